Context: an optimization exercise on an open-source flow, tuned for small area. The choices shown serve that exercise and are no tape-out recipe.
The RTL was checked by simulation tests, not by an equivalence proof against the original design.
Order is by start time. A run may have started before the one above it ended, and the first run may already hold edits.
Not every run is shown, and edits may drop behaviour that the tests do not exercise.
Power and IR drop assume default switching activity.

===== flow/run.sh =====
#!/bin/bash
# synth_recipe.tcl (not shown) runs the flow's synth.tcl, then flattens the netlist and writes it again
# the make line also repeats each setting of config.mk as NAME=value (left out here)
make -C /OpenROAD-flow-scripts/flow DESIGN_CONFIG=/design/flow/config.mk WORK_HOME=/design/flow/orfs CLKGATE_MAP_FILE= SYNTH_SCRIPT=/design/flow/synth_recipe.tcl finish

===== flow/config.mk =====
export PLATFORM = sky130hd
export DESIGN_NAME = regfile_mp
export DESIGN_NICKNAME = regfile_mp
export VERILOG_FILES = /design/flow/design.v
export SDC_FILE = /design/flow/constraint.sdc
export NUM_CORES = 8
export LEC_CHECK = 0
export CAP_MARGIN = 20
export CELL_PAD_IN_SITES_DETAIL_PLACEMENT = 1
export CORE_MARGIN = 2
export CORE_UTILIZATION = 35
export SETUP_SLACK_MARGIN = 0.4
export SLEW_MARGIN = 20

===== flow/constraint.sdc =====
create_clock -name core_clock -period 7.0 [get_ports {clk}]
set_input_delay 1.4000 -clock core_clock [delete_from_list [all_inputs] [get_ports {clk}]]
set_output_delay 1.4000 -clock core_clock [all_outputs]
set_load 0.01 [all_outputs]

===== flow/design.v =====
package regfile_pkg;
  localparam int DEF_DATA_WIDTH = 64;
  localparam int DEF_ADDR_WIDTH = 5;
  localparam int DEF_ZERO_IDX = 31;
  function automatic int depth_of(input int aw);
    depth_of = 1 << aw;
  endfunction
  function automatic int count_width(input int depth);
    count_width = $clog2(depth) + 1;
  endfunction
endpackage
import regfile_pkg::*;
module regfile_scoreboard #(
  parameter int ADDR_WIDTH = DEF_ADDR_WIDTH,
  parameter int NUM_READ = 2,
  parameter int BYPASS = 1
) (
  input  logic                           clk,
  input  logic                           reset_n,
  input  logic                           wr_en,
  input  logic [ADDR_WIDTH-1:0]          wr_idx,
  input  logic                           rsv_en,
  input  logic [ADDR_WIDTH-1:0]          rsv_idx,
  input  logic [NUM_READ*ADDR_WIDTH-1:0] rd_idx,
  output logic [NUM_READ-1:0]            rd_busy,
  output logic [ADDR_WIDTH:0]            busy_count
);
  localparam int DEPTH = 1 << ADDR_WIDTH;
  localparam int CW = $clog2(DEPTH) + 1;
  logic [DEPTH-1:0] busy;
  logic clr, inc, dec;
  always_comb begin
    clr = wr_en && !(rsv_en && rsv_idx == wr_idx);
    inc = rsv_en && !busy[rsv_idx];
    dec = clr && busy[wr_idx];
  end
  always_ff @(posedge clk or negedge reset_n) begin
    if (!reset_n) begin
      busy <= '0;
      busy_count <= '0;
    end else begin
      if (clr) busy[wr_idx] <= 1'b0;
      if (rsv_en) busy[rsv_idx] <= 1'b1;
      busy_count <= busy_count + CW'(inc) - CW'(dec);
    end
  end
  always_comb begin
    rd_busy = '0;
    for (int p = 0; p < NUM_READ; p++)
      rd_busy[p] = busy[rd_idx[p*ADDR_WIDTH +: ADDR_WIDTH]] &&
                   !(BYPASS != 0 && clr && wr_idx == rd_idx[p*ADDR_WIDTH +: ADDR_WIDTH]);
  end
endmodule
import regfile_pkg::*;
module regfile_mp #(
  parameter int DATA_WIDTH = DEF_DATA_WIDTH,
  parameter int ADDR_WIDTH = DEF_ADDR_WIDTH,
  parameter int NUM_READ = 2,
  parameter int ZERO_EN = 1,
  parameter int ZERO_IDX = (1 << ADDR_WIDTH) - 1,
  parameter int BYPASS = 1
) (
  input  logic                           clk,
  input  logic                           reset_n,
  input  logic                           RegWrite,
  input  logic [ADDR_WIDTH-1:0]          WriteRegister,
  input  logic [DATA_WIDTH-1:0]          WriteData,
  input  logic                           Reserve,
  input  logic [ADDR_WIDTH-1:0]          ReserveRegister,
  input  logic [NUM_READ*ADDR_WIDTH-1:0] ReadRegister,
  output logic [NUM_READ*DATA_WIDTH-1:0] ReadData,
  output logic [NUM_READ-1:0]            ReadBusy,
  output logic [ADDR_WIDTH:0]            BusyCount
);
  localparam int DEPTH = 1 << ADDR_WIDTH;
  localparam logic [ADDR_WIDTH-1:0] ZI = ADDR_WIDTH'(ZERO_IDX);
  logic [DATA_WIDTH-1:0] regs [DEPTH];
  logic wr_eff, rsv_eff;
  logic [ADDR_WIDTH-1:0] ri;
  always_comb begin
    wr_eff = reset_n && RegWrite && !(ZERO_EN != 0 && WriteRegister == ZI);
    rsv_eff = reset_n && Reserve && !(ZERO_EN != 0 && ReserveRegister == ZI);
  end
  always_ff @(posedge clk or negedge reset_n) begin
    if (!reset_n) begin
      for (int i = 0; i < DEPTH; i++) regs[i] <= '0;
    end else if (wr_eff) begin
      regs[WriteRegister] <= WriteData;
    end
  end
  always_comb begin
    ReadData = '0;
    ri = '0;
    for (int p = 0; p < NUM_READ; p++) begin
      ri = ReadRegister[p*ADDR_WIDTH +: ADDR_WIDTH];
      ReadData[p*DATA_WIDTH +: DATA_WIDTH] =
        (ZERO_EN != 0 && ri == ZI) ? '0 :
        (BYPASS != 0 && wr_eff && WriteRegister == ri) ? WriteData : regs[ri];
    end
  end
  regfile_scoreboard #(
    .ADDR_WIDTH(ADDR_WIDTH),
    .NUM_READ(NUM_READ),
    .BYPASS(BYPASS)
  ) u_sb (
    .clk(clk),
    .reset_n(reset_n),
    .wr_en(wr_eff),
    .wr_idx(WriteRegister),
    .rsv_en(rsv_eff),
    .rsv_idx(ReserveRegister),
    .rd_idx(ReadRegister),
    .rd_busy(ReadBusy),
    .busy_count(BusyCount)
  );
endmodule

==> results of run 1 <==
[state kept, by name, indices dropped and copies added (netlist names)]
register / flops
u_sb.busy_count: 6
u_sb.busy: 32
regs: 1984
[power breakdown]
| part | switching [mW] | total, mW | internal, mW |
|---|---|---|---|
| logic | 2.72 | 4.92 | 2.20 |
| registers | 1.74 | 15.0 | 13.3 |
| clock network | 5.37 | 12.6 | 7.26 |
| total | 9.83 | 32.6 | 22.7 |
[through the flow]
step | cell area, sq um | std cells | utilization (%)
after floorplan | 103900 | 8691 | -
after global placement | 113400 | 12540 | 38.29
after detailed placement | 113400 | 12550 | 38.31
after CTS | 121000 | 12950 | 40.88
after global routing | 121200 | 12980 | 40.94
final | 121400 | 13060 | 41.02
[area by class of cell]
class | instances | area (sq um)
clock inverters | 74 | 1109
multi-input cells | 5754 | 49390
well taps | 3939 | 4928
repair buffers | 831 | 8645
flip-flops and latches | 2022 | 50600
fillers | 30900 | 174600
diodes | 98 | 245.2
clock buffers | 324 | 6427
inverters | 21 | 78.83
[cell families (layout without fill, tap and decap cells)]
| kind of cell | after synthesis | after routing |
|---|---|---|
| XOR/XNOR | 25 | 25 |
| AO/OA/AOI/OAI | 2248 | 2248 |
| other | 0 | 98 |
| adder cells (fa/ha/maj) | 16 | 16 |
| AND/OR/NAND/NOR | 1256 | 1256 |
| buffers and inverters | 915 | 1250 |
| flip-flops | 2022 | 2022 |
| multiplexers | 2209 | 2209 |
[final timing paths]
| kind | slack, ns | cells after the start | to |
|---|---|---|---|
| setup / recovery | 0.11 | 13 | ReadData[42] |
| hold / removal | 0.38 | 1 | u_sb.busy[12] |
| setup reg to reg | 3.70 | 13 | u_sb.busy_count[4] |
| hold reg to reg | 0.52 | 1 | regs[22][61] |
| max in group asynchronous | 2.45 | 5 | regs[22][24] |
| min in group core_clock | 0.52 | 1 | regs[22][61] |
[layer usage]
metal	vias up	wire length (um)	share of wire, %	GRT usage [%]
li1	33980	-	-	-
met2	11900	241900	38	53.49
met1	50760	214900	34	48.17
met3	4227	108900	17	21.72
met5	-	847	0.13	0.8864
met4	74	66450	10	33.12
[cell usage after synthesis, types with 20 or more instances]
cell       number  area share [%]
dfrtp_1      2022              49
mux2_2       1973              21
a22oi_1      1276             9.2
clkbuf_1      372             1.3
buf_2         361             1.7
nand4_1       252             1.5
nor2_1        241            0.87
nand2_1       234            0.85
a21oi_1       231             1.1
o21ai_0       169            0.81
a221oi_1      167             1.4
a22o_1        156             1.3
nor3_1        138            0.66
mux2i_1       137             1.3
buf_4         135            0.98
nand3_1       134            0.65
nor4_1         66            0.40
mux2_1         58            0.63
a32oi_1        44            0.37
a2111oi_0      41            0.35
mux4_2         41            0.89
nor2_2         34            0.20
a222oi_1       26            0.25
nor2_4         23            0.25
nand2b_1       22            0.13
o22ai_1        22            0.13
inv_1          21           0.076
a221o_1        20            0.19
[what timing repair did]
item	in CTS	in global routing
hold buffers	0	0
gates resized for setup	1	11
setup buffers	7	11
endpoints found under the setup margin	5	15
hold endpoints to repair	0	0
pin swaps	2	4
==> impl_results.md, run 1 <==
* Tcrit/Tclk final at 98.45%
* Fmax at 145.1 MHz
* Total power at 32.57 mW
* Critical Path AT at 5.49 ns
* Max VDD drop at 204.2 uV
* Detailed Routing Iterations Pass 1 at 11
* Crit Path Max Fanout at 22
* Critical path cell sequence: buf_2 > buf_4 > nand3b_4 > nor2_4 > buf_12 > buf_12 > buf_4 > a21oi_1 > o21ai_0 > a2111oi_0 > a21oi_1 > buf_4 > clkdlybuf4s50_1
* Clock Path Buffers at 4
* Number of library cell types mapped by synthesis at 83
* Endpoints failing hold at 0
* Critical path capture point type: output port
* Post-synthesis cell count at 8691
* Most frequent cells in the layout: dfrtp_1, mux2_2, a22oi_1
* Core footprint at 0.2960 sq mm
* CTS Buf Count at 221
* PD cells at 268.2 mW/mm^2
* Antenna violation net count after detailed routing at 0
* Total wire length at 633000 um
* CP top delay family: buffers and inverters
* Number of clock sinks at 2022
* Simple-gate area share of the yosys netlist at 6.377%
* Area Overhead vs Synth at 16.87%
* Post-synth ARST share at 100.0%
* Largest family of logic cells by synthesized area: multiplexers
* Commonest non-fill, non-tap cell in the layout: dfrtp_1
* Via/cell ratio at 7.727
* Multiplexer share of the synthesized area at 24.22%
* RSZ-0062 raised after global routing: true
* Finish-stage setup viols at 0
* Max-slew violations at 0
* Outcome: finished clean
* Drt first-iter violations at 21360
* CP Class: in -> out
* Clock skew at 0.007664 ns
* Req. time, crit path at 5.60 ns
* Slowest CP cell: nand3b_4
* Max incr delay on CP at 0.59 ns
* # IOs at 224
* First-pass GRT wire length at 846600 um
* Initial Util at 35.10%
* Horiz. Die Dim at 548.8 um
* Setup ws final at 0.1086 ns
* Worst skew pair latency at 0.89 ns
* #FFs+latches synth at 2022
* Largest net degree at the start of global routing at 168
* Post-synthesis xor/xnor area fraction at 0.2108%
* Port buffer count at 223
* Final RePlAce weighted congestion at 1.024
* GRT overflow at 0
* Remaining routing DRC violations at 0
* Clock slew at reported path FFs at 0.06 ns
* Period minus WS final at 6.891 ns
* Cell Rows at 200
* Min Hold Slack at 0.3818 ns
* Post-synth EDFFs at 0
* Worst Setup SP: ReadRegister[2]
* Yosys warnings at 3
* Number of global-route vias before repair at 97250
* Die boundary height at 548.8 um
* Worst setup SP type: input pin
* Worst R2R Start: u_sb.busy[0]
* Syn avg cell area at 11.95 sq um
* CTS tree: done
* Fraction of layout cells with a size suffix above 1 at 34.81%
* Max-Cap Viols at 0
* Final HPWL from detailed placement at 374200 um
* DR vias at 100900
* Drt wl/cell at 48.45 um
* Clock root cell: clkbuf_16
* Initial antenna violation count at 88
* Mapped cell area at 0.1039 sq mm
* Synth Net Count at 8795
* Setup TNS at 0 ns
* Static Leak at 52.64 nW
* Relative slew margins at 8.427%
* Post-synthesis compound-gate area fraction at 15.98%
* Adder-Cell Fraction of Synth Area at 0.1999%
* Max H-tree Level at 4
* Dpl ws at 0.2238 ns
* Worst-Margin Slew at 1.367 ns
* CP bufs+invs at 7
* Die Area at 0.3012 sq mm
* Top_reg_cell synth: dfrtp_1
* # nets final at 8955
* Hold WC Path Type: in -> async
* GRT Util Overall at 40.60%
* Sequential area share after synthesis at 48.70%
* Cell mode on critical path: buf_4
==> run 2, diff against run 1 <==
--- a/flow/design.v
+++ b/flow/design.v
@@ -52,6 +52,52 @@
   end
 endmodule
 import regfile_pkg::*;
+module regfile_wrow #(parameter int W = 64) (
+  input  logic         we,
+  input  logic         hold,
+  input  logic [W-1:0] d,
+  input  logic [W-1:0] q,
+  output logic [W-1:0] y
+);
+  assign y = ({W{we}} & d) | ({W{hold}} & q);
+endmodule
+module regfile_aoi3 #(parameter int W = 64) (
+  input  logic [2:0]   s,
+  input  logic [W-1:0] d0, d1, d2,
+  output logic [W-1:0] yn
+);
+  assign yn = ~(({W{s[0]}} & d0) | ({W{s[1]}} & d1) | ({W{s[2]}} & d2));
+endmodule
+module regfile_aoi2 #(parameter int W = 64) (
+  input  logic [1:0]   s,
+  input  logic [W-1:0] d0, d1,
+  output logic [W-1:0] yn
+);
+  assign yn = ~(({W{s[0]}} & d0) | ({W{s[1]}} & d1));
+endmodule
+module regfile_nand #(parameter int W = 64, parameter int N = 11) (
+  input  logic [N*W-1:0] an,
+  output logic [W-1:0]   y
+);
+  always_comb begin
+    y = '0;
+    for (int k = 0; k < N; k++) y = y | ~an[k*W +: W];
+  end
+endmodule
+module regfile_rdport #(parameter int W = 64) (
+  input  logic [31:0]   sel,
+  input  logic [32*W-1:0] rows,
+  output logic [W-1:0]  y
+);
+  logic [11*W-1:0] pn;
+  for (genvar k = 0; k < 10; k++) begin : g_a3
+    regfile_aoi3 #(.W(W)) u (.s(sel[3*k +: 3]), .d0(rows[(3*k)*W +: W]), .d1(rows[(3*k+1)*W +: W]),
+                             .d2(rows[(3*k+2)*W +: W]), .yn(pn[k*W +: W]));
+  end
+  regfile_aoi2 #(.W(W)) u_a2 (.s(sel[31:30]), .d0(rows[30*W +: W]), .d1(rows[31*W +: W]),
+                              .yn(pn[10*W +: W]));
+  regfile_nand #(.W(W), .N(11)) u_or (.an(pn), .y(y));
+endmodule
 module regfile_mp #(
   parameter int DATA_WIDTH = DEF_DATA_WIDTH,
   parameter int ADDR_WIDTH = DEF_ADDR_WIDTH,
@@ -73,30 +119,38 @@
   output logic [ADDR_WIDTH:0]            BusyCount
 );
   localparam int DEPTH = 1 << ADDR_WIDTH;
-  localparam logic [ADDR_WIDTH-1:0] ZI = ADDR_WIDTH'(ZERO_IDX);
-  logic [DATA_WIDTH-1:0] regs [DEPTH];
+  localparam int W = DATA_WIDTH;
+  logic [W-1:0] regs [DEPTH-1];
+  logic [W-1:0] nxt [DEPTH-1];
+  logic [DEPTH-2:0] valid, we;
   logic wr_eff, rsv_eff;
-  logic [ADDR_WIDTH-1:0] ri;
   always_comb begin
-    wr_eff = reset_n && RegWrite && !(ZERO_EN != 0 && WriteRegister == ZI);
-    rsv_eff = reset_n && Reserve && !(ZERO_EN != 0 && ReserveRegister == ZI);
+    wr_eff = reset_n && RegWrite && WriteRegister != ADDR_WIDTH'(ZERO_IDX);
+    rsv_eff = reset_n && Reserve && ReserveRegister != ADDR_WIDTH'(ZERO_IDX);
+    for (int i = 0; i < DEPTH - 1; i++) we[i] = wr_eff && WriteRegister == ADDR_WIDTH'(i);
   end
   always_ff @(posedge clk or negedge reset_n) begin
-    if (!reset_n) begin
-      for (int i = 0; i < DEPTH; i++) regs[i] <= '0;
-    end else if (wr_eff) begin
-      regs[WriteRegister] <= WriteData;
+    if (!reset_n) valid <= '0;
+    else valid <= valid | we;
+  end
+  for (genvar i = 0; i < DEPTH - 1; i++) begin : g_reg
+    regfile_wrow #(.W(W)) u_w (.we(we[i]), .hold(!we[i]), .d(WriteData), .q(regs[i]), .y(nxt[i]));
+    always_ff @(posedge clk) regs[i] <= nxt[i];
+  end
+  logic [DEPTH*W-1:0] rows;
+  always_comb begin
+    for (int i = 0; i < DEPTH - 1; i++) rows[i*W +: W] = regs[i];
+    rows[(DEPTH-1)*W +: W] = WriteData;
+  end
+  for (genvar p = 0; p < NUM_READ; p++) begin : g_rd
+    logic [ADDR_WIDTH-1:0] ri;
+    logic [DEPTH-1:0] sel;
+    always_comb begin
+      ri = ReadRegister[p*ADDR_WIDTH +: ADDR_WIDTH];
+      for (int i = 0; i < DEPTH - 1; i++) sel[i] = ri == ADDR_WIDTH'(i) && valid[i] && !we[i];
+      sel[DEPTH-1] = wr_eff && WriteRegister == ri;
     end
-  end
-  always_comb begin
-    ReadData = '0;
-    ri = '0;
-    for (int p = 0; p < NUM_READ; p++) begin
-      ri = ReadRegister[p*ADDR_WIDTH +: ADDR_WIDTH];
-      ReadData[p*DATA_WIDTH +: DATA_WIDTH] =
-        (ZERO_EN != 0 && ri == ZI) ? '0 :
-        (BYPASS != 0 && wr_eff && WriteRegister == ri) ? WriteData : regs[ri];
-    end
+    regfile_rdport #(.W(W)) u_rp (.sel(sel), .rows(rows), .y(ReadData[p*W +: W]));
   end
   regfile_scoreboard #(
     .ADDR_WIDTH(ADDR_WIDTH),
--- a/flow/config.mk
+++ b/flow/config.mk
@@ -11,3 +11,4 @@
 export CORE_UTILIZATION = 35
 export SETUP_SLACK_MARGIN = 0.4
 export SLEW_MARGIN = 20
+export SYNTH_HIERARCHICAL = 1
==> run 2 against run 1 <==
Effect of this change: sequential share of layout area up 0.42 points; setup slack better by 0.24 ns; register-to-register slack worse by 0.22 ns; non-clock buffer count down 218.
==> impl_results.md, run 2 <==
* Worst R2R Start: u_sb.busy[6]
* Cell Rows at 185 (-7.5%)
* Top_reg_cell synth: dfxtp_1
* Sequential area share after synthesis at 46.63% (-2.1 points)
* CTS tree: done
* Drt wl/cell at 41.39 um (-15%)
* Max-Cap Viols at 0 (unchanged)
* Placed cell areas at 0.09049 sq mm (-20%)
* Area Overhead vs Synth at 10.78%
* Total wire length at 450500 um (-29%)
* Core footprint at 0.2532 sq mm (-14%)
* Clock Path Buffers at 3 (-1)
* Relative slew margins at 13.22% (+4.8 points)
* #FFs+latches synth at 2053 (+1.5%)
* Placed instance count at 10470 (-17%)
* PD cells at 308.6 mW/mm^2 (+15%)
* Initial Util at 35.10% (about the same)
* GRT overflow at 0 (unchanged)
* Via/cell ratio at 7.868 (+1.8%)
* Multiplexer share of the synthesized area at 0.8305% (-23 points)
* Largest net degree at the start of global routing at 67 (-60%)
* Initial antenna violation count at 40 (-55%)
* Reg with most FFs: regs
* Req. time, crit path at 5.60 ns (about the same)
* Top cell type by total area after synthesis: dfxtp_1
* Max reg flops at 1984 (unchanged)
* Largest family of logic cells by synthesized area: compound AO/OA/AOI/OAI gates
* Critical Path AT at 5.25 ns (-0.24 ns)
* Most frequent cells in the layout: a22o_1, dfxtp_1, a222oi_1
* Max-slew violations at 0 (unchanged)
* Remaining routing DRC violations at 0 (unchanged)
* Worst Setup SP: WriteRegister[4]
* Finish-stage setup viols at 0 (unchanged)
* Post-synthesis cell count at 7423 (-15%)
* Worst skew pair latency at 0.91 ns (+0.02 ns)
* Tcrit/Tclk final at 94.99% (-3.5 points)
* Period minus WS final at 6.649 ns (-0.2420 ns)
* Die Area at 0.2580 sq mm (-14%)
* Crit Path Max Fanout at 16 (-27%)
* Post-synthesis xor/xnor area fraction at 0.3913% (+0.18 points)
* Final RePlAce weighted congestion at 0.9412 (-8.1%)
* Yosys warnings at 12 (+9)
* Port buffer count at 223 (unchanged)
* Drt first-iter violations at 22470 (+5.2%)
* Worst setup SP type: input pin
* Fraction of layout cells with a size suffix above 1 at 12.81% (-22 points)
* Outcome: finished clean
* Clock slew at reported path FFs at 0.06 ns (about the same)
* Yosys top cell area share at 44.68% (-4.0 points)
* Largest regs: regs (1984), u_sb.busy (32), valid (31)
* RSZ-0062 raised after global routing: true
* Post-synth EDFFs at 0 (unchanged)
* Clock skew at 0.01846 ns (+0.01080 ns)
* Clock root cell: clkbuf_16
* Final HPWL from detailed placement at 259300 um (-31%)
* CTS Buf Count at 211 (-4.5%)
* Die boundary height at 508.0 um (-7.4%)
* CP Class: in -> out
* Adder-Cell Fraction of Synth Area at 0.2196% (+0.020 points)
* Setup TNS at 0 ns (unchanged)
* Reg area at 0.04144 sq mm (-18%)
* Fmax at 150.4 MHz (+3.6%)
* Mapped cell area at 0.08889 sq mm (-14%)
* Horiz. Die Dim at 508.0 um (-7.4%)
* Post-Layout Inst Area at 0.09847 sq mm (-19%)
* # IOs at 224 (unchanged)
* Post-synth ARST share at 3.361% (-97 points)
* Critical path capture point type: output port
* Max H-tree Level at 4 (unchanged)
* Multi-input combinational cell area at 0.03861 sq mm (-22%)
* First-pass GRT wire length at 630400 um (-26%)
* Top cells by count, synth: a22o_1, dfxtp_1, a222oi_1, buf_6, nand4_1
* Number of clock sinks at 2053 (+1.5%)
* Antenna violation net count after detailed routing at 0 (unchanged)
* DR vias at 85640 (-15%)
* Synth Net Count at 7526 (-14%)
* Largest cells by area after synthesis: dfxtp_1, a22o_1, a222oi_1, buf_6, dfrtp_1
* Filler instances at 26940 (-13%)
* Detailed Routing Iterations Pass 1 at 22 (+11)
* Total power at 30.39 mW (-6.7%)
* Final Non-Filler Cells at 10880 (-17%)
* Static Leak at 37.80 nW (-28%)
* Syn avg cell area at 11.97 sq um (+0.17%)
* Post-synthesis compound-gate area fraction at 36.01% (+20 points)
* Endpoints failing hold at 0 (unchanged)
* Max VDD drop at 270.1 uV (+32%)
* Simple-gate area share of the yosys netlist at 5.248% (-1.1 points)
* Hold WC Path Type: in -> async
* Number of library cell types mapped by synthesis at 71 (-14%)
* GRT Util Overall at 32.98% (-7.6 points)
* # nets final at 7426 (-17%)
* Number of global-route vias before repair at 86100 (-11%)
* Worst-Margin Slew at 1.302 ns (-0.06573 ns)
## run 2: cell types whose count changed after synthesis, sizes merged, moves of 354 or more
cell / change
a22oi: -1147
buf: +388
clkbuf: -354
dfxtp: +1984
a22o: +1828
dfrtp: -1953
mux2: -2029
a222oi: +1254
## run 2: worst paths after layout
kind | endpoint | slack, ns | cells after the start
min in group core_clock | valid[25] | 0.46 | 1
max | ReadData[37] | 0.35 | 10
max reg2reg | u_sb.busy_count[4] | 3.48 | 13
max in group asynchronous | valid[2] | 5.35 | 2
min reg2reg | valid[25] | 0.46 | 1
min | valid[18] | 0.34 | 1
## run 2: report_power, final
group	switching, mW	internal (mW)	leakage (nW)
clock network	5.20	7.28	3.77
logic	1.48	1.57	16.8
registers	1.49	13.4	17.2
total	8.16	22.2	37.8
## run 2: cells by family after synthesis
| kind of cell | count (synthesis) |
|---|---|
| fa+ha+maj | 15 |
| compound gates | 3505 |
| xor+xnor | 38 |
| mux | 41 |
| simple gates | 791 |
| buf+inv | 980 |
| flops | 2053 |
## run 2: repair_timing
item,CTS,global route
resized for setup,14,32
endpoints found under the hold margin,0,0
endpoints found under the setup margin,74,91
setup buffers,2,3
hold buffers,0,0
gates cloned,1,1
pin swaps,6,8
## run 2: metrics by stage
stage               setup slack, ns  utilization, %  hold WS [ns]
CTS                          0.3465           38.79        0.2916
floorplan                     2.239               -        0.4265
global route                 0.3947           38.87        0.3048
detailed placement           0.1892           35.74        0.4455
finish                       0.3506           38.88        0.3407
global placement             0.1741           35.71        0.4424
## run 2: critical path: stages
cell and delay, ns:
clkdlybuf4s50_1 0.54, and3b_2 0.30, buf_6 0.24, nand3_4 0.19, and4_4 0.41, buf_4 0.31, a222oi_1 0.37, nand4_1 0.43
or3_4 0.53, clkdlybuf4s50_1 0.50
## run 2: metal layers
layer  wire [um]  share of wire [%]  GRT usage [%]  vias up
met4       33210                7.4          21.50       44
met3       68990                 15          12.98     2219
met2      190200                 42          48.66     8517
met5         534               0.12         0.9074        -
met1      157600                 35          39.60    42750
li1            -                  -              -    32100
## run 2: area by class of cell
type / instances / area share [%]
Sequential cell: 2053 / 42.09
Multi-Input combinational cell: 4392 / 39.21
Clock buffer: 307 / 6.374
Timing Repair Buffer: 613 / 6.304
Tap cell: 3366 / 4.277
Clock inverter: 87 / 1.428
Inverter: 52 / 0.2846
Antenna cell: 14 / 0.03558
==> run 3, diff against run 2 <==
==> flow/design.v (replaced) <==
package regfile_pkg;
  localparam int DEF_DATA_WIDTH = 64;
  localparam int DEF_ADDR_WIDTH = 5;
  localparam int DEF_ZERO_IDX = 31;
  function automatic int depth_of(input int aw);
    depth_of = 1 << aw;
  endfunction
  function automatic int count_width(input int depth);
    count_width = $clog2(depth) + 1;
  endfunction
endpackage
import regfile_pkg::*;
module regfile_scoreboard #(
  parameter int N = 31,
  parameter int NUM_READ = 2,
  parameter int CW = 6
) (
  input  logic                  clk,
  input  logic                  reset_n,
  input  logic [N-1:0]          wr_dec,
  input  logic [N-1:0]          rsv_dec,
  input  logic [NUM_READ*N-1:0] rd_dec,
  output logic [NUM_READ-1:0]   rd_busy,
  output logic [CW-1:0]         busy_count
);
  logic [N-1:0] busy, clr;
  logic inc, dec;
  always_comb begin
    clr = wr_dec & ~rsv_dec;
    inc = |(rsv_dec & ~busy);
    dec = |(clr & busy);
  end
  always_ff @(posedge clk or negedge reset_n) begin
    if (!reset_n) begin
      busy <= '0;
      busy_count <= '0;
    end else begin
      busy <= rsv_dec | (busy & ~wr_dec);
      if (inc && !dec) busy_count <= busy_count + 1'b1;
      else if (dec && !inc) busy_count <= busy_count - 1'b1;
    end
  end
  always_comb begin
    for (int p = 0; p < NUM_READ; p++)
      rd_busy[p] = |(rd_dec[p*N +: N] & busy & ~clr);
  end
endmodule
import regfile_pkg::*;
module regfile_wrow #(parameter int W = 64) (
  input  logic         we,
  input  logic         hold,
  input  logic [W-1:0] d,
  input  logic [W-1:0] q,
  output logic [W-1:0] y
);
  assign y = ({W{we}} & d) | ({W{hold}} & q);
endmodule
module regfile_aoi3 #(parameter int W = 64) (
  input  logic [2:0]   s,
  input  logic [W-1:0] d0, d1, d2,
  output logic [W-1:0] yn
);
  assign yn = ~(({W{s[0]}} & d0) | ({W{s[1]}} & d1) | ({W{s[2]}} & d2));
endmodule
module regfile_nand1 #(parameter int W = 64) (
  input  logic         s,
  input  logic [W-1:0] d0,
  output logic [W-1:0] yn
);
  assign yn = ~({W{s}} & d0);
endmodule
module regfile_nand #(parameter int W = 64, parameter int N = 11) (
  input  logic [N*W-1:0] an,
  output logic [W-1:0]   y
);
  always_comb begin
    y = '0;
    for (int k = 0; k < N; k++) y = y | ~an[k*W +: W];
  end
endmodule
module regfile_rdport #(parameter int W = 64) (
  input  logic [30:0]     sel,
  input  logic [31*W-1:0] rows,
  output logic [W-1:0]    y
);
  logic [11*W-1:0] pn;
  for (genvar k = 0; k < 10; k++) begin : g_a3
    regfile_aoi3 #(.W(W)) u (.s(sel[3*k +: 3]), .d0(rows[(3*k)*W +: W]), .d1(rows[(3*k+1)*W +: W]),
                             .d2(rows[(3*k+2)*W +: W]), .yn(pn[k*W +: W]));
  end
  regfile_nand1 #(.W(W)) u_a1 (.s(sel[30]), .d0(rows[30*W +: W]), .yn(pn[10*W +: W]));
  regfile_nand #(.W(W), .N(11)) u_or (.an(pn), .y(y));
endmodule
module regfile_mp #(
  parameter int DATA_WIDTH = DEF_DATA_WIDTH,
  parameter int ADDR_WIDTH = DEF_ADDR_WIDTH,
  parameter int NUM_READ = 2,
  parameter int ZERO_EN = 1,
  parameter int ZERO_IDX = (1 << ADDR_WIDTH) - 1,
  parameter int BYPASS = 1
) (
  input  logic                           clk,
  input  logic                           reset_n,
  input  logic                           RegWrite,
  input  logic [ADDR_WIDTH-1:0]          WriteRegister,
  input  logic [DATA_WIDTH-1:0]          WriteData,
  input  logic                           Reserve,
  input  logic [ADDR_WIDTH-1:0]          ReserveRegister,
  input  logic [NUM_READ*ADDR_WIDTH-1:0] ReadRegister,
  output logic [NUM_READ*DATA_WIDTH-1:0] ReadData,
  output logic [NUM_READ-1:0]            ReadBusy,
  output logic [ADDR_WIDTH:0]            BusyCount
);
  localparam int DEPTH = 1 << ADDR_WIDTH;
  localparam int N = DEPTH - 1;
  localparam int W = DATA_WIDTH;
  logic [W-1:0] regs [N];
  logic [N*W-1:0] nxt;
  logic [N-1:0] valid, we, rsv, live;
  logic [NUM_READ*N-1:0] rdec;
  logic wr_eff, rsv_eff;
  always_comb begin
    wr_eff = reset_n && RegWrite && WriteRegister != ADDR_WIDTH'(ZERO_IDX);
    rsv_eff = reset_n && Reserve && ReserveRegister != ADDR_WIDTH'(ZERO_IDX);
    for (int i = 0; i < N; i++) begin
      we[i] = wr_eff && WriteRegister == ADDR_WIDTH'(i);
      rsv[i] = rsv_eff && ReserveRegister == ADDR_WIDTH'(i);
    end
    live = valid | we;
  end
  always_ff @(posedge clk or negedge reset_n) begin
    if (!reset_n) valid <= '0;
    else valid <= live;
  end
  for (genvar i = 0; i < N; i++) begin : g_reg
    regfile_wrow #(.W(W)) u_w (.we(we[i]), .hold(!we[i]), .d(WriteData), .q(regs[i]),
                               .y(nxt[i*W +: W]));
    always_ff @(posedge clk) regs[i] <= nxt[i*W +: W];
  end
  for (genvar p = 0; p < NUM_READ; p++) begin : g_rd
    logic [ADDR_WIDTH-1:0] ri;
    logic [N-1:0] sel;
    always_comb begin
      ri = ReadRegister[p*ADDR_WIDTH +: ADDR_WIDTH];
      for (int i = 0; i < N; i++) begin
        rdec[p*N + i] = ri == ADDR_WIDTH'(i);
        sel[i] = ri == ADDR_WIDTH'(i) && live[i];
      end
    end
    regfile_rdport #(.W(W)) u_rp (.sel(sel), .rows(nxt), .y(ReadData[p*W +: W]));
  end
  regfile_scoreboard #(
    .N(N),
    .NUM_READ(NUM_READ),
    .CW(ADDR_WIDTH + 1)
  ) u_sb (
    .clk(clk),
    .reset_n(reset_n),
    .wr_dec(we),
    .rsv_dec(rsv),
    .rd_dec(rdec),
    .rd_busy(ReadBusy),
    .busy_count(BusyCount)
  );
endmodule
==> flow/flow/run.sh (new file) <==
#!/bin/bash
# Standard ORFS layout with two changes: smaller port buffers and a clock tree with clkbuf_16 trunk and
# clkbuf_8 leaf clusters without dummy loads. Each tool's output is kept under orfs/logs;
# make's own output goes to flow.log.
set -euo pipefail
CTS="-sink_clustering_enable -repair_clock_nets -dont_use_dummy_load -buf_list sky130_fd_sc_hd__clkbuf_8 -root_buf sky130_fd_sc_hd__clkbuf_16 -tree_buf sky130_fd_sc_hd__clkbuf_16 -sink_clustering_buffer sky130_fd_sc_hd__clkbuf_8 -sink_clustering_size 14 -sink_clustering_max_diameter 80"
bash standard.sh "CTS_ARGS=$CTS" "BUFFER_PORTS_ARGS=-buffer_cell sky130_fd_sc_hd__buf_1" finish > flow.log 2>&1
==> flow/standard.sh (new file) <==
#!/bin/bash
# synth_recipe.tcl (not shown) runs the flow's synth.tcl, then flattens the netlist and writes it again
# the make line also repeats each setting of config.mk as NAME=value (left out here)
make -C /OpenROAD-flow-scripts/flow DESIGN_CONFIG=/design/flow/config.mk WORK_HOME=/design/flow/orfs CLKGATE_MAP_FILE= SYNTH_SCRIPT=/design/flow/synth_recipe.tcl "${@:-finish}"
--- a/flow/config.mk
+++ b/flow/config.mk
@@ -8,7 +8,7 @@
 export CAP_MARGIN = 20
 export CELL_PAD_IN_SITES_DETAIL_PLACEMENT = 1
 export CORE_MARGIN = 2
-export CORE_UTILIZATION = 35
+export CORE_UTILIZATION = 60
 export SETUP_SLACK_MARGIN = 0.4
 export SLEW_MARGIN = 20
 export SYNTH_HIERARCHICAL = 1
removed: flow/run.sh
==> run 3 against run 2 <==
Effect of this change: still clean; register-to-register slack worse by 0.35 ns; routed wire length is 2.0% lower; first-iteration DRC count is 14% higher; synthesized area is 1.5% lower; die area is 42% lower; power is 21% lower; setup slack worse by 0.079 ns; clock-buffer cell count is 142 lower; worst hold slack better by 0.14 ns; clock power is 49% lower.
==> impl_results.md, run 3 <==
* Outcome: finished clean
* Post-synthesis cell count at 7499 (+1.0%)
* Cell mode on critical path: buf_1
* Max VDD drop at 198.5 uV (-27%)
* CP Class: in -> out
* Endpoints failing hold at 0 (unchanged)
* Top_reg_cell synth: dfxtp_1
* DR vias at 86580 (+1.1%)
* Clock slew at reported path FFs at 0.09 ns (+0.03 ns)
* CP top delay family: simple AND/OR/NAND/NOR gates
* Cell Rows at 140 (-24%)
* Drt wl/cell at 47.74 um (+15%)
* Max-slew violations at 0 (unchanged)
* Post-synth ARST share at 3.314% (-0.047 points)
* Antenna violation net count after detailed routing at 0 (unchanged)
* Horiz. Die Dim at 386.1 um (-24%)
* Initial Util at 60.32% (+25 points)
* #FFs+latches synth at 2052 (-0.049%)
* Syn avg cell area at 11.68 sq um (-2.5%)
* # IOs at 224 (unchanged)
* Slowest CP cell: buf_4
* First-pass GRT wire length at 611300 um (-3.0%)
* Top cell type by total area after synthesis: dfxtp_1
* Relative slew margins at 13.72% (+0.50 points)
* Detailed Routing Iterations Pass 1 at 15 (-32%)
* Number of library cell types mapped by synthesis at 60 (-15%)
* Critical Path AT at 5.33 ns (+0.08 ns)
* Critical path capture point type: output port
* GRT Util Overall at 56.37% (+23 points)
* Largest cells by area after synthesis: dfxtp_1, a22o_1, a222oi_1, buf_6, dfrtp_1
* Final HPWL from detailed placement at 230000 um (-11%)
* Largest regs: regs (1984), u_sb.busy (31), valid (31)
* Initial antenna violation count at 36 (-10%)
* Total power at 23.92 mW (-21%)
* Largest net degree at the start of global routing at 68 (+1.5%)
* CP bufs+invs at 3 (-1)
* Hold WC Path Type: reg -> reg
* Tcrit/Tclk final at 96.11% (+1.1 points)
* Max H-tree Level at 4 (unchanged)
* Clock root cell: clkbuf_16
* Post-synth EDFFs at 0 (unchanged)
* Yosys top cell area share at 45.34% (+0.66 points)
* Worst setup SP type: input pin
* Synth Net Count at 7593 (+0.89%)
* Top cells by count, synth: a22o_1, dfxtp_1, a222oi_1, buf_6, nand4_1
* Worst skew pair latency at 0.78 ns (-0.13 ns)
* CTS Buf Count at 165 (-22%)
* PD cells at 270.0 mW/mm^2 (-13%)
* Die Area at 0.1491 sq mm (-42%)
* Number of clock sinks at 2052 (-0.049%)
* Crit Path Max Fanout at 43 (+27)
* Fmax at 148.6 MHz (-1.2%)
* Port buffer count at 223 (unchanged)
* Remaining routing DRC violations at 0 (unchanged)
* Filler instances at 14820 (-45%)
* GRT overflow at 0 (unchanged)
* Max reg flops at 1984 (unchanged)
* Clock skew at 0.02138 ns (+0.002918 ns)
* CTS Hold Buffers Added at 0 (unchanged)
* Total wire length at 441400 um (-2.0%)
* Area Overhead vs Synth at 1.154%
* Req. time, crit path at 5.60 ns (about the same)
* Worst-Margin Slew at 1.294 ns (-0.007471 ns)
* Number of global-route vias before repair at 84810 (-1.5%)
* Finish-stage setup viols at 0 (unchanged)
* # Post-CTS Setup Buffers at 0 (-2)
* Reg with most FFs: regs
* Setup TNS at 0 ns (unchanged)
* CTS tree: done
* Sequential area share after synthesis at 47.29% (+0.66 points)
* Max-Cap Viols at 0 (unchanged)
* Mapped cell area at 0.08759 sq mm (-1.5%)
* Final RePlAce weighted congestion at 0.9753 (+3.6%)
* Drt first-iter violations at 25520 (+14%)
* Core footprint at 0.1452 sq mm (-43%)
* Clock Path Buffers at 3 (unchanged)
* Via/cell ratio at 9.364 (+19%)
* Critical path cell sequence: buf_1 > and3b_1 > a21oi_1 > nor3_2 > buf_4 > a222oi_1 > nand4_1 > or3_1 > buf_1
* Most frequent cells in the layout: a22o_1, dfxtp_1, a222oi_1
* Max incr delay on CP at 1.01 ns (+0.47 ns)
* RSZ-0062 raised after global routing: false
* Period minus WS final at 6.728 ns (+0.07854 ns)
* # nets final at 7399 (-0.36%)
* Die boundary height at 386.1 um (-24%)
* Static Leak at 34.66 nW (-8.3%)
* Fraction of layout cells with a size suffix above 1 at 8.736% (-4.1 points)
* Yosys warnings at 11 (-1)
## run 3: cell types whose count changed after synthesis, moves of 25 or more
cell,change
nand3_1,+41
a22oi_1,-105
mux4_2,-26
nor3_1,+29
nor2_1,+76
buf_6,-25
nand2_1,+141
inv_1,+55
## run 3: cells by family after synthesis
logic type	synth area share, %
XOR/XNOR	0.05000
AO/OA/AOI/OAI	35.24
multiplexers	0.01285
AND/OR/NAND/NOR	6.382
buffers and inverters	10.93
adder cells (fa/ha/maj)	0.09428
flip-flops	47.29
## run 3: path summary, 6_finish.rpt
path,startpoint,end,slack (ns),depth (start not counted)
max,WriteRegister[0],ReadData[49],0.27,9
min,u_sb.busy_count[5],u_sb.busy_count[5],0.49,1
max reg2reg,u_sb.busy[5],u_sb.busy_count[5],3.13,13
min reg2reg,u_sb.busy_count[5],u_sb.busy_count[5],0.49,1
max in group asynchronous,reset_n,valid[7],5.23,3
min in group asynchronous,reset_n,valid[15],0.71,2
## run 3: power by group
| part | leakage, nW | switching [mW] | internal, mW | total (mW) |
|---|---|---|---|---|
| clock network | 1.27 | 4.06 | 2.34 | 6.40 |
| logic | 16.2 | 2.29 | 1.36 | 3.65 |
| registers | 17.1 | 0.556 | 13.3 | 13.9 |
| total | 34.7 | 6.90 | 17.0 | 23.9 |
## run 3: repair_timing
action | CTS | global route
endpoints found under the setup margin | 0 | 13
resized for setup | 0 | 3
hold endpoints to repair | 0 | 0
## run 3: area by class of cell
cell class / instances / area (sq um) / area share, %
clock buffer: 165 / 2462 / 2.779
sequential: 2052 / 41420 / 46.75
multi-input combinational: 4426 / 37240 / 42.03
inverter: 106 / 440.4 / 0.4971
antenna: 26 / 65.06 / 0.07343
timing repair buffer: 554 / 4582 / 5.171
tap: 1917 / 2399 / 2.707
## run 3: metal layers
layer | vias up | GRT usage, % | wire, um
met2 | 9961 | 75.65 | 171500
li1 | 31550 | - | -
met4 | 36 | 43.89 | 42100
met1 | 42060 | 67.58 | 147600
met5 | - | 3.444 | 635
met3 | 2985 | 28.15 | 79530
## run 3: stage by stage
stage | utilization [%] | worst slack [ns] | hold WS [ns] | area [sq um] | std cells
floorplan | - | 1.964 | 0.4243 | 87590 | 7499
global placement | 59.27 | 0.5512 | 0.4487 | 86070 | 9055
detailed placement | 59.27 | 0.5371 | 0.4661 | 86070 | 9055
CTS | 60.97 | 0.5157 | 0.4879 | 88530 | 9220
global route | 60.98 | 0.4065 | 0.5000 | 88550 | 9226
finish | 61.02 | 0.2721 | 0.4855 | 88610 | 9246
## run 3: worst reg2reg max path, cell delays in order (launching register included)
cell	delay, ns
dfrtp_1	0.44
inv_1	0.12
o22a_1	0.15
o221ai_1	0.19
or4_1	0.55
nor4_1	0.46
buf_4	0.19
ha_1	0.24
inv_1	0.15
ha_1	0.36
or4_1	0.55
o211ai_1	0.12
nor3_1	0.10
xnor2_1	0.14
==> run 4, diff against run 3 <==
==> flow/flow/run.sh (replaced) <==
#!/bin/bash
# Standard ORFS layout with two changes: smaller port buffers and a clock tree with clkbuf_16 trunk and
# clkbuf_8 leaf clusters without dummy loads. Each tool's output is kept under orfs/logs;
# make's own output goes to flow.log.
set -euo pipefail
CTS="-sink_clustering_enable -repair_clock_nets -dont_use_dummy_load -buf_list sky130_fd_sc_hd__clkbuf_8 -root_buf sky130_fd_sc_hd__clkbuf_16 -tree_buf sky130_fd_sc_hd__clkbuf_16 -sink_clustering_buffer sky130_fd_sc_hd__clkbuf_8 -sink_clustering_size 12 -sink_clustering_max_diameter 60"
bash standard.sh "CTS_ARGS=$CTS" "BUFFER_PORTS_ARGS=-buffer_cell sky130_fd_sc_hd__buf_1" finish > flow.log 2>&1
--- a/flow/config.mk
+++ b/flow/config.mk
@@ -5,10 +5,10 @@
 export SDC_FILE = /design/flow/constraint.sdc
 export NUM_CORES = 8
 export LEC_CHECK = 0
-export CAP_MARGIN = 20
+export CAP_MARGIN = 10
 export CELL_PAD_IN_SITES_DETAIL_PLACEMENT = 1
 export CORE_MARGIN = 2
 export CORE_UTILIZATION = 60
 export SETUP_SLACK_MARGIN = 0.4
-export SLEW_MARGIN = 20
+export SLEW_MARGIN = 10
 export SYNTH_HIERARCHICAL = 1
==> run 4 against run 3 <==
Effect of this change: still clean; synthesized area stayed put; worst hold slack worse by 0.0023 ns; die area stayed put; global-route usage is 0.091 points higher; first-iteration DRC count is 0.68% lower; cell count is 0.35% higher; via count is 0.36% higher; largest power group unchanged.
==> impl_results.md, run 4 <==
* Finish-stage setup viols at 0 (unchanged)
* Number of clock sinks at 2052 (unchanged)
* Synth Net Count at 7593 (unchanged)
* Initial antenna violation count at 32 (-11%)
* Fraction of layout cells with a size suffix above 1 at 9.111% (+0.37 points)
* CTS Hold Buffers Added at 0 (unchanged)
* Max reg flops at 1984 (unchanged)
* Port buffer count at 223 (unchanged)
* Hold WC Path Type: reg -> reg
* First-pass GRT wire length at 611500 um (about the same)
* Max VDD drop at 199.4 uV (+0.48%)
* Hold path start: u_sb.busy_count[5]
* Clock skew at 0.01459 ns (-0.006785 ns)
* Post-synth EDFFs at 0 (unchanged)
* Largest cells by area after synthesis: dfxtp_1, a22o_1, a222oi_1, buf_6, dfrtp_1
* Worst skew pair latency at 0.82 ns (+0.04 ns)
* Horiz. Die Dim at 386.1 um (unchanged)
* Post-synth ARST share at 3.314% (unchanged)
* Die Area at 0.1491 sq mm (unchanged)
* Clock root cell: clkbuf_16
* DR vias at 86900 (+0.36%)
* Worst R2R Start: u_sb.busy[5]
* R2r setup slk at 3.16 ns (+0.03 ns)
* CTS tree: done
* Number of global-route vias before repair at 84920 (+0.13%)
* Top_reg_cell synth: dfxtp_1
* Core footprint at 0.1452 sq mm (unchanged)
* Top cells by count, synth: a22o_1, dfxtp_1, a222oi_1, buf_6, nand4_1
* Reg with most FFs: regs
* Tcrit/Tclk final at 95.87% (-0.24 points)
* Syn avg cell area at 11.68 sq um (unchanged)
* PD cells at 273.9 mW/mm^2 (+1.5%)
* Drt first-iter violations at 25340 (-0.68%)
* Cell Rows at 140 (unchanged)
* # IOs at 224 (unchanged)
* Die boundary height at 386.1 um (unchanged)
* Hold depth at 1 (unchanged)
* Crit Path Max Fanout at 30 (-30%)
* Slowest CP cell: and4b_1
* Detailed Routing Iterations Pass 1 at 15 (unchanged)
* CTS Buf Count at 194 (+18%)
* Most frequent cells in the layout: a22o_1, dfxtp_1, a222oi_1
* Largest net degree at the start of global routing at 68 (unchanged)
* Max-slew violations at 0 (unchanged)
* Clock slew at reported path FFs at 0.07 ns (-0.02 ns)
* # resized after CTS at 0 (unchanged)
* Via/cell ratio at 9.366 (about the same)
* Critical path cell sequence: buf_1 > and4b_1 > nand2_4 > inv_4 > buf_4 > buf_4 > a22o_1 > a222oi_1 > nand3_1 > or3_1 > buf_1
* # nets final at 7428 (+0.39%)
* Req. time, crit path at 5.60 ns (about the same)
* Clock Path Buffers at 3 (unchanged)
* Final HPWL from detailed placement at 230000 um (unchanged)
* Hold EP: u_sb.busy_count[5]
* Worst R2R End: u_sb.busy_count[5]
* Antenna violation net count after detailed routing at 0 (unchanged)
* Yosys warnings at 11 (unchanged)
* Max-Cap Viols at 0 (unchanged)
* CP top delay family: buffers and inverters
* Relative slew margins at 17.61% (+3.9 points)
* Area Overhead vs Synth at 1.620%
* # Post-CTS Setup Buffers at 0 (unchanged)
* Endpoints failing hold at 0 (unchanged)
* Top cell type by total area after synthesis: dfxtp_1
* Max incr delay on CP at 0.85 ns (-0.16 ns)
* Critical path capture point type: output port
* Worst-Margin Slew at 1.236 ns (-0.05843 ns)
* Fmax at 149.0 MHz (+0.25%)
* Largest regs: regs (1984), u_sb.busy (31), valid (31)
* Static Leak at 34.86 nW (+0.60%)
* Yosys top cell area share at 45.34% (unchanged)
* Worst setup SP type: input pin
* Final RePlAce weighted congestion at 0.9753 (unchanged)
* CP Class: in -> out
* Critical Path AT at 5.31 ns (-0.02 ns)
* Initial Util at 60.32% (unchanged)
* Reg2reg path depth at 13 (unchanged)
* #FFs+latches synth at 2052 (unchanged)
* Setup TNS at 0 ns (unchanged)
* Outcome: finished clean
* Number of library cell types mapped by synthesis at 60 (unchanged)
* Max H-tree Level at 4 (unchanged)
* Drt wl/cell at 47.60 um (-0.29%)
* Filler instances at 14800 (-0.16%)
* CP bufs+invs at 5 (+2)
* Total wire length at 441600 um (about the same)
* GRT overflow at 0 (unchanged)
* Sequential area share after synthesis at 47.29% (unchanged)
* Total power at 24.38 mW (+1.9%)
* GRT Util Overall at 56.46% (+0.091 points)
* Remaining routing DRC violations at 0 (unchanged)
* Period minus WS final at 6.711 ns (-0.01690 ns)
* Worst Setup SP: WriteRegister[2]
* RSZ-0062 raised after global routing: true
* Post-synthesis cell count at 7499 (unchanged)
* Mapped cell area at 0.08759 sq mm (unchanged)
[run 4: layout make-up]
class	instances	area, sq um	share of cell area (%)
Antenna cell	29	72.57	0.08153
Clock buffer	194	2861	3.215
Sequential cell	2052	41420	46.53
Multi-Input combinational cell	4426	37240	41.83
Inverter	106	440.4	0.4948
Tap cell	1917	2399	2.695
Timing Repair Buffer	554	4582	5.147
[run 4: worst max path at each step]
| stage | end | slack (ns) | cells after the start |
|---|---|---|---|
| after floorplan | ReadBusy[0] | 1.96 | 10 |
| after global placement | ReadData[64] | 0.55 | 10 |
| after detailed placement | ReadData[64] | 0.54 | 10 |
| after CTS | ReadData[64] | 0.52 | 10 |
| after global routing | ReadData[45] | 0.37 | 10 |
| final | ReadData[65] | 0.29 | 11 |
[run 4: cell families (layout without fill, tap and decap cells)]
family	Yosys count	in the layout	synth area share, %
multiplexers	1	1	0.01285
AND/OR/NAND/NOR	1044	1044	6.382
AO/OA/AOI/OAI	3370	3370	35.24
buffers and inverters	1021	854	10.93
flip-flops	2052	2052	47.29
XOR/XNOR	5	5	0.05000
other	0	29	0
adder cells (fa/ha/maj)	6	6	0.09428
[run 4: per-stage QoR]
step | cell area [sq um] | setup WS [ns] | util (%) | hold slack [ns] | cells
6_report | 89010 | 0.2890 | 61.30 | 0.4833 | 9278
2_1_floorplan | 87590 | 1.964 | - | 0.4243 | 7499
4_1_cts | 88930 | 0.5232 | 61.24 | 0.4863 | 9249
3_3_place_gp | 86070 | 0.5512 | 59.27 | 0.4487 | 9055
5_1_grt | 88940 | 0.3708 | 61.25 | 0.4968 | 9250
3_5_place_dp | 86070 | 0.5371 | 59.27 | 0.4661 | 9055
[run 4: report_power, final]
| group | internal [mW] | switching (mW) | leakage, nW |
|---|---|---|---|
| combinational | 1.36 | 2.29 | 16.2 |
| clock | 2.69 | 4.17 | 1.48 |
| sequential | 13.3 | 0.554 | 17.1 |
| total | 17.4 | 7.01 | 34.9 |
[run 4: layer usage]
| metal | up-vias | wire length, um | GRT usage [%] | share of wire (%) |
|---|---|---|---|---|
| li1 | 31630 | - | - | - |
| met1 | 42130 | 147900 | 67.67 | 33 |
| met2 | 10160 | 171200 | 75.29 | 39 |
| met3 | 2946 | 80480 | 28.91 | 18 |
| met4 | 40 | 41590 | 44.40 | 9.4 |
| met5 | - | 490 | 1.137 | 0.11 |
==> run 5, diff against run 4 <==
--- a/flow/design.v
+++ b/flow/design.v
@@ -62,12 +62,12 @@
 );
   assign yn = ~(({W{s[0]}} & d0) | ({W{s[1]}} & d1) | ({W{s[2]}} & d2));
 endmodule
-module regfile_nand1 #(parameter int W = 64) (
-  input  logic         s,
-  input  logic [W-1:0] d0,
+module regfile_aoi2 #(parameter int W = 64) (
+  input  logic [1:0]   s,
+  input  logic [W-1:0] d0, d1,
   output logic [W-1:0] yn
 );
-  assign yn = ~({W{s}} & d0);
+  assign yn = ~(({W{s[0]}} & d0) | ({W{s[1]}} & d1));
 endmodule
 module regfile_nand #(parameter int W = 64, parameter int N = 11) (
   input  logic [N*W-1:0] an,
@@ -79,16 +79,17 @@
   end
 endmodule
 module regfile_rdport #(parameter int W = 64) (
-  input  logic [30:0]     sel,
-  input  logic [31*W-1:0] rows,
-  output logic [W-1:0]    y
+  input  logic [31:0]   sel,
+  input  logic [32*W-1:0] rows,
+  output logic [W-1:0]  y
 );
   logic [11*W-1:0] pn;
   for (genvar k = 0; k < 10; k++) begin : g_a3
     regfile_aoi3 #(.W(W)) u (.s(sel[3*k +: 3]), .d0(rows[(3*k)*W +: W]), .d1(rows[(3*k+1)*W +: W]),
                              .d2(rows[(3*k+2)*W +: W]), .yn(pn[k*W +: W]));
   end
-  regfile_nand1 #(.W(W)) u_a1 (.s(sel[30]), .d0(rows[30*W +: W]), .yn(pn[10*W +: W]));
+  regfile_aoi2 #(.W(W)) u_a2 (.s(sel[31:30]), .d0(rows[30*W +: W]), .d1(rows[31*W +: W]),
+                              .yn(pn[10*W +: W]));
   regfile_nand #(.W(W), .N(11)) u_or (.an(pn), .y(y));
 endmodule
 module regfile_mp #(
@@ -112,45 +113,48 @@
   output logic [ADDR_WIDTH:0]            BusyCount
 );
   localparam int DEPTH = 1 << ADDR_WIDTH;
-  localparam int N = DEPTH - 1;
   localparam int W = DATA_WIDTH;
-  logic [W-1:0] regs [N];
-  logic [N*W-1:0] nxt;
-  logic [N-1:0] valid, we, rsv, live;
-  logic [NUM_READ*N-1:0] rdec;
+  logic [W-1:0] regs [DEPTH-1];
+  logic [W-1:0] nxt [DEPTH-1];
+  logic [DEPTH-2:0] valid, we, rsv;
+  logic [NUM_READ*(DEPTH-1)-1:0] rdec;
   logic wr_eff, rsv_eff;
   always_comb begin
     wr_eff = reset_n && RegWrite && WriteRegister != ADDR_WIDTH'(ZERO_IDX);
     rsv_eff = reset_n && Reserve && ReserveRegister != ADDR_WIDTH'(ZERO_IDX);
-    for (int i = 0; i < N; i++) begin
+    for (int i = 0; i < DEPTH - 1; i++) begin
       we[i] = wr_eff && WriteRegister == ADDR_WIDTH'(i);
       rsv[i] = rsv_eff && ReserveRegister == ADDR_WIDTH'(i);
     end
-    live = valid | we;
   end
   always_ff @(posedge clk or negedge reset_n) begin
     if (!reset_n) valid <= '0;
-    else valid <= live;
+    else valid <= valid | we;
   end
-  for (genvar i = 0; i < N; i++) begin : g_reg
-    regfile_wrow #(.W(W)) u_w (.we(we[i]), .hold(!we[i]), .d(WriteData), .q(regs[i]),
-                               .y(nxt[i*W +: W]));
-    always_ff @(posedge clk) regs[i] <= nxt[i*W +: W];
+  for (genvar i = 0; i < DEPTH - 1; i++) begin : g_reg
+    regfile_wrow #(.W(W)) u_w (.we(we[i]), .hold(!we[i]), .d(WriteData), .q(regs[i]), .y(nxt[i]));
+    always_ff @(posedge clk) regs[i] <= nxt[i];
+  end
+  logic [DEPTH*W-1:0] rows;
+  always_comb begin
+    for (int i = 0; i < DEPTH - 1; i++) rows[i*W +: W] = regs[i];
+    rows[(DEPTH-1)*W +: W] = WriteData;
   end
   for (genvar p = 0; p < NUM_READ; p++) begin : g_rd
     logic [ADDR_WIDTH-1:0] ri;
-    logic [N-1:0] sel;
+    logic [DEPTH-1:0] sel;
     always_comb begin
       ri = ReadRegister[p*ADDR_WIDTH +: ADDR_WIDTH];
-      for (int i = 0; i < N; i++) begin
-        rdec[p*N + i] = ri == ADDR_WIDTH'(i);
-        sel[i] = ri == ADDR_WIDTH'(i) && live[i];
+      for (int i = 0; i < DEPTH - 1; i++) begin
+        rdec[p*(DEPTH-1) + i] = ri == ADDR_WIDTH'(i);
+        sel[i] = ri == ADDR_WIDTH'(i) && valid[i] && !we[i];
       end
+      sel[DEPTH-1] = wr_eff && WriteRegister == ri;
     end
-    regfile_rdport #(.W(W)) u_rp (.sel(sel), .rows(nxt), .y(ReadData[p*W +: W]));
+    regfile_rdport #(.W(W)) u_rp (.sel(sel), .rows(rows), .y(ReadData[p*W +: W]));
   end
   regfile_scoreboard #(
-    .N(N),
+    .N(DEPTH - 1),
     .NUM_READ(NUM_READ),
     .CW(ADDR_WIDTH + 1)
   ) u_sb (
==> flow/flow/run.sh (replaced) <==
#!/bin/bash
# Standard ORFS layout with two changes: smaller port buffers and a clock tree with clkbuf_16 trunk and
# clkbuf_8 leaf clusters without dummy loads. Each tool's output is kept under orfs/logs;
# make's own output goes to flow.log.
set -euo pipefail
CTS="-sink_clustering_enable -repair_clock_nets -dont_use_dummy_load -buf_list sky130_fd_sc_hd__clkbuf_8 -root_buf sky130_fd_sc_hd__clkbuf_16 -tree_buf sky130_fd_sc_hd__clkbuf_16 -sink_clustering_buffer sky130_fd_sc_hd__clkbuf_8 -sink_clustering_size 14 -sink_clustering_max_diameter 80"
bash standard.sh "CTS_ARGS=$CTS" "BUFFER_PORTS_ARGS=-buffer_cell sky130_fd_sc_hd__buf_1" finish > flow.log 2>&1
--- a/flow/config.mk
+++ b/flow/config.mk
@@ -5,10 +5,10 @@
 export SDC_FILE = /design/flow/constraint.sdc
 export NUM_CORES = 8
 export LEC_CHECK = 0
-export CAP_MARGIN = 10
+export CAP_MARGIN = 20
 export CELL_PAD_IN_SITES_DETAIL_PLACEMENT = 1
 export CORE_MARGIN = 2
 export CORE_UTILIZATION = 60
 export SETUP_SLACK_MARGIN = 0.4
-export SLEW_MARGIN = 10
+export SLEW_MARGIN = 20
 export SYNTH_HIERARCHICAL = 1
==> run 5 against run 4 <==
Effect of this change: synthesized cell count shrank 0.37%; critical path depth fell by 1; still clean on timing, DRC and antenna; critical endpoint is now ReadData[52]; synthesized area grew 0.89%; sequential share of layout area is 0.62 points higher; maximum frequency grew 1.8%; die area rose by 0.88%; worst hold slack better by 0.0088 ns; design area is 1.3% lower; highest routed layer unchanged; cell count shrank 1.1%; largest power group unchanged; non-clock buffer count shrank 54.
==> impl_results.md, run 5 <==
* Static Leak at 34.11 nW (-2.2%)
* Drt first-iter violations at 24030 (-5.2%)
* Max H-tree Level at 4 (unchanged)
* Sw Pwr at 6.843 mW (-2.5%)
* # nets final at 7325 (-1.4%)
* Period minus WS final at 6.595 ns (-0.1161 ns)
* GRT Util Overall at 54.58% (-1.9 points)
* Sw Ratio at 28.73% (-0.034 points)
* First-pass GRT wire length at 603400 um (-1.3%)
* #FFs+latches synth at 2052 (unchanged)
* CP Class: in -> out
* Clock Power Share at 26.9% (-1.2 points)
* Hold WC Path Type: reg -> reg
* Comb pwr share at 10.8% (-4.2 points)
* Number of library cell types mapped by synthesis at 60 (unchanged)
* Largest cells by area after synthesis: dfxtp_1, a22o_1, a222oi_1, buf_6, dfrtp_1
* Number of clock sinks at 2052 (unchanged)
* Post-synthesis cell count at 7471 (-0.37%)
* Setup TNS at 0 ns (unchanged)
* Worst setup SP type: input pin
* Max-slew violations at 0 (unchanged)
* Setup ws final at 0.4051 ns (+0.1161 ns)
* Clock root cell: clkbuf_16
* CTS Buf Count at 166 (-14%)
* Largest family of logic cells by synthesized area: compound AO/OA/AOI/OAI gates
* Initial Util at 60.57% (+0.25 points)
* Sequential share of power at 62.3% (+5.4 points)
* CTS Hold Buffers Added at 0 (unchanged)
* Yosys warnings at 12 (+1)
* Fmax at 151.6 MHz (+1.8%)
* CTS tree: done
* Clock Path Buffers at 3 (unchanged)
* Core footprint at 0.1459 sq mm (+0.48%)
* Internal Power at 16.97 mW (-2.3%)
* Fraction of layout cells with a size suffix above 1 at 8.563% (-0.55 points)
* Finish-stage setup viols at 0 (unchanged)
* Syn avg cell area at 11.83 sq um (+1.3%)
* Initial antenna violation count at 29 (-9.4%)
* Critical path capture point type: output port
* Cell Rows at 140 (unchanged)
* Max-Cap Viols at 0 (unchanged)
* Req. time, crit path at 5.60 ns (about the same)
* Antenna violation net count after detailed routing at 0 (unchanged)
* Final HPWL from detailed placement at 241200 um (+4.9%)
* Critical Path AT at 5.19 ns (-0.12 ns)
* Endpoints failing hold at 0 (unchanged)
* Die boundary height at 387.8 um (+0.44%)
* Synth Net Count at 7565 (-0.37%)
* RSZ-0062 raised after global routing: false
* Reg with most FFs: regs
* Total wire length at 435600 um (-1.4%)
* Clock slew at reported path FFs at 0.08 ns (about the same)
* Top_reg_cell synth: dfxtp_1
* Final RePlAce weighted congestion at 1.049 (+7.5%)
* # IOs at 224 (unchanged)
* Sequential area share after synthesis at 46.87% (-0.42 points)
* Adder-Cell Fraction of Synth Area at 0.09344% (-0.00084 points)
* # Post-CTS Setup Buffers at 0 (unchanged)
* Remaining routing DRC violations at 0 (unchanged)
* Post-synth EDFFs at 0 (unchanged)
* Detailed Routing Iterations Pass 1 at 17 (+2)
* Clock skew at 0.04224 ns (+0.02764 ns)
* Die Area at 0.1504 sq mm (+0.88%)
* Largest net degree at the start of global routing at 65 (-4.4%)
* Area Overhead vs Synth at -0.6017%
* DR vias at 86540 (-0.42%)
* Filler instances at 14900 (+0.69%)
* Post-synthesis xor/xnor area fraction at 0.1288% (+0.079 points)
* Multiplexer share of the synthesized area at 0.01274% (-0.00011 points)
* Yosys top cell area share at 44.94% (-0.40 points)
* Outcome: finished clean
* PD cells at 271.1 mW/mm^2 (-1.0%)
* Post-synthesis compound-gate area fraction at 35.96% (+0.71 points)
* Crit Path Max Fanout at 45 (+50%)
* Post-synth ARST share at 3.314% (unchanged)
* Port buffer count at 223 (unchanged)
* Max VDD drop at 219.0 uV (+9.8%)
* Top cell type by total area after synthesis: dfxtp_1
* Most frequent cells in the layout: a22o_1, dfxtp_1, a222oi_1
* Largest regs: regs (1984), u_sb.busy (31), valid (31)
* Relative slew margins at 11.00% (-6.6 points)
* Mapped cell area at 0.08838 sq mm (+0.89%)
* Horiz. Die Dim at 387.8 um (+0.44%)
* Worst skew pair latency at 0.78 ns (-0.04 ns)
* Tcrit/Tclk final at 94.21% (-1.7 points)
* Worst-Margin Slew at 1.335 ns (+0.09927 ns)
* Dpl ws at 0.2483 ns (-0.2888 ns)
* Via/cell ratio at 9.435 (+0.73%)
* Number of global-route vias before repair at 83620 (-1.5%)
* Max reg flops at 1984 (unchanged)
* Top cells by count, synth: a22o_1, dfxtp_1, a222oi_1, buf_6, nand4_1
* GRT overflow at 0 (unchanged)
* Drt wl/cell at 47.50 um (-0.22%)
* Simple-gate area share of the yosys netlist at 6.133% (-0.25 points)
-- run 5: cell types whose count changed in the layout (fill, tap and decap cells not counted), moves of 39 or more --
cell,delta
nand2_1,-136
and3_4,+62
buf_12,-91
buf_4,+39
a22oi_1,+104
nor3_2,-66
-- run 5: what timing repair did --
action                                  in CTS  in global routing
hold endpoints to repair                     0                  0
cloned                                       0                  0
resized for setup                            1                  1
pin swaps                                    0                  0
endpoints found under the setup margin       6                 27
-- run 5: final timing paths --
kind | start | to | slack, ns | cells after the start
worst max-delay path | WriteRegister[4] | ReadData[52] | 0.41 | 10
worst min-delay path | u_sb.busy_count[5] | u_sb.busy_count[5] | 0.49 | 1
worst max register to register | u_sb.busy[5] | u_sb.busy_count[5] | 2.93 | 13
worst min register to register | u_sb.busy_count[5] | u_sb.busy_count[5] | 0.49 | 1
max in group asynchronous | reset_n | valid[2] | 5.49 | 2
min in group asynchronous | reset_n | u_sb.busy_count[3] | 0.50 | 1
-- run 5: worst max-delay path, stage by stage --
cell,delay [ns]
buf_1,0.23
buf_4,0.25
nor3b_2,0.48
nand2_4,0.28
and3_4,0.63
buf_4,0.40
a222oi_1,0.54
nand4_1,0.36
or3_1,0.45
buf_1,0.14
-- run 5: layer usage --
layer  vias to the layer above  share of wire, %  GRT usage [%]
li1                      31650                 -              -
met1                     42270                34          65.41
met2                      9835                40          74.82
met3                      2744                18          27.54
met4                        36               8.4          38.61
met5                         -              0.17          3.668
-- run 5: area by class of cell --
class	count	area, sq um	area share [%]
multi-input cells	4422	38040	43.30
flip-flops and latches	2052	41420	47.15
inverters	89	411.6	0.4686
diodes	26	65.06	0.07406
well taps	1917	2399	2.730
repair buffers	500	3034	3.454
clock buffers	166	2476	2.819
-- run 5: stage by stage --
stage	hold WS [ns]	power (mW)	util [%]	instance area [sq um]	std cells
after floorplan	0.4403	16.22	-	88380	7471
after global placement	0.4737	17.16	58.46	85300	8980
after detailed placement	0.4774	17.39	58.46	85300	8980
after CTS	0.4764	23.46	60.16	87780	9146
after global routing	0.4889	24.36	60.16	87780	9147
final	0.4920	23.82	60.20	87850	9172
-- run 5: cell families (layout without fill, tap and decap cells) --
family	Yosys count	in the layout
adder cells (fa/ha/maj)	6	6
AO/OA/AOI/OAI	3469	3469
multiplexers	1	1
buffers and inverters	997	755
other	0	26
XOR/XNOR	13	13
flip-flops	2052	2052
AND/OR/NAND/NOR	933	933
-- run 5: power by group through the flow --
stage	sequential (mW)	clock [mW]	combinational [mW]
after floorplan	14.5	0	1.70
after global placement	14.8	0	2.33
after detailed placement	14.9	0	2.46
after CTS	14.7	6.28	2.47
after global routing	15.0	6.69	2.71
final	14.8	6.40	2.58
==> run 6, diff against run 5 <==
==> flow/flow/run.sh (replaced) <==
#!/bin/bash
# Standard ORFS layout with three changes: buf_2 port buffers (shrunk to buf_1 on outputs before
# detailed placement, outbuf.tcl), and a clock tree with a clkbuf_16 trunk and clkbuf_8 leaf
# clusters without dummy loads. Each tool's output is kept under orfs/logs; make's own output
# goes to flow.log.
set -euo pipefail
CTS="-sink_clustering_enable -repair_clock_nets -dont_use_dummy_load -buf_list sky130_fd_sc_hd__clkbuf_8 -root_buf sky130_fd_sc_hd__clkbuf_16 -tree_buf sky130_fd_sc_hd__clkbuf_16 -sink_clustering_buffer sky130_fd_sc_hd__clkbuf_8 -sink_clustering_size 14 -sink_clustering_max_diameter 80"
bash standard.sh "CTS_ARGS=$CTS" "BUFFER_PORTS_ARGS=-buffer_cell sky130_fd_sc_hd__buf_2" \
  "PRE_DETAIL_PLACE_TCL=$(pwd)/flow/outbuf.tcl" finish > flow.log 2>&1
==> flow/flow/outbuf.tcl (new file) <==
# Output port buffers drive only the port's load, so the smallest buffer suffices for them;
# input port buffers keep buf_2, which drives the wide fanout behind WriteData and the indices.
set n 0
foreach inst [[ord::get_db_block] getInsts] {
  if {[string match "output*" [$inst getName]] && [[$inst getMaster] getName] eq "sky130_fd_sc_hd__buf_2"} {
    replace_cell [$inst getName] sky130_fd_sc_hd__buf_1
    incr n
  }
}
puts "outbuf.tcl: resized $n output port buffers to buf_1"
==> run 6 against run 5 <==
Effect of this change: global-route usage hardly changed; combinational power hardly changed; via count is 0.87% lower; critical endpoint is now ReadData[54]; highest routed layer unchanged.
==> impl_results.md, run 6 <==
* Static Leak at 33.92 nW (-0.54%)
* Core footprint at 0.1459 sq mm (unchanged)
* M1 WL at 146400 um (-0.81%)
* Fraction of layout cells with a size suffix above 1 at 8.676% (+0.11 points)
* Tcrit/Tclk final at 95.80% (+1.6 points)
* Crit path to: ReadData[54]
* Relative slew margins at 11.82% (+0.82 points)
* Sequential area share after synthesis at 46.87% (unchanged)
* Mapped cell area at 0.08838 sq mm (unchanged)
* Sw Pwr at 6.790 mW (-0.76%)
* Number of clock sinks at 2052 (unchanged)
* Number of library cell types mapped by synthesis at 60 (unchanged)
* Die boundary height at 387.8 um (unchanged)
* Dpl ws at 0.5427 ns (+0.2944 ns)
* Max-slew violations at 0 (unchanged)
* Setup TNS at 0 ns (unchanged)
* Die Area at 0.1504 sq mm (unchanged)
* Sequential share of power at 62.4% (about the same)
* Setup ws final at 0.2943 ns (-0.1108 ns)
* Crit Path Max Fanout at 49 (+8.9%)
* Clock slew at reported path FFs at 0.07 ns (about the same)
* Post-Layout Inst Area at 0.08728 sq mm (-0.65%)
* Worst R2R Start: u_sb.busy[20]
* Final Non-Filler Cells at 9088 (-0.92%)
* Detailed Routing Iterations Pass 1 at 22 (+5)
* # nets final at 7242 (-1.1%)
* Yosys warnings at 12 (unchanged)
* CTS Buf Count at 166 (unchanged)
* Clock Path Buffers at 3 (unchanged)
* Top cells by count, synth: a22o_1, dfxtp_1, a222oi_1, buf_6, nand4_1
* Largest cells by area after synthesis: dfxtp_1, a22o_1, a222oi_1, buf_6, dfrtp_1
* Most frequent cells in the layout: a22o_1, dfxtp_1, a222oi_1
* Post-synth EDFFs at 0 (unchanged)
* Critical path cell sequence: buf_2 > nor2b_1 > nand3_4 > and3_4 > buf_4 > a222oi_1 > nand4_1 > or3_1 > buf_1
* Met3 Wirelength at 78210 um (about the same)
* Total power at 23.74 mW (-0.30%)
* Post-synth ARST share at 3.314% (unchanged)
* Final HPWL from detailed placement at 237800 um (-1.4%)
* GRT overflow at 0 (unchanged)
* Drt wl/cell at 47.72 um (+0.46%)
* Placed cell areas at 0.08469 sq mm (-0.72%)
* R2r setup slk at 3.01 ns (+0.08 ns)
* Finish-stage setup viols at 0 (unchanged)
* Worst setup SP type: input pin
* Worst R2R End: u_sb.busy_count[5]
* Yosys top cell area share at 44.94% (unchanged)
* RSZ-0062 raised after global routing: true
* Critical path capture point type: output port
* Internal Power at 16.95 mW (-0.11%)
* Hold WC Path Type: reg -> reg
* Worst Setup SP: WriteRegister[2]
* Worst skew pair latency at 0.79 ns (about the same)
* Req. time, crit path at 5.60 ns (about the same)
* Max H-tree Level at 4 (unchanged)
* Met2 wire length at 171200 um (-0.74%)
* Top cell type by total area after synthesis: dfxtp_1
* Post-synthesis cell count at 7471 (unchanged)
* DR vias at 85780 (-0.87%)
* Port buffer count at 223 (unchanged)
* CTS tree: done
* CP Class: in -> out
* # IOs at 224 (unchanged)
* Placed instance count at 8895 (-0.95%)
* Endpoints failing hold at 0 (unchanged)
* Number of global-route vias before repair at 83850 (+0.28%)
* Initial antenna violation count at 32 (+10%)
* Cell Rows at 140 (unchanged)
* Worst-Margin Slew at 1.323 ns (-0.01235 ns)
* GRT Util Overall at 54.60% (about the same)
* Sw Ratio at 28.60% (-0.13 points)
* Final RePlAce weighted congestion at 1.045 (-0.37%)
* # resized after CTS at 0 (-1)
* Comb pwr share at 10.8% (about the same)
* Max reg flops at 1984 (unchanged)
* Largest regs: regs (1984), u_sb.busy (31), valid (31)
* Critical Path AT at 5.31 ns (+0.12 ns)
* Drt first-iter violations at 23940 (-0.41%)
* Period minus WS final at 6.706 ns (+0.1108 ns)
* Area Overhead vs Synth at -1.243%
* Max-Cap Viols at 0 (unchanged)
* Min Hold Slack at 0.5045 ns (+0.01246 ns)
* Initial Util at 60.57% (unchanged)
* Remaining routing DRC violations at 0 (unchanged)
* Horiz. Die Dim at 387.8 um (unchanged)
* Max VDD drop at 210.1 uV (-4.1%)
* PD cells at 272.0 mW/mm^2 (+0.35%)
* Fin util at 59.81% (-0.39 points)
* #FFs+latches synth at 2052 (unchanged)
* Max Used Layer: met5
* Largest net degree at the start of global routing at 66 (+1.5%)
* Slowest CP cell: nor2b_1
* Max incr delay on CP at 1.01 ns (+0.38 ns)
* Reg2reg path depth at 12 (-1)
* Clock Power Share at 26.8% (about the same)
* Synth Net Count at 7565 (unchanged)
* Outcome: finished clean
* Clock skew at 0.08588 ns (+0.04364 ns)
* Clock root cell: clkbuf_16
* First-pass GRT wire length at 605800 um (+0.40%)
* Fmax at 149.1 MHz (-1.7%)
* Syn avg cell area at 11.83 sq um (unchanged)
* Reg with most FFs: regs
* Antenna violation net count after detailed routing at 0 (unchanged)
* Total wire length at 433600 um (-0.46%)
* Top_reg_cell synth: dfxtp_1
* Via/cell ratio at 9.439 (about the same)
[run 6: cell counts after synthesis]
No cell type changed its count.
[run 6: final cells by class]
type	instances	area [sq um]
multi-input cells	4422	38040
inverters	89	411.6
diodes	25	62.56
clock buffers	166	2476
flip-flops and latches	2052	41420
repair buffers	417	2470
fillers	14880	58640
well taps	1917	2399
[run 6: what timing repair did]
item / 4_1_cts / 5_1_grt
hold buffers: 0 / 0
endpoints found under the setup margin: 0 / 2
endpoints found under the hold margin: 0 / 0
setup buffers: 0 / 0
[run 6: logic make-up after synthesis]
family,count (synthesis),share of synthesized area (%)
XOR/XNOR,13,0.1288
buffers and inverters,997,10.81
adder cells (fa/ha/maj),6,0.09344
AND/OR/NAND/NOR,933,6.133
flip-flops,2052,46.87
AO/OA/AOI/OAI,3469,35.96
multiplexers,1,0.01274
[run 6: worst min path at each step]
| stage | slack, ns | startpoint | depth (start not counted) | end |
|---|---|---|---|---|
| global placement | 0.47 | regs[9][24] | 1 | regs[9][24] |
| finish | 0.50 | valid[20] | 1 | valid[20] |
| global route | 0.52 | reset_n | 1 | valid[27] |
| CTS | 0.50 | reset_n | 1 | valid[25] |
| detailed placement | 0.48 | regs[12][26] | 1 | regs[12][26] |
| floorplan | 0.44 | valid[0] | 1 | valid[0] |
[run 6: critical path: cells and delay by family]
family | cells | cell delay [ns]
AND/OR/NAND/NOR | 5 | 2.52
buffers and inverters | 3 | 0.77
AO/OA/AOI/OAI | 1 | 0.55
[run 6: power by group through the flow]
stage	Sequential (mW)	Clock, mW	Combinational, mW
finish	14.8	6.36	2.56
global route	14.9	6.69	2.69
CTS	14.7	6.26	2.45
detailed placement	14.9	0	2.44
global placement	14.8	0	2.34
floorplan	14.5	0	1.70
[run 6: metal layers]
layer | track usage [%] | up-vias
li1 | - | 31470
met1 | 66.24 | 41960
met2 | 74.30 | 9630
met3 | 27.43 | 2668
met4 | 38.49 | 49
met5 | 1.276 | -
==> run 7, diff against run 6 <==
==> flow/flow/run.sh (replaced) <==
#!/bin/bash
# Standard ORFS layout with three changes: buf_2 port buffers (shrunk to buf_1 on outputs before
# detailed placement, outbuf.tcl), and a clock tree with a clkbuf_16 trunk and clkbuf_8 leaf
# clusters without dummy loads. Each tool's output is kept under orfs/logs; make's own output
# goes to flow.log.
set -euo pipefail
CTS="-sink_clustering_enable -repair_clock_nets -dont_use_dummy_load -buf_list sky130_fd_sc_hd__clkbuf_8 -root_buf sky130_fd_sc_hd__clkbuf_16 -tree_buf sky130_fd_sc_hd__clkbuf_16 -sink_clustering_buffer sky130_fd_sc_hd__clkbuf_8 -sink_clustering_size 14 -sink_clustering_max_diameter 70"
bash standard.sh "CTS_ARGS=$CTS" "BUFFER_PORTS_ARGS=-buffer_cell sky130_fd_sc_hd__buf_2" \
  "PRE_DETAIL_PLACE_TCL=$(pwd)/flow/outbuf.tcl" finish > flow.log 2>&1
==> run 7 against run 6 <==
Effect of this change: still clean; synthesized area unchanged; register-to-register slack hardly changed; die area unchanged; critical path depth decreased by 1; worst hold slack lost 0.0037 ns.
==> impl_results.md, run 7 <==
* Outcome: finished clean
* Hold depth at 1 (unchanged)
* Synth Net Count at 7565 (unchanged)
* Remaining routing DRC violations at 0 (unchanged)
* GRT overflow at 0 (unchanged)
* CP bufs+invs at 2 (-1)
* Largest regs: regs (1984), u_sb.busy (31), valid (31)
* PD cells at 272.4 mW/mm^2 (+0.14%)
* Cell Rows at 140 (unchanged)
* Number of global-route vias before repair at 83920 (+0.089%)
* Worst R2R Start: u_sb.busy[20]
* Req. time, crit path at 5.60 ns (about the same)
* Die Area at 0.1504 sq mm (unchanged)
* Adder-Cell Fraction of Synth Area at 0.09344% (unchanged)
* Top cell type by total area after synthesis: dfxtp_1
* Syn avg cell area at 11.83 sq um (unchanged)
* Clock slew at reported path FFs at 0.06 ns (about the same)
* Largest cells by area after synthesis: dfxtp_1, a22o_1, a222oi_1, buf_6, dfrtp_1
* Filler instances at 14890 (+0.10%)
* Worst-Margin Slew at 1.361 ns (+0.03782 ns)
* Horiz. Die Dim at 387.8 um (unchanged)
* Post-synth ARST share at 3.314% (unchanged)
* Worst skew pair latency at 0.79 ns (about the same)
* Fmax at 148.4 MHz (-0.49%)
* Initial Util at 60.57% (unchanged)
* # nets final at 7244 (+0.028%)
* Static Leak at 33.94 nW (about the same)
* CTS Buf Count at 168 (+1.2%)
* Clock skew at 0.07649 ns (-0.009386 ns)
* Fraction of layout cells with a size suffix above 1 at 8.716% (+0.040 points)
* Setup TNS at 0 ns (unchanged)
* Clock Path Buffers at 3 (unchanged)
* DR vias at 85690 (-0.10%)
* #FFs+latches synth at 2052 (unchanged)
* Detailed Routing Iterations Pass 1 at 15 (-32%)
* Reg with most FFs: regs
* Total power at 23.78 mW (+0.17%)
* Worst setup SP type: input pin
* Number of library cell types mapped by synthesis at 60 (unchanged)
* Tcrit/Tclk final at 96.27% (+0.47 points)
* Finish-stage setup viols at 0 (unchanged)
* Final RePlAce weighted congestion at 1.045 (unchanged)
* Reg area at 0.04142 sq mm (unchanged)
* Yosys warnings at 12 (unchanged)
* Max VDD drop at 202.9 uV (-3.4%)
* # Post-CTS Setup Buffers at 0 (unchanged)
* Reg2reg path depth at 12 (unchanged)
* Top cells by count, synth: a22o_1, dfxtp_1, a222oi_1, buf_6, nand4_1
* Most frequent cells in the layout: a22o_1, dfxtp_1, a222oi_1
* # resized after CTS at 0 (unchanged)
* R2r setup slk at 3.02 ns (about the same)
* Worst R2R End: u_sb.busy_count[5]
* CTS tree: done
* Max incr delay on CP at 0.86 ns (-0.15 ns)
* Endpoints failing hold at 0 (unchanged)
* Core footprint at 0.1459 sq mm (unchanged)
* CP top delay family: simple AND/OR/NAND/NOR gates
* Period minus WS final at 6.739 ns (+0.03307 ns)
* Drt wl/cell at 47.74 um (about the same)
* Relative slew margins at 9.299% (-2.5 points)
* Top_reg_cell synth: dfxtp_1
* Post-synthesis xor/xnor area fraction at 0.1288% (unchanged)
* Number of clock sinks at 2052 (unchanged)
* Critical Path AT at 5.34 ns (+0.03 ns)
* First-pass GRT wire length at 605400 um (about the same)
* Hold path start: valid[20]
* Post-synth EDFFs at 0 (unchanged)
* Die boundary height at 387.8 um (unchanged)
* Sequential area share after synthesis at 46.87% (unchanged)
* Critical path cell sequence: buf_2 > and3_1 > nand3_4 > and3_4 > a222oi_1 > nand4_1 > or3_1 > buf_1
* Area Overhead vs Synth at -1.210% (about the same)
* Multi-input combinational cell area at 0.03804 sq mm (about the same)
* # IOs at 224 (unchanged)
* Clock root cell: clkbuf_16
* CP Class: in -> out
* Crit Path Max Fanout at 64 (+31%)
* Hold EP: valid[20]
* Slowest CP cell: and3_1
* Mapped cell area at 0.08838 sq mm (unchanged)
* GRT Util Overall at 54.56% (about the same)
* CTS Hold Buffers Added at 0 (unchanged)
* Max reg flops at 1984 (unchanged)
* RSZ-0062 raised after global routing: false
* Max-Cap Viols at 0 (unchanged)
* Post-synthesis cell count at 7471 (unchanged)
* Max H-tree Level at 4 (unchanged)
* Hold WC Path Type: reg -> reg
* Largest family of logic cells by synthesized area: compound AO/OA/AOI/OAI gates
* Final HPWL from detailed placement at 237800 um (unchanged)
* Drt first-iter violations at 24470 (+2.2%)
* Simple-gate area share of the yosys netlist at 6.133% (unchanged)
* Total wire length at 433800 um (about the same)
* Critical path capture point type: output port
* Post-synthesis compound-gate area fraction at 35.96% (unchanged)
* Initial antenna violation count at 40 (+25%)
* Port buffer count at 223 (unchanged)
* Via/cell ratio at 9.429 (-0.10%)
* Yosys top cell area share at 44.94% (unchanged)
* Multiplexer share of the synthesized area at 0.01274% (unchanged)
* Max-slew violations at 0 (unchanged)
* Antenna violation net count after detailed routing at 0 (unchanged)
* Largest net degree at the start of global routing at 66 (unchanged)
## run 7: stage by stage
stage                     util, %  setup slack [ns]  cell area, sq um  hold slack, ns  std cells
after floorplan                 -             2.178             88380          0.4403       7471
after global placement      58.15            0.4057             84850          0.4735       8895
after detailed placement    58.04            0.5427             84690          0.4783       8895
after CTS                   59.75            0.5487             87190          0.5006       9063
after global routing        59.80            0.4214             87260          0.5167       9070
final                       59.83            0.2612             87310          0.5008       9088
## run 7: cells by family (layout without fill, tap and decap cells)
group,count (synthesis),count (layout)
AO/OA/AOI/OAI,3469,3469
XOR/XNOR,13,13
adder cells (fa/ha/maj),6,6
buffers and inverters,997,674
flip-flops,2052,2052
multiplexers,1,1
other,0,23
AND/OR/NAND/NOR,933,933
## run 7: area by class of cell
class	count	area share, %
inverter	89	0.4715
tap	1917	2.747
timing repair buffer	417	2.833
clock buffer	168	2.868
antenna	23	0.06592
sequential	2052	47.44
multi-input combinational	4422	43.57
## run 7: layer usage
metal	global-route usage, %	share of wire (%)	vias to the layer above	routed length (um)
met3	27.43	18	2647	78750
met5	2.871	0.28	-	1196
met2	73.94	39	9574	170200
met1	66.27	34	41920	146900
li1	-	-	31490	-
met4	38.53	8.5	68	36770
## run 7: worst max path at each step
stage               slack (ns)  cells past startpoint                  to               start
floorplan                 2.18                     16  u_sb.busy_count[5]  ReserveRegister[0]
global placement          0.41                      9        ReadData[80]    WriteRegister[3]
detailed placement        0.54                      9        ReadData[54]    WriteRegister[2]
CTS                       0.55                      9        ReadData[65]    WriteRegister[2]
global route              0.42                      8        ReadData[65]    WriteRegister[2]
finish                    0.26                      8        ReadData[65]    WriteRegister[0]
## run 7: worst reg2reg max path: stages (launching register included)
cell	delay, ns
dfrtp_1	0.44
nand3_1	0.34
o2111ai_1	0.31
or4_1	0.46
nor4_1	0.44
buf_4	0.20
ha_1	0.28
inv_1	0.18
ha_1	0.36
or4_1	0.53
o211ai_1	0.10
nor3_1	0.08
xnor2_1	0.14
## run 7: where the power goes
part / switching [mW] / internal (mW) / leakage, nW / total [mW]
registers: 1.48 / 13.3 / 17.1 / 14.8
clock network: 4.03 / 2.38 / 1.30 / 6.41
logic: 1.30 / 1.26 / 15.5 / 2.56

-- re-timing with driven ports --
Ports are ideal in the flow. The routed layouts listed here were re-timed in OpenROAD. Step 1: set_driving_cell puts a clkbuf_16 on clk and a buf_2 on each other input, an assumption about the parent block. Step 2, shift: input delay + t, output delay - t, t = (earliest + latest rising clock arrival at the registers) / 2. This alone moves slack from input paths to output paths. Slacks: no drivers / after step 1 / after step 2; pairs: no drivers / after step 1.
| run | t, ns | setup WS [ns] | hold WS [ns] | worst slew at a driven data input, ns |
|---|---|---|---|---|
| run 1 | 1.049 | 0.109 / -0.061 / -0.061 | 0.382 / 0.359 / 0.518 | 0.20 |
| run 2 | 0.992 | 0.351 / 0.269 / 0.269 | 0.341 / 0.265 / 0.463 | 0.20 |
| run 3 | 0.877 | 0.272 / 0.251 / 0.251 | 0.486 / 0.486 / 0.486 | 0.09 |
| run 4 | 0.903 | 0.289 / 0.265 / 0.265 | 0.483 / 0.483 / 0.483 | 0.10 |
| run 5 | 0.856 | 0.405 / 0.377 / 0.203 | 0.492 / 0.436 / 0.492 | 0.05 |
| run 6 | 0.852 | 0.294 / 0.271 / 0.271 | 0.504 / 0.449 / 0.504 | 0.21 |
| run 7 | 0.840 | 0.261 / 0.233 / 0.233 | 0.501 / 0.459 / 0.501 | 0.17 |
Met with ideal ports but missed after step 2: setup timing in run 1. For run 5, which loses most, drivers alone change the setup slack by -0.028 ns; drivers and shift together by -0.202 ns.
